Context: an optimization exercise on an open-source flow, tuned for small area and a short achievable clock period. The choices shown serve that exercise and are no tape-out recipe. In this exercise RTL edits were held to simulation tests only and were not proved equivalent to the original. Runs are listed by start time; runs that overlapped did not see each other's results, and the first one shown may already differ from the original design. The series may have gaps, and a smaller design here may also do less where the tests do not look.

$ cat design.v
`default_nettype none
package mc_dec_pkg;
    localparam logic MC_RD = 1'b0;
    localparam logic MC_WR = 1'b1;
    localparam int MC_ADDR_W = 32;
    localparam int MC_DATA_W = 256;
    typedef struct packed {
        logic                 rdwr;
        logic [MC_ADDR_W-1:0] addr;
        logic [MC_DATA_W-1:0] wr_data;
    } mc_req_t;
    function automatic int mc_bank_idx(input logic [63:0] addr, input int lsb, input int bank_w);
        logic [63:0] mask;
        mask = (64'd1 << bank_w) - 64'd1;
        mc_bank_idx = (addr >> lsb) & mask;
    endfunction
endpackage
`default_nettype wire
`default_nettype none
module mc_sync_fifo
#(
    parameter int WIDTH = 289,
    parameter int DEPTH = 8
) (
    input  logic                   clk,
    input  logic                   rst_n,
    input  logic                   push,
    input  logic                   pop,
    input  logic [WIDTH-1:0]       wdata,
    output logic [WIDTH-1:0]       rdata,
    output logic                   full,
    output logic                   empty,
    output logic [$clog2(DEPTH):0] count
);
    localparam int c_ptr_w = $clog2(DEPTH);
    localparam int c_cnt_w = $clog2(DEPTH) + 1;
    logic [WIDTH-1:0]   mem_q [DEPTH];
    logic [c_ptr_w-1:0] wr_ptr_q, wr_ptr_d;
    logic [c_ptr_w-1:0] rd_ptr_q, rd_ptr_d;
    logic [c_cnt_w-1:0] count_q, count_d;
    logic               w_do_push;
    logic               w_do_pop;
    assign full      = (count_q == c_cnt_w'(DEPTH));
    assign empty     = (count_q == '0);
    assign count     = count_q;
    assign rdata     = mem_q[rd_ptr_q];
    assign w_do_push = push && !full;
    assign w_do_pop  = pop && !empty;
    always_comb begin
        wr_ptr_d = wr_ptr_q;
        rd_ptr_d = rd_ptr_q;
        count_d  = count_q;
        if (w_do_push) wr_ptr_d = wr_ptr_q + c_ptr_w'(1);
        if (w_do_pop)  rd_ptr_d = rd_ptr_q + c_ptr_w'(1);
        unique case ({w_do_push, w_do_pop})
            2'b10:   count_d = count_q + c_cnt_w'(1);
            2'b01:   count_d = count_q - c_cnt_w'(1);
            default: count_d = count_q;
        endcase
    end
    always_ff @(posedge clk or negedge rst_n) begin
        if (!rst_n) begin
            wr_ptr_q <= '0;
            rd_ptr_q <= '0;
            count_q  <= '0;
        end else begin
            wr_ptr_q <= wr_ptr_d;
            rd_ptr_q <= rd_ptr_d;
            count_q  <= count_d;
        end
    end
    always_ff @(posedge clk) begin
        if (w_do_push) mem_q[wr_ptr_q] <= wdata;
    end
endmodule
`default_nettype wire
`default_nettype none
module mc_bank_dispatch
#(
    parameter int NUM_BANKS  = 32,
    parameter int ADDR_W     = 32,
    parameter int DATA_W     = 256,
    parameter int FIFO_DEPTH = 8,
    parameter int BANK_LSB   = 5
) (
    input  logic                          clk,
    input  logic                          reset,
    input  logic                          sys__mc__dram_req,
    input  logic                          sys__mc__dram_rdwr,
    input  logic [ADDR_W-1:0]             sys__mc__dram_addr,
    input  logic [DATA_W-1:0]             sys__mc__dram_wr_data,
    output logic                          mc__sys__dram_busy,
    output logic                          input_fifo_empty,
    output logic [$clog2(FIFO_DEPTH):0]   input_fifo_count,
    output logic [NUM_BANKS-1:0]          dec__bnc__valid,
    output logic                          dec__bnc__rdwr,
    output logic [ADDR_W-1:0]             dec__bnc__addr,
    output logic [DATA_W-1:0]             dec__bnc__wr_data,
    input  logic [NUM_BANKS-1:0]          bnc__dec__ready
    ,
    output logic [15:0]                   stat__drop_cnt,
    output logic [31:0]                   stat__rd_cnt,
    output logic [31:0]                   stat__wr_cnt
);
    localparam int c_bank_w = $clog2(NUM_BANKS);
    localparam int c_req_w  = 1 + ADDR_W + DATA_W;
    localparam logic [NUM_BANKS-1:0] c_sel_lsb = {{(NUM_BANKS-1){1'b0}}, 1'b1};
    typedef struct packed {
        logic              rdwr;
        logic [ADDR_W-1:0] addr;
        logic [DATA_W-1:0] wr_data;
    } disp_req_t;
    disp_req_t            w_push_req, w_head_req;
    logic                 w_push, w_pop, w_full, w_empty, w_xfer;
    logic [NUM_BANKS-1:0] w_head_sel;
    logic                 out_valid_q, out_valid_d;
    logic [NUM_BANKS-1:0] sel_q, sel_d;
    disp_req_t            out_req_q, out_req_d;
    assign w_push_req = {sys__mc__dram_rdwr, sys__mc__dram_addr, sys__mc__dram_wr_data};
    assign w_push     = sys__mc__dram_req && !w_full;
    assign w_xfer     = |(sel_q & bnc__dec__ready);
    assign w_pop      = !w_empty && (!out_valid_q || w_xfer);
    assign w_head_sel = c_sel_lsb << mc_dec_pkg::mc_bank_idx({{(64-ADDR_W){1'b0}}, w_head_req.addr}, BANK_LSB, c_bank_w);
    mc_sync_fifo #(
        .WIDTH (c_req_w),
        .DEPTH (FIFO_DEPTH)
    ) u_fifo (
        .clk   (clk),
        .rst_n (reset),
        .push  (w_push),
        .pop   (w_pop),
        .wdata (w_push_req),
        .rdata (w_head_req),
        .full  (w_full),
        .empty (w_empty),
        .count (input_fifo_count)
    );
    always_comb begin
        out_valid_d = out_valid_q;
        sel_d       = sel_q;
        out_req_d   = out_req_q;
        if (w_pop) begin
            out_valid_d = 1'b1;
            sel_d       = w_head_sel;
            out_req_d   = w_head_req;
        end else if (w_xfer) begin
            out_valid_d = 1'b0;
            sel_d       = '0;
        end
    end
    always_ff @(posedge clk or negedge reset) begin
        if (!reset) begin
            out_valid_q <= 1'b0;
            sel_q       <= '0;
            out_req_q   <= '0;
        end else begin
            out_valid_q <= out_valid_d;
            sel_q       <= sel_d;
            out_req_q   <= out_req_d;
        end
    end
    assign mc__sys__dram_busy = w_full;
    assign input_fifo_empty   = w_empty;
    assign dec__bnc__valid    = sel_q;
    assign dec__bnc__rdwr     = out_req_q.rdwr;
    assign dec__bnc__addr     = out_req_q.addr;
    assign dec__bnc__wr_data  = out_req_q.wr_data;
    logic [15:0] drop_cnt_q, drop_cnt_d;
    logic [31:0] rd_cnt_q, rd_cnt_d;
    logic [31:0] wr_cnt_q, wr_cnt_d;
    always_comb begin
        drop_cnt_d = drop_cnt_q;
        rd_cnt_d   = rd_cnt_q;
        wr_cnt_d   = wr_cnt_q;
        if (sys__mc__dram_req && w_full && (drop_cnt_q != 16'hFFFF))
            drop_cnt_d = drop_cnt_q + 16'd1;
        if (w_xfer && (out_req_q.rdwr == mc_dec_pkg::MC_WR)) wr_cnt_d = wr_cnt_q + 32'd1;
        if (w_xfer && (out_req_q.rdwr == mc_dec_pkg::MC_RD)) rd_cnt_d = rd_cnt_q + 32'd1;
    end
    always_ff @(posedge clk or negedge reset) begin
        if (!reset) begin
            drop_cnt_q <= '0;
            rd_cnt_q   <= '0;
            wr_cnt_q   <= '0;
        end else begin
            drop_cnt_q <= drop_cnt_d;
            rd_cnt_q   <= rd_cnt_d;
            wr_cnt_q   <= wr_cnt_d;
        end
    end
    assign stat__drop_cnt = drop_cnt_q;
    assign stat__rd_cnt   = rd_cnt_q;
    assign stat__wr_cnt   = wr_cnt_q;
endmodule
`default_nettype wire
$ cat config.mk
export PLATFORM = sky130hd
export DESIGN_NAME = mc_bank_dispatch
export DESIGN_NICKNAME = mc_bank_dispatch
export VERILOG_FILES = /design/flow/design.v
export SDC_FILE = /design/flow/constraint.sdc
export NUM_CORES = 4
export LEC_CHECK = 0
export CAP_MARGIN = 20
export CORE_MARGIN = 2
export CORE_UTILIZATION = 40
export SLEW_MARGIN = 20
$ cat constraint.sdc
create_clock -name core_clock -period 4.0 [get_ports {clk}]
set_input_delay 0.8000 -clock core_clock [delete_from_list [all_inputs] [get_ports {clk}]]
set_output_delay 0.8000 -clock core_clock [all_outputs]
set_load 0.01 [all_outputs]
$ cat run.sh
#!/bin/bash
# synth_recipe.tcl (not shown) runs the flow's synth.tcl, then flattens the netlist and writes it again
# the make line also repeats each setting of config.mk as NAME=value (left out here)
make -C /OpenROAD-flow-scripts/flow DESIGN_CONFIG=/design/flow/config.mk WORK_HOME=/design/flow/orfs CLKGATE_MAP_FILE= SYNTH_SCRIPT=/design/flow/synth_recipe.tcl finish
==> flow_summary_export.csv, run 1 <==
group,metric,value,unit
yosys,synth.distinct_cells,48,
placed_design,hpwlAfterDp,152000,um
sta,rsz0062_at_grt,"no",
floorplan,design.core.area,254000,um^2
sta,finalSetupTns,0,ps
hold_path,hold_class,"reg2reg",
critical_path,r2r_cells,5,
critical_path,timing.critical_path.required,3200,ps
yosys,yosysMostFrequentCell,"edfxtp_1",
grt,grt_pass1_wl,357000,um
drt,vias_per_cell,5.30,
yosys,synth_common_cells,"edfxtp_1 (2312), mux4_2 (578), dfrtp_1 (412), nor2_1 (301), a21oi_1 (293)",
cells_and_area,drive_above_1_share,20.7,%
critical_path,worstSetupPathType,"reg2out",
yosys,synth_top_area_share,68.0,%
yosys,synth_edf_count,2312,
yosys,ys_seq_elements,2724,
sta,layout_min_cycle_time,3630,ps
floorplan,die_width,509,um
yosys,synth.area.top_cells,"edfxtp_1 (68%), mux4_2 (13%), dfrtp_1 (10%), mux2i_1 (2.8%), a21oi_1 (1.4%)",
yosys,async_flop_share,15.1,%
yosys,syn-num-nets,5127,
critical_path,reg2reg_from,"u_fifo.rd_ptr_q[1]",
grt,grt_antenna_before_repair,81,
clocking,htree_levels,5,
critical_path,cp_max_fo,5,
yosys,yosysTopAreaCell,"edfxtp_1",
critical_path,critPathCaptureType,"output pin",
sta,slew_viol_final,0,
sta,hold_viol_final,0,
floorplan,rows,185,
grt,grt_pass1_vias,51800,
clocking,cts.path.max_buffers,4,
hold_path,holdCritStartpoint,"rd_cnt_q[31]",
cells_and_area,nFillCells,20500,
cells_and_area,area_growth,22.1,%
grt,grt_max_degree,170,
critical_path,startpoint_type,"register",
run_status,outcome,"timing/DRC/antenna clean",
placed_design,portBuffers,730,
placed_design,gp_congestion,0.794,
yosys,ys_seq_area_share,78.1,%
floorplan,pin_count,731,
clocking,cts.clk_slew.worst_paths,60,ps
yosys,avgSynthCellArea,21.3,um^2
placed_design,place_area,115000,um^2
job,cap_violations,0,
clocking,clock_latency,920,ps
sta,setup_violations,0,
hold_path,hold_path_end,"rd_cnt_q[31]",
yosys,synth_top_flop_cell,"edfxtp_1",
critical_path,arrival,2830,ps
cells_and_area,final_cell_area,125000,um^2
clocking,cts_tree,"built",
floorplan,die-area,259000,um^2
drt,drt_iter0_drc,4135,
clocking,cts_root_buffer,"clkbuf_16",
drt,finalWirelength,247000,um
sta,finalCritPeriodShare,90.8,%
clocking,cts.sinks,2724,
clocking,cts_made_buffers,302,
drt,via_count,50000,
drt,first_pass_iters,6,
hold_path,min_path_cells,1,
sta,fin_skew,70.2,ps
sta,max_freq,275,MHz
grt,grt_usage,18.8,%
cells_and_area,fin_nets,6137,
yosys,yosys_warnings,2,
critical_path,reg2reg_to,"out_req_q[71]",
sta,tightest_slew,1100,ps
grt,grt.overflow.total,0,
floorplan,die_h,509,um
drt,drtAntennaViolNets,0,
sta,slew_headroom,26.5,%
yosys,postSynthCellCount,4794,
floorplan,start_util,40.2,%
critical_path,rrSetupSlack,960,ps
yosys,syn-cell-area,102000,um^2
drt,drc,0,
drt,routedWlPerCell,26.2,um
cells in the final DEF, fill, tap and decap left out, types with 33 or more instances in the layout:
master and count:
edfxtp_1 2312, clkdlybuf4s50_1 729, mux4_2 578, dfrtp_1 409
clkbuf_16 310, nor2_1 300, a21oi_1 292, mux2i_1 287
buf_4 136, buf_12 81, clkbuf_1 76, xnor2_1 73
nand2_1 66, nand4_1 43, clkinv_2 43, clkbuf_8 33
kinds of logic after synthesis:
logic type / share of synthesized area (%)
XOR/XNOR: 0.730
adder cells (fa/ha/maj): 0.118
flip-flops: 78.1
buffers and inverters: 1.35
AO/OA/AOI/OAI: 1.77
AND/OR/NAND/NOR: 2.21
multiplexers: 15.7
layer usage:
layer	up-vias	global-route usage [%]	wire, um
met5	-	0	499
met4	80	6.63	7160
met3	452	5.18	17800
met2	1485	30.4	120000
met1	26400	24.4	101000
li1	21500	-	-
cell type report:
| cell class | count | area (um^2) | area share (%) |
|---|---|---|---|
| clock inverter | 112 | 1060 | 0.851 |
| tap | 3366 | 4210 | 3.38 |
| antenna | 28 | 70.1 | 0.0562 |
| sequential | 2724 | 79700 | 64.0 |
| timing repair buffer | 948 | 9960 | 8.00 |
| multi-input combinational | 1819 | 21000 | 16.9 |
| inverter | 9 | 33.8 | 0.0271 |
| clock buffer | 419 | 8500 | 6.82 |
worst max-delay path, cell delays in order, from the launching register on:
cell and delay, ps:
dfrtp_1 470, nor4_2 770, clkdlybuf4s50_1 690
how the worst max path moves through the flow:
stage,start,end,slack [ps]
2_1_floorplan,sys__mc__dram_req,u_fifo.mem_q[0][0],-6670
6_report,u_fifo.count_q[2],input_fifo_empty,370
5_1_grt,u_fifo.count_q[2],input_fifo_empty,250
3_3_place_gp,bnc__dec__ready[13],u_fifo.count_q[3],140
3_5_place_dp,bnc__dec__ready[14],u_fifo.count_q[3],230
4_1_cts,u_fifo.count_q[2],input_fifo_empty,270
state kept, by name, summed over array words and instances, names as in the netlist, 3 cells and up:
name	cells
rd_cnt_q	32
sel_q	32
out_req_q	289
wr_cnt_q	32
u_fifo.rd_ptr_q	3
u_fifo.mem_q	2312
drop_cnt_q	16
u_fifo.wr_ptr_q	3
u_fifo.count_q	4
repair_timing:
item	CTS	global route
resized for setup	0	0
endpoints found under the setup margin	0	0
endpoints found under the hold margin	34	0
setup buffers	0	0
hold buffers	1	0
per-stage QoR:
step	setup WS, ps	instances	hold WS [ps]	util [%]
6_report	367	9425	472	49.1
5_1_grt	249	9419	483	49.1
2_1_floorplan	-6670	4794	504	-
3_5_place_dp	229	8865	463	45.3
4_1_cts	267	9397	470	49.1
3_3_place_gp	141	8865	462	45.3
Power of run 1 is not shown: the default activity estimate is doubtful for this run.
==> run 2: changes to the inputs <==
==> design.v (replaced) <==
`default_nettype none
package mc_dec_pkg;
    localparam logic MC_RD = 1'b0;
    localparam logic MC_WR = 1'b1;
    localparam int MC_ADDR_W = 32;
    localparam int MC_DATA_W = 256;
    typedef struct packed {
        logic                 rdwr;
        logic [MC_ADDR_W-1:0] addr;
        logic [MC_DATA_W-1:0] wr_data;
    } mc_req_t;
    function automatic int mc_bank_idx(input logic [63:0] addr, input int lsb, input int bank_w);
        logic [63:0] mask;
        mask = (64'd1 << bank_w) - 64'd1;
        mc_bank_idx = (addr >> lsb) & mask;
    endfunction
endpackage
`default_nettype wire
`default_nettype none
module mc_sync_fifo
#(
    parameter int WIDTH = 289,
    parameter int DEPTH = 8
) (
    input  logic                   clk,
    input  logic [DEPTH-1:0]       wsel,
    input  logic [DEPTH-1:0]       rsel,
    input  logic [WIDTH-1:0]       wdata,
    output logic [WIDTH-1:0]       rdata
);
    logic [WIDTH-1:0] mem_q [DEPTH];
    always_ff @(posedge clk) begin
        for (int i = 0; i < DEPTH; i++)
            if (wsel[i]) mem_q[i] <= wdata;
    end
    always_comb begin
        rdata = '0;
        for (int i = 0; i < DEPTH; i++)
            rdata = rdata | (mem_q[i] & {WIDTH{rsel[i]}});
    end
endmodule
`default_nettype wire
`default_nettype none
module mc_bank_dispatch
#(
    parameter int NUM_BANKS  = 32,
    parameter int ADDR_W     = 32,
    parameter int DATA_W     = 256,
    parameter int FIFO_DEPTH = 8,
    parameter int BANK_LSB   = 5
) (
    input  logic                          clk,
    input  logic                          reset,
    input  logic                          sys__mc__dram_req,
    input  logic                          sys__mc__dram_rdwr,
    input  logic [ADDR_W-1:0]             sys__mc__dram_addr,
    input  logic [DATA_W-1:0]             sys__mc__dram_wr_data,
    output logic                          mc__sys__dram_busy,
    output logic                          input_fifo_empty,
    output logic [$clog2(FIFO_DEPTH):0]   input_fifo_count,
    output logic [NUM_BANKS-1:0]          dec__bnc__valid,
    output logic                          dec__bnc__rdwr,
    output logic [ADDR_W-1:0]             dec__bnc__addr,
    output logic [DATA_W-1:0]             dec__bnc__wr_data,
    input  logic [NUM_BANKS-1:0]          bnc__dec__ready
    ,
    output logic [15:0]                   stat__drop_cnt,
    output logic [31:0]                   stat__rd_cnt,
    output logic [31:0]                   stat__wr_cnt
);
    localparam int c_bank_w = $clog2(NUM_BANKS);
    localparam int c_req_w  = 1 + ADDR_W + DATA_W;
    localparam int c_cnt_w  = $clog2(FIFO_DEPTH) + 1;
    logic [c_req_w-1:0]    w_push_req, w_head_req;
    logic                  w_push, w_pop, w_xfer, w_load;
    logic [c_bank_w-1:0]   w_head_bank;
    logic [FIFO_DEPTH-1:0] wr_oh_q, rd_oh_q;
    logic [c_cnt_w-1:0]    count_q, count_d;
    logic                  full_q, empty_q;
    logic [FIFO_DEPTH-1:0] wen_q, wr_oh_d;
    logic                  nempty_q;
    logic                  out_valid_q;
    logic [NUM_BANKS-1:0]  sel_q;
    logic [c_req_w-1:0]    out_req_q;
    assign w_push_req = {sys__mc__dram_rdwr, sys__mc__dram_addr, sys__mc__dram_wr_data};
    assign w_push     = sys__mc__dram_req && !full_q;
    assign w_xfer     = |(sel_q & bnc__dec__ready);
    assign w_load     = !out_valid_q || w_xfer;
    assign w_pop      = w_load && nempty_q;
    mc_sync_fifo #(
        .WIDTH (c_req_w),
        .DEPTH (FIFO_DEPTH)
    ) u_fifo (
        .clk   (clk),
        .wsel  (wen_q),
        .rsel  (rd_oh_q),
        .wdata (w_push_req),
        .rdata (w_head_req)
    );
    assign w_head_bank = w_head_req[DATA_W + BANK_LSB +: c_bank_w];
    assign wr_oh_d = w_push ? {wr_oh_q[FIFO_DEPTH-2:0], wr_oh_q[FIFO_DEPTH-1]} : wr_oh_q;
    always_comb begin
        count_d = count_q;
        if (w_push && !w_pop) count_d = count_q + c_cnt_w'(1);
        if (!w_push && w_pop) count_d = count_q - c_cnt_w'(1);
    end
    always_ff @(posedge clk or negedge reset) begin
        if (!reset) begin
            wr_oh_q     <= {{(FIFO_DEPTH-1){1'b0}}, 1'b1};
            rd_oh_q     <= {{(FIFO_DEPTH-1){1'b0}}, 1'b1};
            count_q     <= '0;
            full_q      <= 1'b0;
            empty_q     <= 1'b1;
            wen_q       <= {{(FIFO_DEPTH-1){1'b0}}, 1'b1};
            nempty_q    <= 1'b0;
            out_valid_q <= 1'b0;
            sel_q       <= '0;
        end else begin
            wr_oh_q <= wr_oh_d;
            if (w_pop)  rd_oh_q <= {rd_oh_q[FIFO_DEPTH-2:0], rd_oh_q[FIFO_DEPTH-1]};
            count_q <= count_d;
            full_q  <= (count_d == c_cnt_w'(FIFO_DEPTH));
            empty_q <= (count_d == '0);
            wen_q    <= wr_oh_d & {FIFO_DEPTH{count_d != c_cnt_w'(FIFO_DEPTH)}};
            nempty_q <= (count_d != '0);
            if (w_load) begin
                out_valid_q <= nempty_q;
                for (int b = 0; b < NUM_BANKS; b++)
                    sel_q[b] <= nempty_q && (w_head_bank == c_bank_w'(b));
            end
        end
    end
    always_ff @(posedge clk) begin
        if (w_load) out_req_q <= w_head_req;
    end
    assign mc__sys__dram_busy = full_q;
    assign input_fifo_empty   = empty_q;
    assign input_fifo_count   = count_q;
    assign dec__bnc__valid    = sel_q;
    assign dec__bnc__rdwr     = out_req_q[c_req_w-1];
    assign dec__bnc__addr     = out_req_q[DATA_W +: ADDR_W];
    assign dec__bnc__wr_data  = out_req_q[DATA_W-1:0];
    logic [15:0] drop_cnt_q;
    logic [31:0] rd_cnt_q;
    logic [31:0] wr_cnt_q;
    always_ff @(posedge clk or negedge reset) begin
        if (!reset) begin
            drop_cnt_q <= '0;
            rd_cnt_q   <= '0;
            wr_cnt_q   <= '0;
        end else begin
            if (sys__mc__dram_req && full_q && (drop_cnt_q != 16'hFFFF))
                drop_cnt_q <= drop_cnt_q + 16'd1;
            if (w_xfer && out_req_q[c_req_w-1] == mc_dec_pkg::MC_WR) wr_cnt_q <= wr_cnt_q + 32'd1;
            if (w_xfer && out_req_q[c_req_w-1] == mc_dec_pkg::MC_RD) rd_cnt_q <= rd_cnt_q + 32'd1;
        end
    end
    assign stat__drop_cnt = drop_cnt_q;
    assign stat__rd_cnt   = rd_cnt_q;
    assign stat__wr_cnt   = wr_cnt_q;
endmodule
`default_nettype wire
==> flow/run.sh (new file) <==
#!/bin/bash
# Standard layout, with plain fast buffers (instead of the default delay
# cells) on every input and output port.
set -euo pipefail
export BUFFER_PORTS_ARGS="-buffer_cell sky130_fd_sc_hd__buf_2"
bash standard.sh > standard_flow.log 2>&1
==> standard.sh (new file) <==
#!/bin/bash
# synth_recipe.tcl (not shown) runs the flow's synth.tcl, then flattens the netlist and writes it again
# the make line also repeats each setting of config.mk as NAME=value (left out here)
make -C /OpenROAD-flow-scripts/flow DESIGN_CONFIG=/design/flow/config.mk WORK_HOME=/design/flow/orfs CLKGATE_MAP_FILE= SYNTH_SCRIPT=/design/flow/synth_recipe.tcl "${@:-finish}"
--- a/config.mk
+++ b/config.mk
@@ -8,4 +8,5 @@
 export CAP_MARGIN = 20
-export CORE_MARGIN = 2
-export CORE_UTILIZATION = 40
+export CORE_AREA = 2.3 2.72 443.44 437.92
+export DIE_AREA = 0 0 445.74 440.64
+export SETUP_SLACK_MARGIN = 1.8
 export SLEW_MARGIN = 20
removed: run.sh
==> flow_summary_export.csv, run 2 <==
group,metric,value,unit
grt,grt_antenna_before_repair,96,
clocking,cts.clk_slew.worst_paths,60,ps
floorplan,pin_count,731,
cells_and_area,fin_nets,6290,
drt,vias_per_cell,6.13,
drt,drc,0,
floorplan,rows,160,
yosys,synth_fa_ha_area_share,0.0862,%
yosys,yosysMostFrequentCell,"edfxtp_1",
drt,first_pass_iters,6,
yosys,syn-num-nets,5200,
yosys,synth_top_flop_cell,"edfxtp_1",
sta,hold_viol_final,0,
clocking,cts_root_buffer,"clkbuf_16",
critical_path,arrival,3140,ps
cells_and_area,area_growth,20.6,%
critical_path,startpoint_type,"register",
placed_design,portBuffers,730,
critical_path,timing.critical_path.required,4630,ps
critical_path,cp_cell_sequence,"a22o_1 -> a221oi_2 -> and4_4 -> and3_4 -> inv_16 -> buf_4 -> buf_6 -> buf_16",
sta,finalSetupTns,0,ps
floorplan,start_util,49.9,%
critical_path,cp_max_fo,26,
yosys,synth_xor_area_share,0.760,%
hold_path,min_path_cells,1,
cells_and_area,top_regs,"u_fifo.mem_q x2312, out_req_q x289",
sta,fin_skew,43.2,ps
placed_design,dp_slack,541,ps
yosys,ys_seq_area_share,85.3,%
run_status,outcome,"timing/DRC/antenna clean",
critical_path,cpPeakStageDelay,400,ps
critical_path,critPathSlowestCell,"dfrtp_1",
grt,grt_max_degree,125,
clocking,cts_tree,"built",
job,cap_violations,0,
clocking,htree_levels,5,
placed_design,dp.cells,7970,
grt,grt_pass1_wl,365000,um
critical_path,crit_family,"buffers and inverters",
placed_design,hpwlAfterDp,137000,um
floorplan,die-area,196000,um^2
yosys,yosys_warnings,3,
grt,grt_usage,25.5,%
sta,setup_violations,0,
yosys,ys_seq_elements,2745,
yosys,synth.area.top_cells,"edfxtp_1 (82%), a22oi_1 (9.1%), dfrtp_1 (3.7%), nand4_1 (2.0%), clkbuf_1 (0.99%)",
yosys,yosysTopAreaCell,"edfxtp_1",
sta,rsz0062_at_grt,"yes",
critical_path,r2r_cells,8,
clocking,cts_made_buffers,289,
yosys,synthMuxAreaShare,0.138,%
drt,routedWlPerCell,30.1,um
sta,slew_headroom,22.1,%
critical_path,crit_cells,8,
cells_and_area,final_common_cell,"edfxtp_1",
yosys,synth-simple-area-share,3.04,%
yosys,synth_comb_area_leader,"compound AO/OA/AOI/OAI gates",
cells_and_area,final_cell_mix,"edfxtp_1 (2601), a22oi_1 (1164), buf_2 (595), clkbuf_16 (314), nand4_1 (308)",
yosys,syn-cell-area,95800,um^2
cells_and_area,drive_above_1_share,24.6,%
yosys,synth_compound_area_share,9.55,%
critical_path,critPathCaptureType,"register",
sta,tightest_slew,1170,ps
cells_and_area,largest_reg_flops,2312,
sta,layout_min_cycle_time,2510,ps
floorplan,die_width,446,um
cells_and_area,final_util,60.2,%
sta,max_freq,398,MHz
placed_design,gp_congestion,0.797,
clocking,cts.sinks,2745,
floorplan,die_h,441,um
floorplan,design.core.area,192000,um^2
yosys,synth_top_area_share,81.5,%
drt,drt_iter0_drc,5442,
drt,finalWirelength,262000,um
critical_path,cp.buffers_inverters,4,
yosys,synth_common_cells,"edfxtp_1 (2601), a22oi_1 (1164), nand4_1 (308), clkbuf_1 (252), dfrtp_1 (140)",
hold_path,hold_class,"in2reg",
sta,finalWorstSetupSlack,1490,ps
yosys,postSynthCellCount,4871,
drt,drtAntennaViolNets,0,
yosys,synth_edf_count,2601,
drt,via_count,53300,
yosys,async_flop_share,5.25,%
sta,finalCritPeriodShare,62.8,%
critical_path,worstSetupPathType,"reg2reg",
yosys,synth.distinct_cells,43,
yosys,avgSynthCellArea,19.7,um^2
clocking,cts.path.max_buffers,4,
grt,grt.overflow.total,0,
cells_and_area,layoutNonFillerInstCount,8693,
cells_and_area,top_register,"u_fifo.mem_q",
grt,grt_pass1_vias,51500,
sta,slew_viol_final,0,
clocking,clock_latency,920,ps
==> run 2: cell types whose count changed in the layout (fill, tap and decap cells not counted), sizes merged, moves of 265 or more <==
cell and delta:
mux2i -288, nand4 +265, clkdlybuf4s50 -729, mux4 -578, nor2 -283, edfxtp +289, a22oi +1156, buf +834
a21oi -289, dfrtp -272
==> run 2: layer usage <==
layer | track usage [%] | vias to the layer above | wire, um
li1 | - | 22700 | -
met1 | 34.2 | 27700 | 104000
met2 | 41.9 | 2286 | 128000
met3 | 4.95 | 567 | 19400
met4 | 8.81 | 42 | 9690
met5 | 0 | - | 276
==> run 2: worst register-to-register path: stages (launching register included) <==
cell and delay, ps:
dfrtp_1 400, a22o_1 230, a221oi_2 240, and4_4 330, and3_4 270, inv_16 40
buf_4 260, buf_6 270, buf_16 170
==> run 2: layout make-up <==
type | instances | area, um^2
Sequential cell | 2745 | 81800
Fill cell | 13800 | 76400
Multi-Input combinational cell | 1841 | 13200
Timing Repair Buffer | 1070 | 8620
Clock buffer | 370 | 7760
Tap cell | 2511 | 3140
Clock inverter | 113 | 902
Antenna cell | 29 | 72.6
Inverter | 13 | 65.1
Timing Repair inverter | 1 | 8.76
==> run 2: final timing paths <==
| check | from | to | slack [ps] |
|---|---|---|---|
| setup / recovery | sel_q[17] | out_req_q[200] | 1490 |
| hold / removal | sys__mc__dram_wr_data[111] | u_fifo.mem_q[1][111] | 140 |
| setup reg to reg | sel_q[17] | out_req_q[200] | 1490 |
| hold reg to reg | wr_oh_q[4] | wr_oh_q[5] | 490 |
| max in group asynchronous | reset | wr_cnt_q[23] | 2600 |
| min in group asynchronous | reset | wr_cnt_q[13] | 580 |
==> run 2: cells by family after synthesis <==
kind of cell / after synthesis
flops: 2745
compound gates: 1224
simple gates: 516
buf+inv: 286
xor+xnor: 81
mux: 12
fa+ha+maj: 7
==> run 2: timing repair <==
action                                  CTS  global route
endpoints found under the setup margin  882           760
hold endpoints to repair                 89             0
gates resized for setup                 231            77
hold buffers                              1             0
setup buffers                           124            53
gates cloned                              8            25
pin swaps                                13            11
==> run 2: stage by stage <==
stage | instance area (um^2) | hold WS (ps)
finish | 116000 | 141
floorplan | 95900 | 456
global placement | 103000 | 472
detailed placement | 103000 | 480
global route | 116000 | 106
CTS | 114000 | 75.5
Power of run 2 is not shown: the default activity estimate is doubtful for this run.
==> run 3: changes to the inputs <==
--- a/design.v
+++ b/design.v
@@ -133,3 +133,3 @@
     always_ff @(posedge clk) begin
-        if (w_load) out_req_q <= w_head_req;
+        out_req_q <= (w_head_req & {c_req_w{w_load}}) | (out_req_q & {c_req_w{!w_load}});
     end
--- a/config.mk
+++ b/config.mk
@@ -9,2 +9,4 @@
 export CORE_AREA = 2.3 2.72 443.44 437.92
+export CTS_CLUSTER_DIAMETER = 80
+export CTS_CLUSTER_SIZE = 30
 export DIE_AREA = 0 0 445.74 440.64
==> flow_summary_export.csv, run 3 <==
group,metric,value,unit
clocking,hold_buffers,0,
clocking,cts.clk_slew.worst_paths,100,ps
floorplan,pin_count,731,
yosys,yosysTopAreaCell,"edfxtp_1",
critical_path,reg2reg_from,"sel_q[24]",
critical_path,r2r_cells,8,
drt,drt_iter0_drc,5838,
clocking,cts_tree,"built",
grt,grt_antenna_before_repair,95,
sta,slew_viol_final,0,
yosys,yosys_warnings,3,
sta,tightest_slew,1190,ps
sta,slew_headroom,20.6,%
grt,busiest_layer,"met2",
yosys,synth.distinct_cells,52,
critical_path,cp_max_fo,13,
clocking,htree_levels,4,
critical_path,worstSetupPathType,"reg2reg",
floorplan,design.core.area,192000,um^2
job,cap_violations,0,
floorplan,die_h,441,um
grt,grt_util_met2,42.0,%
yosys,async_flop_share,5.25,%
clocking,cts_root_buffer,"clkbuf_16",
yosys,ys_seq_elements,2745,
placed_design,portBuffers,730,
sta,setup_violations,0,
yosys,synth_common_cells,"edfxtp_1 (2601), a22oi_1 (1172), nand4_1 (313), clkbuf_1 (241), dfrtp_1 (140)",
placed_design,dp.cells,7957,
floorplan,rows,160,
yosys,synth_top_area_share,81.5,%
placed_design,gp_congestion,0.852,
cells_and_area,area_growth,16.5,%
critical_path,crit_start,"sel_q[24]",
critical_path,rrSetupSlack,1550,ps
run_status,outcome,"timing/DRC/antenna clean",
critical_path,timing.critical_path.required,4570,ps
sta,finalSetupTns,0,ps
critical_path,startpoint_type,"register",
cells_and_area,drive_above_1_share,23.4,%
grt,met1_usage,35.3,%
yosys,postSynthCellCount,4871,
yosys,avgSynthCellArea,19.7,um^2
grt,grt_pass1_wl,368000,um
floorplan,die_width,446,um
grt,gr-usage-met3,4.91,%
cells_and_area,layoutNonFillerInstCount,8442,
yosys,syn-num-nets,5200,
cells_and_area,final_cell_mix,"edfxtp_1 (2601), a22oi_1 (1163), buf_2 (571), nand4_1 (313), buf_4 (212)",
placed_design,place_area,103000,um^2
cells_and_area,final_common_cell,"edfxtp_1",
drt,first_pass_iters,5,
cells_and_area,final_cell_area,112000,um^2
critical_path,arrival,3010,ps
sta,rsz0062_at_grt,"yes",
yosys,syn-cell-area,95900,um^2
drt,drc,0,
sta,fin_skew,42.0,ps
yosys,yosysMostFrequentCell,"edfxtp_1",
grt,grt_pass1_vias,50000,
sta,whs,76.6,ps
drt,via_count,52100,
clocking,cts_made_buffers,131,
yosys,synth_top_flop_cell,"edfxtp_1",
critical_path,critPathCaptureType,"register",
hold_path,hold_class,"in2async",
grt,grt.overflow.total,0,
floorplan,die-area,196000,um^2
cells_and_area,nFillCells,14100,
drt,vias_per_cell,6.18,
clocking,cts.path.max_buffers,3,
grt,grt_usage,25.8,%
sta,layout_min_cycle_time,2450,ps
yosys,ys_seq_area_share,85.2,%
cells_and_area,fin_nets,6124,
clocking,clock_latency,830,ps
yosys,synth.area.top_cells,"edfxtp_1 (81%), a22oi_1 (9.2%), dfrtp_1 (3.7%), nand4_1 (2.0%), clkbuf_1 (0.94%)",
floorplan,start_util,49.9,%
sta,finalCritPeriodShare,61.2,%
grt,grt_max_degree,130,
sta,hold_viol_final,0,
placed_design,hpwlAfterDp,138000,um
yosys,synth_edf_count,2601,
drt,drtAntennaViolNets,0,
drt,routedWlPerCell,31.0,um
clocking,cts.sinks,2745,
sta,max_freq,409,MHz
drt,finalWirelength,262000,um
run 3: cell types whose count changed in the layout (fill, tap and decap cells not counted), sizes merged, moves of 5 or more:
cell,before,now
a22oi,1164,1174
nand3,31,22
nand4,308,314
diode,29,42
nand2,95,107
inv,16,42
nor3,10,5
clkinv,91,32
xor2,26,20
clkbuf,386,154
xnor2,55,61
run 3: routing by layer:
layer  wire (um)  share of wire, %  up-vias
met5         253             0.097        -
met4        8650               3.3       42
met3       19300               7.4      425
met2      128000                49     2098
met1      105000                40    27300
li1            -                 -    22200
run 3: how the worst min path moves through the flow:
stage,from,to,slack [ps],cells past startpoint
floorplan,wr_oh_q[5],wr_oh_q[6],460,2
global placement,rd_cnt_q[31],rd_cnt_q[31],460,1
detailed placement,rd_cnt_q[31],rd_cnt_q[31],470,1
CTS,reset,drop_cnt_q[12],50,1
global route,reset,drop_cnt_q[12],100,1
finish,reset,drop_cnt_q[11],80,1
run 3: cells by family after synthesis:
family                   after synthesis  share of synthesized area, %
adder cells (fa/ha/maj)                5                        0.0653
AND/OR/NAND/NOR                      520                          3.13
XOR/XNOR                              81                         0.748
buffers and inverters                283                          1.13
flip-flops                          2745                          85.2
multiplexers                          12                         0.140
AO/OA/AOI/OAI                       1225                          9.55
run 3: per-stage QoR:
stage / util, % / worst slack, ps
4_1_cts: 57.6 / 1590
2_1_floorplan: - / -2540
3_3_place_gp: 53.8 / 757
6_report: 58.2 / 1550
3_5_place_dp: 53.8 / 732
5_1_grt: 58.1 / 1490
run 3: layout make-up:
| class | instances | area [um^2] | area share [%] |
|---|---|---|---|
| tap | 2511 | 3140 | 2.81 |
| clock buffer | 146 | 3460 | 3.10 |
| inverter | 11 | 45.0 | 0.0403 |
| antenna | 42 | 105 | 0.0941 |
| multi-input combinational | 1844 | 13400 | 12.0 |
| clock inverter | 81 | 982 | 0.880 |
| timing repair buffer | 1062 | 8750 | 7.84 |
| sequential | 2745 | 81800 | 73.3 |
run 3: critical path, cell delays in order (launching register included):
cell	delay, ps
dfrtp_1	420
a22oi_1	280
nand4_1	150
nor2_2	320
and3_4	270
clkinvlp_4	130
buf_12	190
buf_4	190
buf_16	150
run 3: what timing repair did:
action                                  4_1_cts  5_1_grt
resized for setup                           309      108
cloned                                       15       15
pin swaps                                    20       19
endpoints found under the setup margin      992      783
setup buffers                               157       29
Power of run 3 is not shown: the default activity estimate is doubtful for this run.
==> run 4: changes to the inputs <==
--- a/config.mk
+++ b/config.mk
@@ -8,6 +8,6 @@
 export CAP_MARGIN = 20
-export CORE_AREA = 2.3 2.72 443.44 437.92
+export CORE_AREA = 2.3 2.72 419.98 421.6
 export CTS_CLUSTER_DIAMETER = 80
 export CTS_CLUSTER_SIZE = 30
-export DIE_AREA = 0 0 445.74 440.64
+export DIE_AREA = 0 0 422.28 424.32
 export SETUP_SLACK_MARGIN = 1.8
==> flow_summary_export.csv, run 4 <==
group,metric,value,unit
sta,hold_viol_final,0,
yosys,async_flop_share,5.25,%
critical_path,cp_cell_sequence,"a22oi_2 -> nand2_2 -> nor4_4 -> and3_4 -> clkinvlp_4 -> buf_12 -> buf_16 -> buf_12 -> buf_16",
grt,grt_usage,27.7,%
yosys,yosysTopAreaCell,"edfxtp_1",
cells_and_area,final_cell_mix,"edfxtp_1 (2601), a22oi_1 (1163), buf_2 (629), nand4_1 (313), buf_4 (200)",
clocking,cts_root_buffer,"clkbuf_16",
sta,slew_viol_final,0,
clocking,cts.sinks,2745,
yosys,synth_top_area_share,81.5,%
sta,setup_violations,0,
yosys,syn-num-nets,5200,
clocking,htree_levels,4,
yosys,synth_common_cells,"edfxtp_1 (2601), a22oi_1 (1172), nand4_1 (313), clkbuf_1 (241), dfrtp_1 (140)",
cells_and_area,multi_input_area,13300,um^2
critical_path,reg2reg_from,"sel_q[21]",
clocking,cts.path.max_buffers,3,
critical_path,worstSetupPathType,"reg2reg",
yosys,synth.distinct_cells,52,
drt,via_count,52300,
sta,rsz0062_at_grt,"yes",
critical_path,crit_family,"simple AND/OR/NAND/NOR gates",
drt,drtAntennaViolNets,0,
clocking,clock_latency,820,ps
critical_path,rrSetupSlack,1550,ps
sta,fin_skew,40.0,ps
cells_and_area,regArea,81800,um^2
yosys,ys_seq_elements,2745,
grt,grt_pass1_vias,50100,
grt,grt_pass1_wl,362000,um
floorplan,die_width,422,um
clocking,hold_buffers,0,
critical_path,timing.critical_path.required,4600,ps
yosys,yosysMostFrequentCell,"edfxtp_1",
floorplan,design.core.area,175000,um^2
critical_path,cp_max_fo,9,
cells_and_area,layoutNonFillerInstCount,8294,
critical_path,critPathCaptureType,"register",
critical_path,cp.buffers_inverters,5,
critical_path,r2r_cells,9,
cells_and_area,drive_above_1_share,23.6,%
critical_path,cpPeakStageDelay,410,ps
yosys,synth_top_flop_cell,"edfxtp_1",
sta,tightest_slew,1080,ps
cells_and_area,fin_nets,6146,
drt,routedWlPerCell,30.9,um
yosys,postSynthCellCount,4871,
placed_design,portBuffers,730,
floorplan,rows,154,
drt,finalWirelength,256000,um
drt,drc,0,
clocking,cts.clk_slew.worst_paths,100,ps
cells_and_area,nFillCells,12200,
cells_and_area,area_growth,16.6,%
placed_design,dp.cells,7773,
sta,whs,58.9,ps
sta,layout_min_cycle_time,2450,ps
yosys,ys_seq_area_share,85.2,%
critical_path,arrival,3050,ps
sta,finalSetupTns,0,ps
yosys,synth.area.top_cells,"edfxtp_1 (81%), a22oi_1 (9.2%), dfrtp_1 (3.7%), nand4_1 (2.0%), clkbuf_1 (0.94%)",
job,cap_violations,0,
yosys,synth_edf_count,2601,
placed_design,gp_congestion,0.845,
sta,max_freq,407,MHz
clocking,cts_tree,"built",
run_status,outcome,"timing/DRC/antenna clean",
drt,first_pass_iters,8,
critical_path,crit_start,"sel_q[21]",
yosys,avgSynthCellArea,19.7,um^2
sta,finalCritPeriodShare,61.4,%
cells_and_area,final_common_cell,"edfxtp_1",
floorplan,start_util,54.8,%
drt,drt_iter0_drc,5975,
yosys,yosys_warnings,3,
grt,grt.overflow.total,0,
critical_path,startpoint_type,"register",
yosys,syn-cell-area,95900,um^2
floorplan,pin_count,731,
grt,grt_antenna_before_repair,104,
clocking,cts_made_buffers,132,
floorplan,die-area,179000,um^2
hold_path,hold_class,"in2async",
floorplan,die_h,424,um
critical_path,critPathSlowestCell,"dfrtp_1",
sta,slew_headroom,27.8,%
drt,vias_per_cell,6.31,
critical_path,crit_cells,9,
placed_design,hpwlAfterDp,132000,um
grt,grt_max_degree,112,
==> run 4: cell counts after synthesis <==
No cell type changed its count.
==> run 4: how the worst min path moves through the flow <==
stage | start | to | cells after the start
2_1_floorplan | wr_oh_q[5] | wr_oh_q[6] | 2
3_3_place_gp | wr_cnt_q[31] | wr_cnt_q[31] | 1
3_5_place_dp | wr_cnt_q[31] | wr_cnt_q[31] | 1
4_1_cts | reset | drop_cnt_q[4] | 1
5_1_grt | reset | drop_cnt_q[14] | 1
6_report | reset | drop_cnt_q[4] | 1
==> run 4: metrics by stage <==
stage / utilization (%) / cell area (um^2) / setup WS, ps
after floorplan: - / 95900 / -2540
after global placement: 58.9 / 103000 / 761
after detailed placement: 58.9 / 103000 / 734
after CTS: 63.2 / 111000 / 1550
after global routing: 63.9 / 112000 / 1510
final: 63.9 / 112000 / 1550
==> run 4: final cells by class <==
type	count	share of cell area [%]
Sequential cell	2745	73.2
Antenna cell	42	0.0940
Inverter	11	0.0403
Clock buffer	149	3.22
Clock inverter	80	0.852
Timing Repair Buffer	1082	8.10
Multi-Input combinational cell	1845	11.9
Tap cell	2340	2.62
==> run 4: kinds of logic (layout without fill, tap and decap cells) <==
logic type | after synthesis | in the layout | synth area share, %
adder cells (fa/ha/maj) | 5 | 5 | 0.0653
AO/OA/AOI/OAI | 1225 | 1226 | 9.55
other | 0 | 42 | 0
multiplexers | 12 | 12 | 0.140
AND/OR/NAND/NOR | 520 | 520 | 3.13
buffers and inverters | 283 | 1322 | 1.13
XOR/XNOR | 81 | 82 | 0.748
flip-flops | 2745 | 2745 | 85.2
==> run 4: repair_timing <==
action | 4_1_cts | 5_1_grt
cloned | 33 | 12
setup endpoints to repair | 983 | 735
gates resized for setup | 218 | 88
setup buffers | 147 | 58
pin swaps | 17 | 14
==> run 4: layer usage <==
layer,share of wire [%],GRT usage [%],up-vias
met2,50,45.1,2240
li1,-,-,22300
met4,3.0,9.91,42
met5,0.096,0,-
met1,40,38.5,27400
met3,7.2,4.51,373
Power of run 4 is not shown: the default activity estimate is doubtful for this run.
==> run 5: changes to the inputs <==
--- a/config.mk
+++ b/config.mk
@@ -8,7 +8,7 @@
 export CAP_MARGIN = 20
-export CORE_AREA = 2.3 2.72 419.98 421.6
+export CORE_AREA = 2.3 2.72 443.44 437.92
 export CTS_CLUSTER_DIAMETER = 80
 export CTS_CLUSTER_SIZE = 30
-export DIE_AREA = 0 0 422.28 424.32
-export SETUP_SLACK_MARGIN = 1.8
+export DIE_AREA = 0 0 445.74 440.64
+export SETUP_SLACK_MARGIN = 2.3
 export SLEW_MARGIN = 20
==> flow_summary_export.csv, run 5 <==
group,metric,value,unit
floorplan,design.core.area,192000,um^2
hold_path,hold_class,"in2async",
yosys,synth.area.top_cells,"edfxtp_1 (81%), a22oi_1 (9.2%), dfrtp_1 (3.7%), nand4_1 (2.0%), clkbuf_1 (0.94%)",
yosys,synth_top_area_share,81.5,%
cells_and_area,final_common_cell,"edfxtp_1",
critical_path,reg2reg_from,"sel_q[12]",
grt,grt.overflow.total,0,
critical_path,timing.critical_path.required,4620,ps
sta,finalCritPeriodShare,65.2,%
sta,hold_viol_final,0,
clocking,cts_tree,"built",
yosys,yosysMostFrequentCell,"edfxtp_1",
yosys,syn-num-nets,5200,
grt,grt_usage,32.5,%
placed_design,gp_congestion,0.852,
sta,slew_viol_final,0,
sta,setup_violations,0,
clocking,cts_root_buffer,"clkbuf_16",
yosys,synth.distinct_cells,52,
yosys,postSynthCellCount,4871,
cells_and_area,area_growth,27.1,%
floorplan,start_util,49.9,%
sta,tightest_slew,952,ps
placed_design,portBuffers,730,
critical_path,rrSetupSlack,1390,ps
yosys,avgSynthCellArea,19.7,um^2
critical_path,startpoint_type,"register",
cells_and_area,drive_above_1_share,35.7,%
sta,rsz0062_at_grt,"yes",
drt,drc,0,
cells_and_area,final_cell_mix,"edfxtp_1 (2601), a22oi_1 (735), buf_2 (571), a22oi_2 (439), nand4_1 (313)",
clocking,cts_made_buffers,131,
clocking,cts.path.max_buffers,3,
floorplan,die_h,441,um
yosys,yosys_warnings,3,
yosys,synth_top_flop_cell,"edfxtp_1",
placed_design,hpwlAfterDp,138000,um
critical_path,critPathCaptureType,"register",
yosys,ys_seq_area_share,85.2,%
sta,whs,54.3,ps
run_status,outcome,"timing/DRC/antenna clean",
drt,vias_per_cell,6.58,
grt,grt_antenna_before_repair,101,
sta,slew_headroom,36.5,%
job,cap_violations,0,
critical_path,arrival,3220,ps
yosys,synth_common_cells,"edfxtp_1 (2601), a22oi_1 (1172), nand4_1 (313), clkbuf_1 (241), dfrtp_1 (140)",
clocking,cts.clk_slew.worst_paths,110,ps
sta,max_freq,384,MHz
grt,grt_pass1_wl,442000,um
sta,fin_skew,42.4,ps
critical_path,r2r_cells,10,
drt,drt_iter0_drc,8460,
drt,drtAntennaViolNets,0,
clocking,clock_latency,840,ps
clocking,hold_buffers,0,
cells_and_area,fin_nets,6466,
floorplan,die-area,196000,um^2
floorplan,die_width,446,um
yosys,async_flop_share,5.25,%
yosys,syn-cell-area,95900,um^2
drt,first_pass_iters,6,
floorplan,pin_count,731,
placed_design,dp_slack,732,ps
critical_path,worstSetupPathType,"reg2reg",
drt,finalWirelength,334000,um
clocking,cts.sinks,2745,
drt,via_count,57900,
sta,finalWorstSetupSlack,1390,ps
grt,grt_max_degree,98,
yosys,yosysTopAreaCell,"edfxtp_1",
floorplan,rows,160,
sta,layout_min_cycle_time,2610,ps
critical_path,cp_max_fo,6,
yosys,ys_seq_elements,2745,
grt,grt_pass1_vias,54100,
yosys,synth_edf_count,2601,
drt,routedWlPerCell,37.9,um
clocking,htree_levels,4,
-- run 5: kinds of logic (layout without fill, tap and decap cells) --
logic type | after synthesis | in the layout | synth area share [%]
AOI/OAI and AO/OA | 1225 | 1226 | 9.55
muxes | 12 | 12 | 0.140
xor gates and xnor gates | 81 | 81 | 0.748
and+or+nand+nor | 520 | 520 | 3.13
adders and majority gates | 5 | 5 | 0.0653
buffers and inverters | 283 | 1642 | 1.13
other | 0 | 55 | 0
DFF | 2745 | 2745 | 85.2
-- run 5: layout make-up --
class	instances	area [um^2]
flip-flops and latches	2745	81800
repair buffers	1404	16400
fillers	12900	70100
clock buffers	146	3460
well taps	2511	3140
multi-input cells	1844	15900
inverters	11	47.5
diodes	55	138
clock inverters	81	982
-- run 5: worst max-delay path by stage --
stage / start / end / slack [ps] / depth (start not counted)
2_1_floorplan: bnc__dec__ready[21] / register / -2540 / 7
5_1_grt: sel_q[12] / register / 1380 / 10
4_1_cts: register / dec__bnc__rdwr / 1590 / 1
6_report: sel_q[12] / register / 1390 / 10
3_3_place_gp: bnc__dec__ready[28] / wen_q[5] / 760 / 9
3_5_place_dp: bnc__dec__ready[28] / wen_q[4] / 730 / 9
-- run 5: critical path, stage by stage, from the launching register on --
cell        delay (ps)
dfrtp_1            440
a22oi_1            230
nand2_2            170
nor4_4             390
and3_4             270
clkinvlp_4         100
buf_12             160
buf_6              140
buf_16             150
buf_8              150
buf_16             130
-- run 5: repair_timing --
item	4_1_cts	5_1_grt
resized for setup	993	319
setup buffers	303	58
setup endpoints to repair	2926	1158
gates cloned	165	32
pin swaps	313	210
-- run 5: metrics by stage --
step	util, %	area [um^2]	std cells	TNS [ps]
floorplan	-	95900	4871	-819750
global placement	53.8	103000	7957	0
detailed placement	53.8	103000	7957	0
CTS	62.1	119000	8652	0
global route	63.4	122000	8779	0
finish	63.5	122000	8797	0
-- run 5: metal layers --
metal	GRT usage [%]	up-vias	routed length [um]
met1	44.5	30400	125000
met2	51.2	3746	158000
li1	-	23100	-
met5	0	-	307
met3	6.67	711	35300
met4	13.6	48	16000
Power of run 5 is not shown: the default activity estimate is doubtful for this run.
==> run 6: changes to the inputs <==
--- a/design.v
+++ b/design.v
@@ -74,3 +74,3 @@
     logic [c_req_w-1:0]    w_push_req, w_head_req;
-    logic                  w_push, w_pop, w_xfer, w_load;
+    logic                  w_push, w_pop, w_xfer, w_load, w_hit;
     logic [c_bank_w-1:0]   w_head_bank;
@@ -83,2 +83,3 @@
     logic [NUM_BANKS-1:0]  sel_q;
+    logic [NUM_BANKS-1:0]  selx_q;
     logic [c_req_w-1:0]    out_req_q;
@@ -86,4 +87,5 @@
     assign w_push     = sys__mc__dram_req && !full_q;
-    assign w_xfer     = |(sel_q & bnc__dec__ready);
-    assign w_load     = !out_valid_q || w_xfer;
+    assign w_hit      = |(selx_q & bnc__dec__ready);
+    assign w_xfer     = out_valid_q && w_hit;
+    assign w_load     = !out_valid_q || w_hit;
     assign w_pop      = w_load && nempty_q;
@@ -133,3 +135,7 @@
     always_ff @(posedge clk) begin
-        out_req_q <= (w_head_req & {c_req_w{w_load}}) | (out_req_q & {c_req_w{!w_load}});
+        if (w_load) begin
+            out_req_q <= w_head_req;
+            for (int b = 0; b < NUM_BANKS; b++)
+                selx_q[b] <= nempty_q && (w_head_bank == c_bank_w'(b));
+        end
     end
--- a/config.mk
+++ b/config.mk
@@ -12,3 +12,3 @@
 export DIE_AREA = 0 0 445.74 440.64
-export SETUP_SLACK_MARGIN = 2.3
+export SETUP_SLACK_MARGIN = 1.8
 export SLEW_MARGIN = 20
==> flow_summary_export.csv, run 6 <==
group,metric,value,unit
sta,setup_violations,0,
grt,grt_max_degree,126,
yosys,ys_seq_area_share,85.2,%
critical_path,cp_max_fo,1,
yosys,synth_top_flop_cell,"edfxtp_1",
yosys,synth_top_area_share,81.5,%
cells_and_area,area_growth,16.1,%
clocking,htree_levels,4,
critical_path,critPathSlowestCell,"edfxtp_1",
sta,finalWorstSetupSlack,1650,ps
yosys,synth.area.top_cells,"edfxtp_1 (81%), a22oi_1 (9.1%), dfrtp_1 (3.6%), nand4_1 (2.0%), clkbuf_1 (0.93%)",
sta,fin_skew,43.6,ps
grt,grt_antenna_before_repair,116,
placed_design,dp.cells,8081,
yosys,yosysMostFrequentCell,"edfxtp_1",
yosys,synth_common_cells,"edfxtp_1 (2633), a22oi_1 (1174), nand4_1 (307), clkbuf_1 (240), nand2_1 (198)",
drt,first_pass_iters,8,
clocking,cts.path.max_buffers,3,
grt,grt.overflow.total,0,
critical_path,cp_cell_sequence,"buf_2",
sta,hold_viol_final,0,
drt,finalWirelength,260000,um
placed_design,portBuffers,730,
cells_and_area,top_regs,"u_fifo.mem_q x2312, out_req_q x289",
critical_path,startpoint_type,"register",
cells_and_area,largest_reg_flops,2312,
job,cap_violations,0,
floorplan,die_width,446,um
sta,max_freq,426,MHz
yosys,synth.distinct_cells,49,
run_status,outcome,"timing/DRC/antenna clean",
yosys,yosys_warnings,3,
floorplan,design.core.area,192000,um^2
drt,drt_iter0_drc,5445,
critical_path,cpPeakStageDelay,550,ps
sta,finalSetupTns,0,ps
clocking,cts_root_buffer,"clkbuf_16",
yosys,synth_edf_count,2633,
cells_and_area,final_cell_mix,"edfxtp_1 (2633), a22oi_1 (1167), buf_2 (618), nand4_1 (307), buf_4 (204)",
yosys,ys_seq_elements,2777,
floorplan,die-area,196000,um^2
cells_and_area,drive_above_1_share,22.9,%
drt,vias_per_cell,6.18,
clocking,cts.clk_slew.worst_paths,110,ps
sta,slew_viol_final,0,
clocking,clock_latency,830,ps
cells_and_area,top_register,"u_fifo.mem_q",
sta,slew_headroom,26.1,%
cells_and_area,fin_nets,6252,
placed_design,dp_slack,608,ps
sta,layout_min_cycle_time,2350,ps
yosys,yosysTopAreaCell,"edfxtp_1",
drt,wl_met2,127000,um
grt,grt_usage,25.5,%
floorplan,die_h,441,um
sta,rsz0062_at_grt,"yes",
clocking,cts_tree,"built",
yosys,postSynthCellCount,5000,
placed_design,place_area,105000,um^2
sta,tightest_slew,1110,ps
drt,via_count,53100,
sta,finalCritPeriodShare,58.6,%
floorplan,start_util,50.6,%
drt,drt-met1-wl,105000,um
placed_design,gp_congestion,0.827,
cells_and_area,final_common_cell,"edfxtp_1",
cells_and_area,final_cell_area,113000,um^2
yosys,syn-num-nets,5329,
yosys,async_flop_share,5.19,%
drt,routedWlPerCell,30.3,um
critical_path,arrival,1550,ps
grt,grt_pass1_vias,51000,
placed_design,hpwlAfterDp,137000,um
drt,top_layer,"met5",
drt,drc,0,
critical_path,worstSetupPathType,"reg2out",
floorplan,pin_count,731,
drt,wl_met3,18100,um
yosys,avgSynthCellArea,19.4,um^2
drt,drtAntennaViolNets,0,
yosys,syn-cell-area,97100,um^2
floorplan,rows,160,
critical_path,critPathCaptureType,"output pin",
grt,grt_pass1_wl,365000,um
cells_and_area,layoutNonFillerInstCount,8580,
hold_path,hold_class,"in2reg",
clocking,cts_made_buffers,130,
critical_path,cp.buffers_inverters,1,
critical_path,crit_family,"flip-flops",
critical_path,timing.critical_path.required,3200,ps
clocking,cts.sinks,2777,
## run 6: changes by cell type after synthesis, sizes merged, moves of 8 or more
cell,before,now
nand2,107,199
nor2,18,51
edfxtp,2601,2633
o21ai,32,0
nor3,5,15
mux2,11,2
a21boi,0,8
## run 6: logic make-up after synthesis
kind of cell / count (synthesis) / synth area share [%]
xor gates and xnor gates: 80 / 0.722
buffers and inverters: 285 / 1.11
muxes: 3 / 0.0335
AOI/OAI and AO/OA: 1200 / 9.32
and+or+nand+nor: 650 / 3.57
adders and majority gates: 5 / 0.0644
DFF: 2777 / 85.2
## run 6: metal layers
| metal | GRT usage, % | vias to the layer above |
|---|---|---|
| li1 | - | 22600 |
| met1 | 34.9 | 27800 |
| met2 | 41.6 | 2158 |
| met3 | 4.28 | 450 |
| met4 | 8.98 | 54 |
| met5 | 0 | - |
## run 6: area by class of cell
cell class,count,area (um^2)
antenna,58,145
timing repair buffer,1056,8330
tap,2511,3140
clock buffer,151,3530
clock inverter,69,872
timing repair inverter,7,133
inverter,11,67.6
sequential,2777,82700
multi-input combinational,1940,13700
fill,14100,79300
## run 6: path summary, 6_finish.rpt
| path | depth (start not counted) | to | slack (ps) | startpoint |
|---|---|---|---|---|
| setup reg to reg | 11 | wr_cnt_q[28] | 1670 | selx_q[8] |
| hold / removal | 1 | u_fifo.mem_q[7][237] | 230 | sys__mc__dram_wr_data[237] |
| hold reg to reg | 2 | sel_q[0] | 470 | sel_q[0] |
| setup / recovery | 1 | dec__bnc__addr[1] | 1650 | out_req_q[257] |
| max in group asynchronous | 3 | wr_oh_q[0] | 2620 | reset |
| min in group asynchronous | 2 | rd_cnt_q[25] | 570 | reset |
## run 6: stage by stage
step / utilization, % / hold slack, ps
final: 58.7 / 230
after detailed placement: 54.4 / 452
after CTS: 58.0 / 165
after global routing: 58.6 / 193
after global placement: 54.4 / 458
after floorplan: - / 451
## run 6: timing repair
action	in CTS	in global routing
endpoints found under the setup margin	971	773
setup buffers	141	43
pin swaps	29	37
endpoints found under the hold margin	60	0
gates cloned	18	18
hold buffers	1	0
gates resized for setup	214	119
Power of run 6 is not shown: the default activity estimate is doubtful for this run.
==> run 7: changes to the inputs <==
--- a/design.v
+++ b/design.v
@@ -103,7 +103,11 @@
     assign wr_oh_d = w_push ? {wr_oh_q[FIFO_DEPTH-2:0], wr_oh_q[FIFO_DEPTH-1]} : wr_oh_q;
-    always_comb begin
-        count_d = count_q;
-        if (w_push && !w_pop) count_d = count_q + c_cnt_w'(1);
-        if (!w_push && w_pop) count_d = count_q - c_cnt_w'(1);
-    end
+    logic w_inc, w_dec, full_d, nempty_d;
+    logic [c_cnt_w-1:0] count_up, count_dn;
+    assign w_inc    = w_push && !w_pop;
+    assign w_dec    = w_pop && !w_push;
+    assign count_up = count_q + c_cnt_w'(1);
+    assign count_dn = count_q - c_cnt_w'(1);
+    assign count_d  = w_inc ? count_up : (w_dec ? count_dn : count_q);
+    assign full_d   = w_inc ? (count_q == c_cnt_w'(FIFO_DEPTH - 1)) : (full_q && !w_dec);
+    assign nempty_d = w_inc || (nempty_q && !(w_dec && count_q == c_cnt_w'(1)));
     always_ff @(posedge clk or negedge reset) begin
@@ -123,6 +127,6 @@
             count_q <= count_d;
-            full_q  <= (count_d == c_cnt_w'(FIFO_DEPTH));
-            empty_q <= (count_d == '0);
-            wen_q    <= wr_oh_d & {FIFO_DEPTH{count_d != c_cnt_w'(FIFO_DEPTH)}};
-            nempty_q <= (count_d != '0);
+            full_q   <= full_d;
+            empty_q  <= !nempty_d;
+            wen_q    <= wr_oh_d & {FIFO_DEPTH{!full_d}};
+            nempty_q <= nempty_d;
             if (w_load) begin
@@ -134,5 +138,11 @@
     end
+    always_ff @(posedge clk or negedge reset) begin
+        if (!reset) begin
+            out_req_q <= '0;
+        end else if (w_load) begin
+            out_req_q <= w_head_req;
+        end
+    end
     always_ff @(posedge clk) begin
         if (w_load) begin
-            out_req_q <= w_head_req;
             for (int b = 0; b < NUM_BANKS; b++)
==> flow_summary_export.csv, run 7 <==
group,metric,value,unit
yosys,syn-num-nets,5601,
critical_path,startpoint_type,"register",
grt,grt_pass1_wl,404000,um
clocking,cts_tree,"built",
yosys,synth.distinct_cells,50,
yosys,synth_top_area_share,71.4,%
cells_and_area,top_regs,"u_fifo.mem_q x2312, out_req_q x289",
critical_path,arrival,3060,ps
sta,tightest_slew,1090,ps
placed_design,portBuffers,730,
grt,grt_antenna_before_repair,106,
critical_path,rrSetupSlack,1640,ps
floorplan,pin_count,731,
yosys,async_flop_share,15.6,%
clocking,hold_buffers,0,
sta,layout_min_cycle_time,2360,ps
floorplan,die_h,441,um
yosys,yosysMostFrequentCell,"edfxtp_1",
placed_design,hpwlAfterDp,138000,um
yosys,ys_seq_area_share,82.4,%
sta,whs,25.4,ps
grt,grt.overflow.total,0,
run_status,outcome,"timing/DRC/antenna clean",
floorplan,start_util,51.3,%
cells_and_area,area_growth,21.7,%
drt,first_pass_iters,6,
critical_path,timing.critical_path.required,4700,ps
sta,slew_headroom,27.1,%
yosys,postSynthCellCount,5269,
sta,hold_viol_final,0,
cells_and_area,fin_nets,6750,
cells_and_area,drive_above_1_share,29.3,%
sta,max_freq,423,MHz
drt,via_count,58100,
floorplan,rows,160,
yosys,avgSynthCellArea,18.7,um^2
yosys,yosys_warnings,3,
placed_design,gp_congestion,0.803,
critical_path,cp_max_fo,17,
drt,drc,0,
grt,busiest_layer,"met2",
hold_path,hold_class,"in2async",
cells_and_area,largest_reg_flops,2312,
sta,setup_violations,0,
clocking,cts.sinks,2777,
cells_and_area,final_common_cell,"edfxtp_1",
grt,grt_pass1_vias,54400,
drt,drt_iter0_drc,6590,
clocking,cts.path.max_buffers,3,
sta,slew_viol_final,0,
grt,grt_util_met2,45.9,%
cells_and_area,final_cell_mix,"edfxtp_1 (2344), a22o_1 (572), a221oi_1 (567), buf_2 (493), buf_4 (419)",
floorplan,die-area,196000,um^2
yosys,synth_top_flop_cell,"edfxtp_1",
clocking,cts.clk_slew.worst_paths,110,ps
grt,grt_max_degree,128,
grt,grt_usage,28.5,%
yosys,ys_seq_elements,2777,
floorplan,design.core.area,192000,um^2
sta,rsz0062_at_grt,"yes",
floorplan,die_width,446,um
yosys,yosysTopAreaCell,"edfxtp_1",
sta,fin_skew,38.4,ps
yosys,synth_edf_count,2344,
drt,routedWlPerCell,32.7,um
critical_path,critPathCaptureType,"register",
drt,drtAntennaViolNets,0,
cells_and_area,top_register,"u_fifo.mem_q",
drt,vias_per_cell,6.39,
yosys,syn-cell-area,98600,um^2
yosys,synth.area.top_cells,"edfxtp_1 (71%), dfrtp_1 (11%), a22o_1 (5.1%), a221oi_1 (5.1%), a31oi_1 (1.8%)",
sta,finalSetupTns,0,ps
grt,gr-usage-met3,4.95,%
grt,met1_usage,39.5,%
job,cap_violations,0,
clocking,clock_latency,830,ps
yosys,synth_common_cells,"edfxtp_1 (2344), a22o_1 (572), a221oi_1 (569), dfrtp_1 (429), nor2_1 (340)",
clocking,cts_root_buffer,"clkbuf_16",
critical_path,worstSetupPathType,"reg2reg",
clocking,htree_levels,4,
clocking,cts_made_buffers,130,
drt,finalWirelength,297000,um
sta,finalCritPeriodShare,59.1,%
[run 7: path summary, 6_finish.rpt]
path,from,endpoint,depth (start not counted)
worst max-delay path,selx_q[0],out_req_q[208],10
worst min-delay path,reset,rd_cnt_q[0],1
worst max register to register,selx_q[0],out_req_q[208],10
worst min register to register,wr_oh_q[2],wr_oh_q[3],1
max in group asynchronous,reset,out_req_q[204],2
min in group core_clock,sys__mc__dram_wr_data[158],u_fifo.mem_q[6][158],1
[run 7: metrics by stage]
step	utilization (%)	setup slack (ps)	cells	area [um^2]
6_report	62.5	1640	9089	120000
5_1_grt	62.5	1550	9066	120000
4_1_cts	60.3	1650	8838	116000
3_5_place_dp	55.0	707	8293	106000
3_3_place_gp	55.0	697	8293	106000
2_1_floorplan	-	1300	5269	98600
[run 7: logic make-up (layout without fill, tap and decap cells)]
| family | after synthesis | after routing | share of synthesized area [%] |
|---|---|---|---|
| flip-flops | 2777 | 2777 | 82.4 |
| AO/OA/AOI/OAI | 1465 | 1466 | 12.3 |
| AND/OR/NAND/NOR | 534 | 534 | 2.44 |
| buffers and inverters | 349 | 1602 | 1.43 |
| XOR/XNOR | 79 | 79 | 0.702 |
| multiplexers | 57 | 57 | 0.650 |
| adder cells (fa/ha/maj) | 8 | 8 | 0.102 |
| other | 0 | 55 | 0 |
[run 7: layer usage]
metal,vias to the layer above,wire length [um]
met1,30500,119000
met4,44,11000
li1,24300,-
met3,488,24100
met5,-,256
met2,2738,143000
[run 7: what timing repair did]
item / in CTS / in global routing
setup endpoints to repair: 788 / 762
setup buffers: 250 / 159
resized for setup: 533 / 425
pin swaps: 14 / 10
cloned: 58 / 37
hold endpoints to repair: 0 / 0
[run 7: worst max-delay path: stages (launching register included)]
cell      delay, ps
edfxtp_1        410
a22o_1          230
a221oi_2        160
and4_4          270
nand3_4         130
buf_12          190
buf_12          160
buf_16          180
buf_16          190
nor2_1          230
a31oi_4          50
[run 7: cell type report]
type	instances	area [um^2]
well taps	2511	3140
repair buffers	1354	13000
multi-input cells	2144	17800
clock inverters	81	987
inverters	11	43.8
flip-flops and latches	2777	81300
diodes	55	138
clock buffers	156	3530
fillers	13700	72000
Power of run 7 is not shown: the default activity estimate is doubtful for this run.
==> run 8: changes to the inputs <==
--- a/design.v
+++ b/design.v
@@ -138,11 +138,5 @@
     end
-    always_ff @(posedge clk or negedge reset) begin
-        if (!reset) begin
-            out_req_q <= '0;
-        end else if (w_load) begin
-            out_req_q <= w_head_req;
-        end
-    end
     always_ff @(posedge clk) begin
         if (w_load) begin
+            out_req_q <= w_head_req;
             for (int b = 0; b < NUM_BANKS; b++)
==> flow_summary_export.csv, run 8 <==
group,metric,value,unit
yosys,yosysTopAreaCell,"edfxtp_1",
cells_and_area,nFillCells,14200,
drt,finalWirelength,255000,um
critical_path,timing.critical_path.required,3200,ps
yosys,yosys_warnings,3,
yosys,yosysMostFrequentCell,"edfxtp_1",
yosys,synth_top_area_share,81.2,%
yosys,postSynthCellCount,4930,
cells_and_area,drive_above_1_share,23.3,%
drt,first_pass_iters,5,
yosys,syn-cell-area,97400,um^2
sta,finalSetupTns,0,ps
placed_design,hpwlAfterDp,133000,um
yosys,synthMuxAreaShare,0.600,%
run_status,outcome,"timing/DRC/antenna clean",
cells_and_area,multi_input_area,13800,um^2
drt,drtAntennaViolNets,0,
hold_path,hold_class,"in2async",
critical_path,reg2reg_from,"selx_q[4]",
critical_path,worstSetupPathType,"reg2out",
yosys,synth.area.top_cells,"edfxtp_1 (81%), a22oi_1 (9.0%), dfrtp_1 (3.6%), nand4_1 (2.0%), clkbuf_1 (0.88%)",
job,cap_violations,0,
drt,routedWlPerCell,30.1,um
cells_and_area,largest_reg_flops,2312,
sta,slew_viol_final,0,
critical_path,critPathCaptureType,"output pin",
cells_and_area,final_cell_mix,"edfxtp_1 (2633), a22oi_1 (1166), buf_2 (605), nand4_1 (316), buf_4 (210)",
grt,grt_antenna_before_repair,101,
yosys,synth_comb_area_leader,"compound AO/OA/AOI/OAI gates",
grt,grt_pass1_vias,51000,
grt,grt_usage,25.2,%
sta,tightest_slew,1140,ps
sta,hold_viol_final,0,
floorplan,pin_count,731,
floorplan,rows,160,
clocking,cts_root_buffer,"clkbuf_16",
drt,vias_per_cell,6.20,
critical_path,cp_cell_sequence,"buf_2",
critical_path,startpoint_type,"register",
critical_path,cp.buffers_inverters,1,
cells_and_area,area_growth,15.1,%
grt,grt.overflow.total,0,
clocking,cts_made_buffers,131,
sta,max_freq,417,MHz
clocking,cts.sinks,2777,
placed_design,gp_congestion,0.792,
critical_path,crit_start,"out_req_q[161]",
yosys,synth_top_flop_cell,"edfxtp_1",
grt,grt_max_degree,124,
critical_path,arrival,1600,ps
critical_path,cp_max_fo,1,
cells_and_area,top_regs,"u_fifo.mem_q x2312, out_req_q x289",
clocking,cts_tree,"built",
grt,grt_pass1_wl,362000,um
clocking,cts.clk_slew.worst_paths,100,ps
clocking,clock_latency,830,ps
clocking,cts.path.max_buffers,3,
drt,via_count,52500,
yosys,synth_compound_area_share,9.07,%
drt,drc,0,
yosys,avgSynthCellArea,19.8,um^2
drt,drt_iter0_drc,5426,
yosys,syn-num-nets,5262,
yosys,synth_edf_count,2633,
cells_and_area,regArea,82800,um^2
yosys,ys_seq_elements,2777,
placed_design,portBuffers,730,
floorplan,die-area,196000,um^2
critical_path,crit_family,"flip-flops",
yosys,async_flop_share,5.19,%
sta,finalCritPeriodShare,60.0,%
sta,fin_skew,35.1,ps
yosys,synth_common_cells,"edfxtp_1 (2633), a22oi_1 (1168), nand4_1 (316), clkbuf_1 (227), dfrtp_1 (140)",
floorplan,die_h,441,um
cells_and_area,top_register,"u_fifo.mem_q",
yosys,synth-simple-area-share,3.45,%
floorplan,design.core.area,192000,um^2
yosys,synth_fa_ha_area_share,0.103,%
yosys,synth.distinct_cells,54,
sta,slew_headroom,23.7,%
clocking,htree_levels,4,
sta,rsz0062_at_grt,"yes",
critical_path,critPathSlowestCell,"edfxtp_1",
floorplan,die_width,446,um
yosys,synth_xor_area_share,0.729,%
sta,setup_violations,0,
yosys,ys_seq_area_share,84.9,%
critical_path,cpPeakStageDelay,570,ps
floorplan,start_util,50.7,%
sta,layout_min_cycle_time,2400,ps
cells_and_area,final_common_cell,"edfxtp_1",
cells_and_area,fin_nets,6146,
run 8: cell types whose count changed in the layout (fill, tap and decap cells not counted), sizes merged, moves of 41 or more:
cell / delta
a221oi: -570
a22o: -570
a22oi: +1140
a31oi: -285
buf: -301
clkbuf: -41
dfrtp: -289
edfxtp: +289
nand4: +285
nor2: -289
run 8: kinds of logic (layout without fill, tap and decap cells):
| logic type | Yosys count | after routing |
|---|---|---|
| AOI/OAI and AO/OA | 1177 | 1178 |
| xor gates and xnor gates | 81 | 81 |
| adders and majority gates | 8 | 8 |
| buffers and inverters | 287 | 1260 |
| DFF | 2777 | 2777 |
| muxes | 52 | 52 |
| other | 0 | 52 |
| and+or+nand+nor | 548 | 548 |
run 8: layout make-up:
| class | instances | area share, % |
|---|---|---|
| flip-flops and latches | 2777 | 73.9 |
| diodes | 52 | 0.116 |
| multi-input cells | 1867 | 12.3 |
| repair buffers | 1025 | 6.94 |
| inverters | 12 | 0.0424 |
| clock buffers | 141 | 3.07 |
| well taps | 2511 | 2.80 |
| clock inverters | 82 | 0.879 |
run 8: per-stage QoR:
stage	area (um^2)	hold slack [ps]	std cells	util, %	setup slack (ps)
6_report	112000	53.2	8467	58.4	1600
5_1_grt	112000	65.5	8446	58.3	1530
4_1_cts	111000	22.1	8377	58.0	1490
3_5_place_dp	105000	462	8011	54.5	906
3_3_place_gp	105000	455	8011	54.5	906
2_1_floorplan	97500	457	4930	-	1300
run 8: worst paths after layout:
| kind | cells past startpoint | to | slack [ps] |
|---|---|---|---|
| worst max register to register | 10 | wen_q[4] | 1750 |
| worst max-delay path | 1 | dec__bnc__wr_data[161] | 1600 |
| max in group asynchronous | 2 | wr_cnt_q[20] | 3100 |
| worst min-delay path | 1 | sel_q[3] | 50 |
| min in group core_clock | 1 | u_fifo.mem_q[5][248] | 220 |
| worst min register to register | 1 | rd_cnt_q[24] | 500 |
run 8: timing repair:
item,in CTS,in global routing
cloned,8,3
endpoints found under the setup margin,978,626
pin swaps,13,10
setup buffers,135,35
hold buffers,0,0
gates resized for setup,229,57
run 8: layer usage:
layer | wire (um) | GRT usage (%)
met1 | 103000 | 34.6
met5 | 312 | 0
met4 | 7510 | 8.00
met3 | 17500 | 4.39
met2 | 126000 | 41.5
Power of run 8 is not shown: the default activity estimate is doubtful for this run.
==> run 9: changes to the inputs <==
--- a/design.v
+++ b/design.v
@@ -103,11 +103,7 @@
     assign wr_oh_d = w_push ? {wr_oh_q[FIFO_DEPTH-2:0], wr_oh_q[FIFO_DEPTH-1]} : wr_oh_q;
-    logic w_inc, w_dec, full_d, nempty_d;
-    logic [c_cnt_w-1:0] count_up, count_dn;
-    assign w_inc    = w_push && !w_pop;
-    assign w_dec    = w_pop && !w_push;
-    assign count_up = count_q + c_cnt_w'(1);
-    assign count_dn = count_q - c_cnt_w'(1);
-    assign count_d  = w_inc ? count_up : (w_dec ? count_dn : count_q);
-    assign full_d   = w_inc ? (count_q == c_cnt_w'(FIFO_DEPTH - 1)) : (full_q && !w_dec);
-    assign nempty_d = w_inc || (nempty_q && !(w_dec && count_q == c_cnt_w'(1)));
+    always_comb begin
+        count_d = count_q;
+        if (w_push && !w_pop) count_d = count_q + c_cnt_w'(1);
+        if (!w_push && w_pop) count_d = count_q - c_cnt_w'(1);
+    end
     always_ff @(posedge clk or negedge reset) begin
@@ -127,6 +123,6 @@
             count_q <= count_d;
-            full_q   <= full_d;
-            empty_q  <= !nempty_d;
-            wen_q    <= wr_oh_d & {FIFO_DEPTH{!full_d}};
-            nempty_q <= nempty_d;
+            full_q  <= (count_d == c_cnt_w'(FIFO_DEPTH));
+            empty_q <= (count_d == '0);
+            wen_q    <= wr_oh_d & {FIFO_DEPTH{count_d != c_cnt_w'(FIFO_DEPTH)}};
+            nempty_q <= (count_d != '0);
             if (w_load) begin
--- a/config.mk
+++ b/config.mk
@@ -14 +14,2 @@
 export SLEW_MARGIN = 20
+export TNS_END_PERCENT = 0
==> flow_summary_export.csv, run 9 <==
group,metric,value,unit
clocking,cts.path.max_buffers,3,
cells_and_area,top_regs,"u_fifo.mem_q x2312, out_req_q x289",
clocking,cts_tree,"built",
hold_path,hold_class,"in2async",
yosys,async_flop_share,5.19,%
drt,drc,0,
drt,finalWirelength,251000,um
grt,grt.overflow.total,0,
placed_design,gp_congestion,0.802,
floorplan,rows,160,
grt,grt_pass1_wl,354000,um
critical_path,cp_cell_sequence,"buf_6",
sta,finalSetupTns,0,ps
yosys,yosys_warnings,3,
job,cap_violations,0,
drt,vias_per_cell,6.19,
yosys,synth.distinct_cells,49,
cells_and_area,fin_nets,6038,
sta,max_freq,407,MHz
grt,grt_antenna_before_repair,120,
clocking,cts_made_buffers,134,
sta,finalCritPeriodShare,61.4,%
floorplan,start_util,50.6,%
yosys,synth_top_flop_cell,"edfxtp_1",
yosys,yosysTopAreaCell,"edfxtp_1",
grt,grt_usage,24.8,%
clocking,cts.sinks,2777,
critical_path,critPathCaptureType,"output pin",
drt,routedWlPerCell,30.0,um
cells_and_area,final_util,57.0,%
sta,finalWorstSetupSlack,1540,ps
yosys,syn-num-nets,5329,
sta,hold_viol_final,0,
cells_and_area,largest_reg_flops,2312,
clocking,cts.clk_slew.worst_paths,100,ps
yosys,ys_seq_area_share,85.2,%
placed_design,dp_slack,589,ps
floorplan,die-area,196000,um^2
sta,tightest_slew,1060,ps
cells_and_area,final_cell_mix,"edfxtp_1 (2633), a22oi_1 (1170), buf_2 (728), nand4_1 (307), nand2_1 (196)",
placed_design,hpwlAfterDp,139000,um
sta,slew_viol_final,0,
run_status,outcome,"timing/DRC/antenna clean",
drt,first_pass_iters,6,
yosys,synth_edf_count,2633,
yosys,avgSynthCellArea,19.4,um^2
clocking,cts_root_buffer,"clkbuf_16",
cells_and_area,area_growth,12.8,%
clocking,htree_levels,4,
sta,fin_skew,38.7,ps
sta,rsz0062_at_grt,"yes",
cells_and_area,final_common_cell,"edfxtp_1",
cells_and_area,drive_above_1_share,19.0,%
placed_design,portBuffers,730,
drt,drt_iter0_drc,5437,
grt,grt_max_degree,137,
critical_path,cp.buffers_inverters,1,
floorplan,pin_count,731,
floorplan,die_h,441,um
clocking,clock_latency,820,ps
critical_path,worstSetupPathType,"reg2out",
floorplan,design.core.area,192000,um^2
drt,via_count,51800,
yosys,ys_seq_elements,2777,
yosys,syn-cell-area,97100,um^2
drt,drtAntennaViolNets,0,
sta,setup_violations,0,
critical_path,crit_family,"flip-flops",
sta,layout_min_cycle_time,2460,ps
critical_path,critPathSlowestCell,"edfxtp_1",
yosys,postSynthCellCount,5000,
grt,grt_pass1_vias,49500,
yosys,synth.area.top_cells,"edfxtp_1 (81%), a22oi_1 (9.1%), dfrtp_1 (3.6%), nand4_1 (2.0%), clkbuf_1 (0.93%)",
critical_path,cpPeakStageDelay,620,ps
critical_path,startpoint_type,"register",
yosys,synth_common_cells,"edfxtp_1 (2633), a22oi_1 (1174), nand4_1 (307), clkbuf_1 (240), nand2_1 (198)",
critical_path,cp_max_fo,1,
critical_path,arrival,1660,ps
sta,whs,70.2,ps
yosys,synth_top_area_share,81.5,%
cells_and_area,top_register,"u_fifo.mem_q",
critical_path,timing.critical_path.required,3200,ps
floorplan,die_width,446,um
sta,slew_headroom,29.6,%
yosys,yosysMostFrequentCell,"edfxtp_1",
## run 9: cell types whose count changed after synthesis, moves of 5 or more
cell / delta
xnor2_1: +37
xor2_1: -38
nor3_1: -5
nor4_1: -17
nand2_1: +160
a21boi_1: +8
nand4_1: -9
a22oi_1: +6
nor4_2: -8
nor2b_1: -7
buf_2: -13
mux2_2: -47
clkbuf_1: +13
## run 9: area by class of cell
type	count	area, um^2
Clock buffer	151	3610
Antenna cell	51	128
Fill cell	14300	82500
Timing Repair Buffer	847	5410
Clock inverter	83	996
Tap cell	2511	3140
Multi-Input combinational cell	1938	13400
Sequential cell	2777	82700
Inverter	11	67.6
## run 9: metal layers
| layer | vias up | share of wire, % | global-route usage [%] |
|---|---|---|---|
| li1 | 22200 | - | - |
| met4 | 68 | 3.3 | 9.27 |
| met2 | 2065 | 49 | 40.0 |
| met3 | 420 | 7.1 | 4.79 |
| met1 | 27100 | 41 | 33.6 |
| met5 | - | 0.17 | 0 |
## run 9: worst paths after layout
| path | startpoint | endpoint | slack [ps] | cells after the start |
|---|---|---|---|---|
| worst min register to register | sel_q[0] | sel_q[0] | 470 | 2 |
| max in group asynchronous | reset | drop_cnt_q[5] | 3130 | 2 |
| worst max-delay path | out_req_q[262] | dec__bnc__addr[6] | 1540 | 1 |
| min in group core_clock | sys__mc__dram_wr_data[254] | u_fifo.mem_q[0][254] | 240 | 1 |
| worst min-delay path | reset | rd_cnt_q[11] | 70 | 1 |
| worst max register to register | rd_oh_q[5] | sel_q[4] | 1580 | 6 |
## run 9: per-stage QoR
step / instance area [um^2] / cells
after floorplan: 97200 / 5000
after global placement: 105000 / 8069
after detailed placement: 105000 / 8069
after CTS: 109000 / 8306
after global routing: 109000 / 8358
final: 109000 / 8369
## run 9: cell families after synthesis
group                    after synthesis  synth area share, %
AO/OA/AOI/OAI                       1200                 9.32
XOR/XNOR                              80                0.722
adder cells (fa/ha/maj)                5               0.0644
buffers and inverters                285                 1.11
flip-flops                          2777                 85.2
multiplexers                           3               0.0335
AND/OR/NAND/NOR                      650                 3.57
## run 9: what timing repair did
action / 4_1_cts / 5_1_grt
pin swaps: 3 / 7
setup endpoints to repair: 971 / 1066
resized for setup: 5 / 7
hold buffers: 0 / 0
setup buffers: 3 / 12
Power of run 9 is not shown: the default activity estimate is doubtful for this run.
==> run 10: changes to the inputs <==
--- a/design.v
+++ b/design.v
@@ -103,7 +103,11 @@
     assign wr_oh_d = w_push ? {wr_oh_q[FIFO_DEPTH-2:0], wr_oh_q[FIFO_DEPTH-1]} : wr_oh_q;
-    always_comb begin
-        count_d = count_q;
-        if (w_push && !w_pop) count_d = count_q + c_cnt_w'(1);
-        if (!w_push && w_pop) count_d = count_q - c_cnt_w'(1);
-    end
+    logic w_inc, w_dec, full_d, nempty_d;
+    logic [c_cnt_w-1:0] count_up, count_dn;
+    assign w_inc    = w_push && !w_pop;
+    assign w_dec    = w_pop && !w_push;
+    assign count_up = count_q + c_cnt_w'(1);
+    assign count_dn = count_q - c_cnt_w'(1);
+    assign count_d  = w_inc ? count_up : (w_dec ? count_dn : count_q);
+    assign full_d   = w_inc ? (count_q == c_cnt_w'(FIFO_DEPTH - 1)) : (full_q && !w_dec);
+    assign nempty_d = w_inc || (nempty_q && !(w_dec && count_q == c_cnt_w'(1)));
     always_ff @(posedge clk or negedge reset) begin
@@ -123,6 +127,6 @@
             count_q <= count_d;
-            full_q  <= (count_d == c_cnt_w'(FIFO_DEPTH));
-            empty_q <= (count_d == '0);
-            wen_q    <= wr_oh_d & {FIFO_DEPTH{count_d != c_cnt_w'(FIFO_DEPTH)}};
-            nempty_q <= (count_d != '0);
+            full_q   <= full_d;
+            empty_q  <= !nempty_d;
+            wen_q    <= wr_oh_d & {FIFO_DEPTH{!full_d}};
+            nempty_q <= nempty_d;
             if (w_load) begin
==> flow_summary_export.csv, run 10 <==
group,metric,value,unit
sta,finalCritPeriodShare,62.3,%
drt,routedWlPerCell,30.1,um
yosys,synth_edf_count,2633,
yosys,synth_compound_area_share,9.07,%
clocking,cts_tree,"built",
placed_design,gp_congestion,0.792,
floorplan,pin_count,731,
yosys,synth_top_flop_cell,"edfxtp_1",
placed_design,portBuffers,730,
yosys,avgSynthCellArea,19.8,um^2
yosys,synth.area.top_cells,"edfxtp_1 (81%), a22oi_1 (9.0%), dfrtp_1 (3.6%), nand4_1 (2.0%), clkbuf_1 (0.88%)",
critical_path,cp_max_fo,86,
drt,drc,0,
critical_path,path_common_cell,"buf_12",
grt,grt.overflow.total,0,
yosys,synth_fa_ha_area_share,0.103,%
clocking,cts_root_buffer,"clkbuf_16",
critical_path,crit_family,"simple AND/OR/NAND/NOR gates",
critical_path,cp.buffers_inverters,3,
sta,fin_skew,42.1,ps
yosys,async_flop_share,5.19,%
hold_path,hold_class,"in2async",
drt,drtAntennaViolNets,0,
critical_path,cpPeakStageDelay,430,ps
sta,finalSetupTns,0,ps
cells_and_area,top_regs,"u_fifo.mem_q x2312, out_req_q x289",
drt,first_pass_iters,6,
yosys,synth_comb_area_leader,"compound AO/OA/AOI/OAI gates",
floorplan,die_h,441,um
yosys,synth_common_cells,"edfxtp_1 (2633), a22oi_1 (1168), nand4_1 (316), clkbuf_1 (227), dfrtp_1 (140)",
cells_and_area,largest_reg_flops,2312,
cells_and_area,final_util,57.1,%
sta,max_freq,402,MHz
yosys,ys_seq_elements,2777,
yosys,synth_top_area_share,81.2,%
critical_path,cp_cell_sequence,"a22oi_1 -> nand4_1 -> nor2_2 -> nand4_4 -> buf_16 -> buf_12 -> buf_12",
sta,slew_viol_final,0,
grt,grt_usage,24.6,%
grt,grt_max_degree,131,
sta,slew_headroom,23.9,%
yosys,synth-simple-area-share,3.45,%
cells_and_area,final_common_cell,"edfxtp_1",
yosys,yosys_warnings,3,
sta,layout_min_cycle_time,2490,ps
job,cap_violations,0,
cells_and_area,fin_nets,5990,
floorplan,start_util,50.7,%
cells_and_area,drive_above_1_share,20.7,%
cells_and_area,top_register,"u_fifo.mem_q",
clocking,cts.path.max_buffers,3,
sta,tightest_slew,1140,ps
clocking,cts.sinks,2777,
floorplan,die-area,196000,um^2
sta,finalWorstSetupSlack,1510,ps
yosys,ys_seq_area_share,84.9,%
sta,hold_viol_final,0,
critical_path,arrival,2910,ps
yosys,postSynthCellCount,4930,
clocking,cts.clk_slew.worst_paths,100,ps
critical_path,critPathCaptureType,"register",
clocking,htree_levels,4,
yosys,synth.distinct_cells,54,
critical_path,timing.critical_path.required,4420,ps
yosys,yosysTopAreaCell,"edfxtp_1",
yosys,yosysMostFrequentCell,"edfxtp_1",
critical_path,critPathSlowestCell,"edfxtp_1",
sta,setup_violations,0,
floorplan,rows,160,
yosys,syn-cell-area,97400,um^2
critical_path,startpoint_type,"register",
cells_and_area,area_growth,12.7,%
cells_and_area,final_cell_mix,"edfxtp_1 (2633), a22oi_1 (1167), buf_2 (729), nand4_1 (316), clkbuf_16 (140)",
yosys,synth_xor_area_share,0.729,%
critical_path,rrSetupSlack,1510,ps
drt,via_count,51800,
cells_and_area,multi_input_area,13700,um^2
drt,finalWirelength,250000,um
grt,grt_pass1_vias,50200,
drt,drt_iter0_drc,5144,
clocking,clock_latency,830,ps
sta,rsz0062_at_grt,"yes",
cells_and_area,regArea,82700,um^2
yosys,syn-num-nets,5262,
placed_design,dp_slack,906,ps
cells_and_area,nFillCells,14400,
run_status,outcome,"timing/DRC/antenna clean",
clocking,cts_made_buffers,131,
floorplan,die_width,446,um
floorplan,design.core.area,192000,um^2
placed_design,hpwlAfterDp,133000,um
grt,grt_pass1_wl,355000,um
drt,vias_per_cell,6.24,
critical_path,worstSetupPathType,"reg2reg",
grt,grt_antenna_before_repair,102,
yosys,synthMuxAreaShare,0.600,%
-- run 10: cell count changes in the layout (fill, tap and decap cells not counted), moves of 15 or more --
cell,delta
buf_12,-15
mux2_2,+40
nand2_1,-158
nor4_1,+17
xor2_1,+38
xnor2_1,-36
buf_4,+29
-- run 10: area by class of cell --
cell class	instances	share of cell area (%)
clock buffers	141	3.14
clock inverters	82	0.898
inverters	12	0.0411
flip-flops and latches	2777	75.4
multi-input cells	1867	12.5
well taps	2511	2.86
repair buffers	869	5.07
diodes	42	0.0958
-- run 10: metrics by stage --
| stage | cell area, um^2 | instances | hold WS [ps] |
|---|---|---|---|
| 2_1_floorplan | 97500 | 4930 | 457 |
| 3_3_place_gp | 105000 | 8011 | 455 |
| 3_5_place_dp | 105000 | 8011 | 462 |
| 4_1_cts | 109000 | 8241 | 22.3 |
| 5_1_grt | 110000 | 8282 | 65.0 |
| 6_report | 110000 | 8301 | 49.8 |
-- run 10: repair_timing --
item	4_1_cts	5_1_grt
pin swaps	2	5
gates resized for setup	6	11
setup buffers	5	14
endpoints found under the setup margin	978	890
cloned	2	4
hold buffers	0	0
-- run 10: cell families after synthesis --
group / Yosys count
AO/OA/AOI/OAI: 1177
XOR/XNOR: 81
adder cells (fa/ha/maj): 8
buffers and inverters: 287
flip-flops: 2777
multiplexers: 52
AND/OR/NAND/NOR: 548
-- run 10: worst paths after layout --
path / startpoint / endpoint / cells after the start
setup / recovery: selx_q[17] / out_req_q[134] / 7
hold / removal: reset / rd_cnt_q[3] / 1
setup reg to reg: selx_q[17] / out_req_q[134] / 7
hold reg to reg: wr_cnt_q[31] / wr_cnt_q[31] / 1
max in group asynchronous: reset / wr_cnt_q[15] / 2
min in group core_clock: sys__mc__dram_wr_data[248] / u_fifo.mem_q[5][248] / 1
-- run 10: layer usage --
metal / track usage (%) / wire length, um / share of wire [%]
met5: 0 / 337 / 0.14
met4: 7.13 / 6720 / 2.7
met3: 4.25 / 16900 / 6.8
met2: 40.7 / 123000 / 49
met1: 33.9 / 102000 / 41
Power of run 10 is not shown: the default activity estimate is doubtful for this run.
==> run 11: changes to the inputs <==
==> flow/run.sh (replaced) <==
#!/bin/bash
# Standard layout, with plain fast buffers (instead of the default delay
# cells) on every input and output port, and clock tree synthesis without
# dummy balancing loads.
set -euo pipefail
export BUFFER_PORTS_ARGS="-buffer_cell sky130_fd_sc_hd__buf_2"
export CTS_ARGS="-sink_clustering_enable -repair_clock_nets -sink_clustering_size 30 -sink_clustering_max_diameter 80 -dont_use_dummy_load"
bash standard.sh > standard_flow.log 2>&1
--- a/config.mk
+++ b/config.mk
@@ -14,2 +14,2 @@
 export SLEW_MARGIN = 20
-export TNS_END_PERCENT = 0
+export TNS_END_PERCENT = 10
==> flow_summary_export.csv, run 11 <==
group,metric,value,unit
floorplan,start_util,50.7,%
floorplan,pin_count,731,
critical_path,crit_family,"flip-flops",
yosys,yosysMostFrequentCell,"edfxtp_1",
critical_path,startpoint_type,"register",
drt,drt-met1-wl,103000,um
drt,top_layer,"met5",
clocking,cts_made_buffers,131,
yosys,synth_top_flop_cell,"edfxtp_1",
yosys,async_flop_share,5.19,%
yosys,postSynthCellCount,4930,
sta,rsz0062_at_grt,"yes",
sta,tightest_slew,1150,ps
yosys,synth.area.top_cells,"edfxtp_1 (81%), a22oi_1 (9.0%), dfrtp_1 (3.6%), nand4_1 (2.0%), clkbuf_1 (0.88%)",
critical_path,cp_max_fo,1,
drt,wl_met2,125000,um
grt,grt_pass1_wl,358000,um
sta,layout_min_cycle_time,2370,ps
floorplan,die_h,441,um
floorplan,die-area,196000,um^2
floorplan,design.core.area,192000,um^2
grt,grt_max_degree,131,
sta,hold_viol_final,0,
sta,max_freq,423,MHz
cells_and_area,fin_nets,6030,
yosys,synth.distinct_cells,54,
clocking,cts.path.max_buffers,3,
yosys,synth_common_cells,"edfxtp_1 (2633), a22oi_1 (1168), nand4_1 (316), clkbuf_1 (227), dfrtp_1 (140)",
yosys,yosysTopAreaCell,"edfxtp_1",
placed_design,hpwlAfterDp,133000,um
yosys,avgSynthCellArea,19.8,um^2
placed_design,portBuffers,730,
cells_and_area,largest_reg_flops,2312,
drt,drtAntennaViolNets,0,
sta,fin_skew,71.6,ps
cells_and_area,final_cell_mix,"edfxtp_1 (2633), a22oi_1 (1166), buf_2 (718), nand4_1 (316), clkbuf_16 (133)",
sta,finalCritPeriodShare,59.1,%
sta,slew_headroom,23.5,%
cells_and_area,final_common_cell,"edfxtp_1",
yosys,ys_seq_area_share,84.9,%
drt,vias_per_cell,6.28,
yosys,synth_edf_count,2633,
critical_path,critPathSlowestCell,"edfxtp_1",
grt,grt.overflow.total,0,
yosys,syn-cell-area,97400,um^2
critical_path,cpPeakStageDelay,580,ps
grt,grt_pass1_vias,50400,
drt,first_pass_iters,6,
yosys,ys_seq_elements,2777,
drt,routedWlPerCell,30.6,um
critical_path,cp_cell_sequence,"buf_2",
drt,via_count,51800,
drt,drt_iter0_drc,5186,
clocking,cts_tree,"built",
floorplan,die_width,446,um
floorplan,rows,160,
sta,setup_violations,0,
sta,slew_viol_final,0,
critical_path,timing.critical_path.required,3200,ps
placed_design,gp_congestion,0.792,
cells_and_area,drive_above_1_share,20.3,%
clocking,clock_latency,820,ps
drt,drc,0,
cells_and_area,top_regs,"u_fifo.mem_q x2312, out_req_q x289",
critical_path,worstSetupPathType,"reg2out",
critical_path,critPathCaptureType,"output pin",
sta,finalSetupTns,0,ps
cells_and_area,final_util,56.9,%
hold_path,hold_class,"in2async",
yosys,syn-num-nets,5262,
job,cap_violations,0,
clocking,htree_levels,4,
clocking,cts.sinks,2777,
critical_path,arrival,1570,ps
critical_path,cp.buffers_inverters,1,
drt,finalWirelength,253000,um
clocking,cts_root_buffer,"clkbuf_16",
yosys,yosys_warnings,3,
drt,wl_met3,17400,um
grt,grt_usage,25.0,%
grt,grt_antenna_before_repair,101,
yosys,synth_top_area_share,81.2,%
clocking,hold_buffers,0,
cells_and_area,top_register,"u_fifo.mem_q",
cells_and_area,area_growth,12.2,%
clocking,cts.clk_slew.worst_paths,90,ps
run_status,outcome,"timing/DRC/antenna clean",
==> run 11: cell counts after synthesis <==
Identical to the previous run, type by type.
==> run 11: metrics by stage <==
step,setup WS [ps],hold WS (ps),instance area [um^2],std cells
6_report,1630,38.0,109000,8246
5_1_grt,1580,62.1,109000,8235
4_1_cts,1540,26.4,109000,8188
3_5_place_dp,906,462,105000,8011
3_3_place_gp,906,455,105000,8011
2_1_floorplan,1300,457,97500,4930
==> run 11: worst paths after layout <==
check | from | to | slack (ps) | cells after the start
max | out_req_q[161] | dec__bnc__wr_data[161] | 1630 | 1
min | reset | sel_q[30] | 40 | 1
max reg2reg | selx_q[26] | out_req_q[21] | 1660 | 8
min reg2reg | wr_cnt_q[31] | wr_cnt_q[31] | 470 | 1
max in group asynchronous | reset | wr_cnt_q[8] | 3100 | 2
min in group core_clock | sys__mc__dram_wr_data[192] | u_fifo.mem_q[3][192] | 230 | 1
==> run 11: repair_timing <==
item,4_1_cts,5_1_grt
setup endpoints to repair,936,661
resized for setup,29,30
setup buffers,38,17
gates cloned,8,2
pin swaps,12,7
==> run 11: cell type report <==
cell class | instances | area [um^2]
Sequential cell | 2777 | 82700
Antenna cell | 39 | 97.6
Clock buffer | 131 | 3280
Tap cell | 2511 | 3140
Multi-Input combinational cell | 1867 | 13700
Fill cell | 14400 | 82800
Timing Repair Buffer | 909 | 6180
Inverter | 12 | 47.5
==> run 11: kinds of logic (layout without fill, tap and decap cells) <==
family	count (synthesis)	after routing	share of synthesized area, %
other	0	39	0
muxes	52	52	0.600
AOI/OAI and AO/OA	1177	1178	9.07
DFF	2777	2777	84.9
and+or+nand+nor	548	548	3.45
buffers and inverters	287	1052	1.14
xor gates and xnor gates	81	81	0.729
adders and majority gates	8	8	0.103
==> run 11: routing by layer <==
metal,global-route usage (%),vias up
met5,0,-
met4,7.39,52
met3,4.35,397
met2,41.3,1999
met1,34.2,27300
li1,-,22100
Power of run 11 is not shown: the default activity estimate is doubtful for this run.
==> run 12: changes to the inputs <==
==> flow/run.sh (replaced) <==
#!/bin/bash
# Standard layout, with plain fast buffers (instead of the default delay
# cells) on every input and output port.
set -euo pipefail
export BUFFER_PORTS_ARGS="-buffer_cell sky130_fd_sc_hd__buf_2"
bash standard.sh > standard_flow.log 2>&1
--- a/config.mk
+++ b/config.mk
@@ -12,4 +12,3 @@
 export DIE_AREA = 0 0 445.74 440.64
-export SETUP_SLACK_MARGIN = 1.8
+export SETUP_SLACK_MARGIN = 1.65
 export SLEW_MARGIN = 20
-export TNS_END_PERCENT = 10
==> flow_summary_export.csv, run 12 <==
group,metric,value,unit
run_status,outcome,"timing/DRC/antenna clean",
critical_path,critPathSlowestCell,"edfxtp_1",
grt,grt_antenna_before_repair,101,
sta,layout_min_cycle_time,2420,ps
cells_and_area,drive_above_1_share,21.1,%
floorplan,die_h,441,um
yosys,syn-num-nets,5262,
drt,vias_per_cell,6.23,
yosys,yosysMostFrequentCell,"edfxtp_1",
grt,grt_usage,24.8,%
drt,drc,0,
yosys,synth.area.top_cells,"edfxtp_1 (81%), a22oi_1 (9.0%), dfrtp_1 (3.6%), nand4_1 (2.0%), clkbuf_1 (0.88%)",
yosys,yosys_warnings,3,
drt,via_count,51800,
clocking,cts_made_buffers,131,
yosys,synth_common_cells,"edfxtp_1 (2633), a22oi_1 (1168), nand4_1 (316), clkbuf_1 (227), dfrtp_1 (140)",
grt,grt_pass1_wl,357000,um
yosys,postSynthCellCount,4930,
critical_path,r2r_cells,6,
critical_path,worstSetupPathType,"reg2out",
yosys,synth_top_flop_cell,"edfxtp_1",
floorplan,pin_count,731,
clocking,cts.path.max_buffers,3,
critical_path,cp_cell_sequence,"buf_2",
cells_and_area,top_register,"u_fifo.mem_q",
sta,finalCritPeriodShare,60.5,%
cells_and_area,area_growth,13.0,%
drt,first_pass_iters,5,
placed_design,gp_congestion,0.792,
critical_path,cp.buffers_inverters,1,
critical_path,reg2reg_from,"rd_oh_q[4]",
clocking,cts_tree,"built",
cells_and_area,top_regs,"u_fifo.mem_q x2312, out_req_q x289",
cells_and_area,fin_nets,6008,
critical_path,timing.critical_path.required,3200,ps
cells_and_area,final_common_cell,"edfxtp_1",
sta,rsz0062_at_grt,"yes",
drt,finalWirelength,251000,um
placed_design,portBuffers,730,
floorplan,die_width,446,um
yosys,yosysTopAreaCell,"edfxtp_1",
job,cap_violations,0,
sta,fin_skew,44.4,ps
placed_design,hpwlAfterDp,133000,um
floorplan,start_util,50.7,%
hold_path,hold_class,"in2async",
drt,drtAntennaViolNets,0,
drt,routedWlPerCell,30.2,um
grt,grt_max_degree,124,
yosys,ys_seq_area_share,84.9,%
critical_path,rrSetupSlack,1680,ps
sta,max_freq,413,MHz
clocking,htree_levels,4,
grt,grt_pass1_vias,50300,
critical_path,critPathCaptureType,"output pin",
critical_path,cpPeakStageDelay,600,ps
floorplan,design.core.area,192000,um^2
clocking,cts.clk_slew.worst_paths,90,ps
cells_and_area,final_cell_mix,"edfxtp_1 (2633), a22oi_1 (1166), buf_2 (726), nand4_1 (316), clkbuf_16 (137)",
yosys,avgSynthCellArea,19.8,um^2
sta,slew_viol_final,0,
yosys,synth_edf_count,2633,
clocking,cts.sinks,2777,
sta,finalSetupTns,0,ps
cells_and_area,largest_reg_flops,2312,
critical_path,crit_family,"flip-flops",
yosys,synth.distinct_cells,54,
critical_path,reg2reg_to,"sel_q[13]",
sta,tightest_slew,1150,ps
yosys,synth_top_area_share,81.2,%
cells_and_area,nFillCells,14400,
sta,slew_headroom,23.2,%
drt,drt_iter0_drc,5421,
floorplan,die-area,196000,um^2
clocking,cts_root_buffer,"clkbuf_16",
critical_path,arrival,1620,ps
sta,setup_violations,0,
critical_path,cp_max_fo,1,
yosys,ys_seq_elements,2777,
sta,hold_viol_final,0,
grt,grt.overflow.total,0,
floorplan,rows,160,
critical_path,startpoint_type,"register",
yosys,syn-cell-area,97400,um^2
yosys,async_flop_share,5.19,%
clocking,clock_latency,840,ps
run 12: worst max-delay path by stage:
| stage | start | to | slack [ps] | depth (start not counted) |
|---|---|---|---|---|
| 6_report | out_req_q[161] | dec__bnc__wr_data[161] | 1580 | 1 |
| 3_3_place_gp | bnc__dec__ready[0] | out_req_q[131] | 910 | 8 |
| 3_5_place_dp | bnc__dec__ready[4] | wen_q[1] | 910 | 11 |
| 5_1_grt | out_req_q[161] | dec__bnc__wr_data[161] | 1530 | 1 |
| 2_1_floorplan | wen_q[1] | u_fifo.mem_q[1][0] | 1300 | 0 |
| 4_1_cts | out_req_q[161] | dec__bnc__wr_data[161] | 1490 | 1 |
run 12: cell families after synthesis:
| logic type | share of synthesized area [%] |
|---|---|
| AOI/OAI and AO/OA | 9.07 |
| xor gates and xnor gates | 0.729 |
| adders and majority gates | 0.103 |
| buffers and inverters | 1.14 |
| DFF | 84.9 |
| muxes | 0.600 |
| and+or+nand+nor | 3.45 |
run 12: metrics by stage:
step	cell area [um^2]	setup WS [ps]	hold WS [ps]	cells	util [%]
5_1_grt	110000	1530	68.6	8301	57.3
4_1_cts	110000	1490	22.3	8251	57.1
2_1_floorplan	97500	1300	457	4930	-
3_3_place_gp	105000	906	455	8011	54.5
3_5_place_dp	105000	906	462	8011	54.5
6_report	110000	1580	52.4	8322	57.3
run 12: layer usage:
metal / global-route usage, % / up-vias / routed length (um)
li1: - / 22100 / -
met1: 34.2 / 27400 / 103000
met2: 41.0 / 1867 / 125000
met3: 4.25 / 384 / 16300
met4: 7.20 / 48 / 6640
met5: 0 / - / 310
run 12: cell type report:
type,count,area [um^2],area share (%)
inverter,12,45.0,0.0410
tap,2511,3140,2.86
multi-input combinational,1867,13700,12.5
sequential,2777,82700,75.2
clock buffer,141,3440,3.13
clock inverter,82,985,0.895
antenna,45,113,0.102
timing repair buffer,887,5790,5.27
run 12: repair_timing:
item                                    in CTS  in global routing
setup buffers                               11                 26
cloned                                       6                  0
hold buffers                                 0                  0
pin swaps                                   10                  8
endpoints found under the setup margin     236                195
gates resized for setup                     28                 10
Power of run 12 is not shown: the default activity estimate is doubtful for this run.
==> run 13: changes to the inputs <==
==> flow/run.sh (replaced) <==
#!/bin/bash
# Standard layout, with plain fast buffers (instead of the default delay
# cells) on every input and output port, and clock tree synthesis without
# dummy balancing loads.
set -euo pipefail
export BUFFER_PORTS_ARGS="-buffer_cell sky130_fd_sc_hd__buf_2"
export CTS_ARGS="-sink_clustering_enable -repair_clock_nets -sink_clustering_size 30 -sink_clustering_max_diameter 80 -dont_use_dummy_load"
bash standard.sh > standard_flow.log 2>&1
--- a/config.mk
+++ b/config.mk
@@ -12,3 +12,4 @@
 export DIE_AREA = 0 0 445.74 440.64
-export SETUP_SLACK_MARGIN = 1.65
+export SETUP_SLACK_MARGIN = 1.8
 export SLEW_MARGIN = 20
+export TNS_END_PERCENT = 25
==> flow_summary_export.csv, run 13 <==
group,metric,value,unit
clocking,cts_tree,"built",
critical_path,r2r_cells,10,
drt,drc,0,
yosys,synthMuxAreaShare,0.600,%
drt,via_count,52000,
sta,hold_viol_final,0,
critical_path,crit_family,"simple AND/OR/NAND/NOR gates",
floorplan,pin_count,731,
critical_path,cpPeakStageDelay,440,ps
yosys,synth_compound_area_share,9.07,%
critical_path,cp_max_fo,5,
cells_and_area,top_register,"u_fifo.mem_q",
yosys,ys_seq_area_share,84.9,%
sta,rsz0062_at_grt,"yes",
job,cap_violations,0,
grt,grt_antenna_before_repair,100,
clocking,clock_latency,820,ps
cells_and_area,final_cell_mix,"edfxtp_1 (2633), a22oi_1 (1166), buf_2 (703), nand4_1 (316), clkbuf_16 (145)",
critical_path,arrival,3050,ps
drt,routedWlPerCell,30.8,um
grt,grt_pass1_wl,360000,um
yosys,synth-simple-area-share,3.45,%
drt,drtAntennaViolNets,0,
yosys,avgSynthCellArea,19.8,um^2
critical_path,worstSetupPathType,"reg2reg",
sta,fin_skew,73.8,ps
critical_path,cp.buffers_inverters,1,
grt,grt_pass1_vias,50400,
floorplan,die-area,196000,um^2
cells_and_area,final_common_cell,"edfxtp_1",
clocking,cts.sinks,2777,
yosys,yosys_warnings,3,
critical_path,reg2reg_from,"selx_q[17]",
sta,tightest_slew,1140,ps
floorplan,die_width,446,um
critical_path,timing.critical_path.required,4680,ps
hold_path,hold_class,"in2async",
yosys,syn-cell-area,97400,um^2
cells_and_area,fin_nets,6096,
sta,finalCritPeriodShare,59.4,%
placed_design,gp_congestion,0.792,
drt,finalWirelength,256000,um
yosys,synth.distinct_cells,54,
yosys,async_flop_share,5.19,%
clocking,cts_made_buffers,131,
clocking,cts.clk_slew.worst_paths,90,ps
drt,drt_iter0_drc,5433,
critical_path,critPathCaptureType,"register",
critical_path,critPathSlowestCell,"edfxtp_1",
cells_and_area,largest_reg_flops,2312,
placed_design,hpwlAfterDp,133000,um
yosys,synth_fa_ha_area_share,0.103,%
cells_and_area,area_growth,13.3,%
cells_and_area,nFillCells,14300,
yosys,ys_seq_elements,2777,
sta,max_freq,421,MHz
yosys,synth_xor_area_share,0.729,%
clocking,cts.path.max_buffers,3,
placed_design,portBuffers,730,
grt,grt_max_degree,124,
yosys,synth.area.top_cells,"edfxtp_1 (81%), a22oi_1 (9.0%), dfrtp_1 (3.6%), nand4_1 (2.0%), clkbuf_1 (0.88%)",
grt,grt_usage,25.1,%
yosys,yosysTopAreaCell,"edfxtp_1",
yosys,synth_top_flop_cell,"edfxtp_1",
sta,slew_headroom,23.9,%
cells_and_area,top_regs,"u_fifo.mem_q x2312, out_req_q x289",
sta,slew_viol_final,0,
yosys,yosysMostFrequentCell,"edfxtp_1",
critical_path,rrSetupSlack,1620,ps
sta,setup_violations,0,
yosys,synth_common_cells,"edfxtp_1 (2633), a22oi_1 (1168), nand4_1 (316), clkbuf_1 (227), dfrtp_1 (140)",
run_status,outcome,"timing/DRC/antenna clean",
floorplan,start_util,50.7,%
yosys,synth_edf_count,2633,
critical_path,startpoint_type,"register",
cells_and_area,drive_above_1_share,21.5,%
clocking,htree_levels,4,
floorplan,rows,160,
yosys,postSynthCellCount,4930,
yosys,synth_comb_area_leader,"compound AO/OA/AOI/OAI gates",
drt,first_pass_iters,5,
grt,grt.overflow.total,0,
critical_path,reg2reg_to,"wen_q[5]",
sta,layout_min_cycle_time,2380,ps
sta,finalSetupTns,0,ps
drt,vias_per_cell,6.25,
floorplan,design.core.area,192000,um^2
yosys,syn-num-nets,5262,
floorplan,die_h,441,um
clocking,cts_root_buffer,"clkbuf_16",
critical_path,cp_cell_sequence,"a22oi_2 -> nand4_1 -> nor2_2 -> nand4_4 -> buf_12 -> nand2_8 -> ha_4 -> nand4b_1 -> o21ai_4 -> nor2b_1",
yosys,synth_top_area_share,81.2,%
[run 13: cell count changes in the layout (fill, tap and decap cells not counted), sizes merged]
cell      before  now
clkinvlp      10    0
clkinv        34    0
inv           42   12
clkbuf       141  146
buf          883  956
bufinv         8    0
diode         45   42
[run 13: worst register-to-register path, cell delays in order, from the launching register on]
cell and delay (ps):
edfxtp_1 440, a22oi_2 190, nand4_1 200, nor2_2 220, nand4_4 200, buf_12 200
nand2_8 70, ha_4 160, nand4b_1 260, o21ai_4 210, nor2b_1 80
[run 13: logic make-up (layout without fill, tap and decap cells)]
kind of cell | count (synthesis) | after routing
other | 0 | 42
DFF | 2777 | 2777
muxes | 52 | 52
buffers and inverters | 287 | 1118
adders and majority gates | 8 | 8
AOI/OAI and AO/OA | 1177 | 1178
xor gates and xnor gates | 81 | 81
and+or+nand+nor | 548 | 548
[run 13: final cells by class]
cell class | count | area (um^2) | area share [%]
sequential | 2777 | 82800 | 75.0
multi-input combinational | 1867 | 13700 | 12.5
timing repair buffer | 975 | 7260 | 6.58
clock buffer | 131 | 3280 | 2.97
tap | 2511 | 3140 | 2.85
antenna | 42 | 105 | 0.0953
inverter | 12 | 47.5 | 0.0431
[run 13: timing repair]
item	CTS	global route
endpoints found under the setup margin	936	686
cloned	12	21
pin swaps	14	8
resized for setup	43	91
hold buffers	0	0
setup buffers	43	55
[run 13: worst max path at each step]
stage | endpoint | cells after the start | slack [ps] | start
3_5_place_dp | wen_q[1] | 11 | 910 | bnc__dec__ready[4]
3_3_place_gp | out_req_q[131] | 8 | 910 | bnc__dec__ready[0]
4_1_cts | dec__bnc__wr_data[161] | 1 | 1540 | out_req_q[161]
2_1_floorplan | u_fifo.mem_q[1][0] | 0 | 1300 | wen_q[1]
5_1_grt | wen_q[3] | 10 | 1560 | selx_q[26]
6_report | wen_q[5] | 10 | 1620 | selx_q[17]
[run 13: per-stage QoR]
stage	setup slack (ps)	hold slack, ps	utilization (%)	cell area [um^2]	cells
5_1_grt	1560	72.6	57.4	110000	8298
4_1_cts	1540	26.3	56.8	109000	8197
2_1_floorplan	1300	457	-	97500	4930
6_report	1620	63.1	57.5	110000	8315
3_5_place_dp	906	462	54.5	105000	8011
3_3_place_gp	906	455	54.5	105000	8011
[run 13: metal layers]
layer / vias to the layer above / part of all wire, % / track usage (%)
li1: 22200 / - / -
met1: 27400 / 41 / 34.6
met2: 1959 / 49 / 41.4
met3: 394 / 7.0 / 4.35
met4: 54 / 3.0 / 7.57
met5: - / 0.13 / 0
Power of run 13 is not shown: the default activity estimate is doubtful for this run.
==> run 14: changes to the inputs <==
--- a/config.mk
+++ b/config.mk
@@ -12,4 +12,4 @@
 export DIE_AREA = 0 0 445.74 440.64
-export SETUP_SLACK_MARGIN = 1.8
+export SETUP_SLACK_MARGIN = 1.65
 export SLEW_MARGIN = 20
-export TNS_END_PERCENT = 25
+export TNS_END_PERCENT = 10
==> flow_summary_export.csv, run 14 <==
group,metric,value,unit
yosys,yosysMostFrequentCell,"edfxtp_1",
clocking,cts_tree,"built",
floorplan,die_width,446,um
critical_path,cp_cell_sequence,"a22o_1 -> a221oi_2 -> and3_1 -> nand4_4 -> buf_16 -> buf_16 -> buf_4",
floorplan,start_util,50.7,%
yosys,ys_seq_elements,2777,
critical_path,crit_start,"selx_q[26]",
sta,fin_skew,70.6,ps
sta,finalSetupTns,0,ps
critical_path,startpoint_type,"register",
floorplan,rows,160,
cells_and_area,final_common_cell,"edfxtp_1",
grt,grt_pass1_wl,355000,um
yosys,postSynthCellCount,4930,
critical_path,worstSetupPathType,"reg2reg",
yosys,synth_edf_count,2633,
yosys,synth_top_area_share,81.2,%
grt,grt_max_degree,131,
yosys,yosysTopAreaCell,"edfxtp_1",
cells_and_area,multi_input_area,13700,um^2
floorplan,die-area,196000,um^2
cells_and_area,fin_nets,5984,
critical_path,path_common_cell,"buf_16",
cells_and_area,nFillCells,14500,
yosys,synth_top_flop_cell,"edfxtp_1",
drt,drc,0,
sta,max_freq,411,MHz
yosys,yosys_warnings,3,
yosys,syn-cell-area,97400,um^2
sta,layout_min_cycle_time,2430,ps
cells_and_area,final_cell_mix,"edfxtp_1 (2633), a22oi_1 (1166), buf_2 (729), nand4_1 (316), clkbuf_16 (133)",
yosys,ys_seq_area_share,84.9,%
grt,grt.overflow.total,0,
cells_and_area,top_register,"u_fifo.mem_q",
sta,slew_headroom,24.3,%
placed_design,dp.cells,8011,
drt,first_pass_iters,6,
placed_design,portBuffers,730,
clocking,cts_made_buffers,131,
yosys,async_flop_share,5.19,%
critical_path,rrSetupSlack,1570,ps
cells_and_area,regArea,82700,um^2
yosys,syn-num-nets,5262,
critical_path,critPathSlowestCell,"edfxtp_1",
run_status,outcome,"timing/DRC/antenna clean",
drt,routedWlPerCell,30.4,um
yosys,synth_common_cells,"edfxtp_1 (2633), a22oi_1 (1168), nand4_1 (316), clkbuf_1 (227), dfrtp_1 (140)",
grt,grt_usage,24.7,%
critical_path,reg2reg_from,"selx_q[26]",
critical_path,arrival,2960,ps
drt,drt_iter0_drc,5151,
critical_path,cp_max_fo,37,
yosys,avgSynthCellArea,19.8,um^2
critical_path,r2r_cells,7,
drt,vias_per_cell,6.26,
job,cap_violations,0,
yosys,synth.distinct_cells,54,
floorplan,pin_count,731,
drt,via_count,51400,
sta,setup_violations,0,
critical_path,timing.critical_path.required,4520,ps
clocking,hold_buffers,0,
sta,rsz0062_at_grt,"yes",
grt,grt_antenna_before_repair,103,
placed_design,hpwlAfterDp,133000,um
clocking,cts.sinks,2777,
sta,slew_viol_final,0,
clocking,htree_levels,4,
clocking,cts_root_buffer,"clkbuf_16",
sta,tightest_slew,1140,ps
critical_path,cpPeakStageDelay,400,ps
critical_path,crit_path_end,"out_req_q[164]",
cells_and_area,drive_above_1_share,19.5,%
sta,finalWorstSetupSlack,1570,ps
hold_path,hold_class,"in2async",
drt,drtAntennaViolNets,0,
cells_and_area,layoutNonFillerInstCount,8203,
clocking,cts.clk_slew.worst_paths,90,ps
cells_and_area,final_util,56.5,%
floorplan,design.core.area,192000,um^2
critical_path,reg2reg_to,"out_req_q[164]",
drt,finalWirelength,250000,um
placed_design,dp_slack,906,ps
sta,finalCritPeriodShare,60.8,%
clocking,clock_latency,810,ps
sta,hold_viol_final,0,
yosys,synth.area.top_cells,"edfxtp_1 (81%), a22oi_1 (9.0%), dfrtp_1 (3.6%), nand4_1 (2.0%), clkbuf_1 (0.88%)",
placed_design,gp_congestion,0.792,
grt,grt_pass1_vias,50300,
clocking,cts.path.max_buffers,3,
cells_and_area,largest_reg_flops,2312,
cells_and_area,area_growth,11.4,%
critical_path,critPathCaptureType,"register",
cells_and_area,top_regs,"u_fifo.mem_q x2312, out_req_q x289",
floorplan,die_h,441,um
==> run 14: worst min-delay path by stage <==
stage	from	end	depth (start not counted)
after floorplan	nempty_q	empty_q	1
after global placement	wr_cnt_q[31]	wr_cnt_q[31]	1
after detailed placement	wr_cnt_q[31]	wr_cnt_q[31]	1
after CTS	reset	sel_q[30]	1
after global routing	reset	sel_q[30]	1
final	reset	sel_q[30]	1
==> run 14: metal layers <==
layer | GRT usage, % | routed length, um | vias to the layer above
met5 | 0 | 367 | -
met4 | 7.07 | 6680 | 60
met3 | 4.48 | 16700 | 387
met2 | 40.9 | 123000 | 1864
met1 | 33.9 | 103000 | 27100
li1 | - | - | 22000
==> run 14: area by class of cell <==
| type | instances | share of cell area (%) |
|---|---|---|
| well taps | 2511 | 2.90 |
| repair buffers | 863 | 5.08 |
| flip-flops and latches | 2777 | 76.2 |
| inverters | 12 | 0.0415 |
| multi-input cells | 1867 | 12.6 |
| clock buffers | 131 | 3.02 |
| diodes | 42 | 0.0969 |
==> run 14: what timing repair did <==
item                                    CTS  global route
setup buffers                            12             0
endpoints found under the setup margin  245           238
resized for setup                        13             4
gates cloned                              5             2
pin swaps                                 9             1
==> run 14: critical path, delay by kind of cell (launching register included) <==
kind,cells,cell delay (ps)
AOI/OAI and AO/OA,2,430
buffers and inverters,3,750
DFF,1,400
and+or+nand+nor,2,470
==> run 14: cells by family (layout without fill, tap and decap cells) <==
group                      Yosys count  in the layout  synth area share (%)
AOI/OAI and AO/OA                 1177           1178                  9.07
muxes                               52             52                 0.600
and+or+nand+nor                    548            548                  3.45
other                                0             42                     0
xor gates and xnor gates            81             81                 0.729
DFF                               2777           2777                  84.9
adders and majority gates            8              8                 0.103
buffers and inverters              287           1006                  1.14
==> run 14: metrics by stage <==
stage | hold WS, ps | area (um^2)
floorplan | 457 | 97500
finish | 46.3 | 109000
detailed placement | 462 | 105000
global placement | 455 | 105000
CTS | 26.4 | 108000
global route | 64.6 | 108000
Power of run 14 is not shown: the default activity estimate is doubtful for this run.
==> run 15: changes to the inputs <==
--- a/config.mk
+++ b/config.mk
@@ -12,4 +12,4 @@
 export DIE_AREA = 0 0 445.74 440.64
-export SETUP_SLACK_MARGIN = 1.65
+export SETUP_SLACK_MARGIN = 1.8
 export SLEW_MARGIN = 20
-export TNS_END_PERCENT = 10
+export TNS_END_PERCENT = 5
==> flow_summary_export.csv, run 15 <==
group,metric,value,unit
critical_path,timing.critical_path.required,4350,ps
cells_and_area,final_util,56.8,%
yosys,avgSynthCellArea,19.8,um^2
sta,hold_viol_final,0,
grt,grt_pass1_wl,358000,um
yosys,syn-cell-area,97400,um^2
yosys,postSynthCellCount,4930,
critical_path,rrSetupSlack,1590,ps
sta,tightest_slew,1140,ps
yosys,synth_top_flop_cell,"edfxtp_1",
placed_design,place_area,105000,um^2
placed_design,portBuffers,730,
critical_path,crit_family,"simple AND/OR/NAND/NOR gates",
floorplan,die_width,446,um
grt,met1_usage,34.2,%
cells_and_area,top_register,"u_fifo.mem_q",
yosys,async_flop_share,5.19,%
floorplan,die-area,196000,um^2
clocking,htree_levels,4,
clocking,hold_buffers,0,
clocking,cts.sinks,2777,
critical_path,reg2reg_to,"out_req_q[178]",
yosys,ys_seq_elements,2777,
critical_path,critPathCaptureType,"register",
job,cap_violations,0,
yosys,syn-num-nets,5262,
clocking,cts_tree,"built",
sta,finalSetupTns,0,ps
critical_path,path_common_cell,"buf_12",
drt,finalWirelength,252000,um
grt,gr-usage-met3,4.35,%
clocking,cts.clk_slew.worst_paths,90,ps
critical_path,critPathSlowestCell,"edfxtp_1",
yosys,yosys_warnings,3,
critical_path,cp_cell_sequence,"a22oi_2 -> nand4_1 -> nor2_2 -> nand4_4 -> buf_12 -> buf_16 -> buf_12",
clocking,clock_latency,820,ps
critical_path,startpoint_type,"register",
drt,drt_iter0_drc,5249,
placed_design,hpwlAfterDp,133000,um
drt,via_count,51700,
sta,slew_headroom,24.0,%
critical_path,worstSetupPathType,"reg2reg",
cells_and_area,fin_nets,6022,
yosys,ys_seq_area_share,84.9,%
yosys,synth.area.top_cells,"edfxtp_1 (81%), a22oi_1 (9.0%), dfrtp_1 (3.6%), nand4_1 (2.0%), clkbuf_1 (0.88%)",
clocking,cts.path.max_buffers,3,
cells_and_area,largest_reg_flops,2312,
critical_path,r2r_cells,7,
grt,grt_usage,25.0,%
drt,routedWlPerCell,30.6,um
floorplan,rows,160,
drt,vias_per_cell,6.28,
sta,slew_viol_final,0,
grt,grt_util_met2,41.3,%
floorplan,pin_count,731,
cells_and_area,area_growth,12.0,%
critical_path,cpPeakStageDelay,440,ps
critical_path,reg2reg_from,"selx_q[17]",
grt,grt_pass1_vias,50400,
grt,busiest_layer,"met2",
run_status,outcome,"timing/DRC/antenna clean",
critical_path,cp.buffers_inverters,3,
placed_design,gp_congestion,0.792,
drt,drc,0,
cells_and_area,layoutNonFillerInstCount,8237,
floorplan,start_util,50.7,%
cells_and_area,top_regs,"u_fifo.mem_q x2312, out_req_q x289",
yosys,yosysMostFrequentCell,"edfxtp_1",
floorplan,die_h,441,um
clocking,cts_root_buffer,"clkbuf_16",
yosys,synth_top_area_share,81.2,%
grt,grt_max_degree,131,
sta,max_freq,414,MHz
drt,drtAntennaViolNets,0,
hold_path,hold_class,"in2async",
sta,fin_skew,72.2,ps
drt,first_pass_iters,6,
critical_path,cp_max_fo,86,
placed_design,dp.cells,8011,
yosys,synth_common_cells,"edfxtp_1 (2633), a22oi_1 (1168), nand4_1 (316), clkbuf_1 (227), dfrtp_1 (140)",
yosys,synth_edf_count,2633,
cells_and_area,final_cell_area,109000,um^2
cells_and_area,drive_above_1_share,20.1,%
sta,finalCritPeriodShare,60.4,%
grt,grt.overflow.total,0,
clocking,cts_made_buffers,131,
cells_and_area,final_cell_mix,"edfxtp_1 (2633), a22oi_1 (1166), buf_2 (725), nand4_1 (316), clkbuf_16 (132)",
grt,grt_antenna_before_repair,100,
sta,setup_violations,0,
sta,layout_min_cycle_time,2410,ps
sta,rsz0062_at_grt,"yes",
floorplan,design.core.area,192000,um^2
yosys,synth.distinct_cells,54,
critical_path,arrival,2770,ps
cells_and_area,final_common_cell,"edfxtp_1",
yosys,yosysTopAreaCell,"edfxtp_1",
-- run 15: stage by stage --
stage / hold WS [ps] / setup WS, ps
2_1_floorplan: 457 / 1300
3_3_place_gp: 455 / 906
3_5_place_dp: 462 / 906
4_1_cts: 26.4 / 1540
5_1_grt: 58.1 / 1580
6_report: 42.7 / 1590
-- run 15: metal layers --
metal	routed length (um)	part of all wire [%]
met5	330	0.13
met2	124000	49
met4	7000	2.8
met1	103000	41
met3	17600	7.0
-- run 15: timing repair --
item / CTS / global route
resized for setup: 28 / 14
pin swaps: 12 / 6
cloned: 8 / 1
setup buffers: 38 / 10
setup endpoints to repair: 936 / 661
-- run 15: kinds of logic (layout without fill, tap and decap cells) --
family | after synthesis | in the layout | share of synthesized area, %
compound gates | 1177 | 1178 | 9.07
xor+xnor | 81 | 81 | 0.729
simple gates | 548 | 548 | 3.45
fa+ha+maj | 8 | 8 | 0.103
buf+inv | 287 | 1044 | 1.14
other cells | 0 | 38 | 0
mux | 52 | 52 | 0.600
flops | 2777 | 2777 | 84.9
-- run 15: worst max-delay path by stage --
stage                        from                      to  cells after the start
3_3_place_gp   bnc__dec__ready[0]          out_req_q[131]                      8
4_1_cts            out_req_q[161]  dec__bnc__wr_data[161]                      1
2_1_floorplan            wen_q[1]      u_fifo.mem_q[1][0]                      0
6_report               selx_q[17]          out_req_q[178]                      7
5_1_grt            out_req_q[161]  dec__bnc__wr_data[161]                      1
3_5_place_dp   bnc__dec__ready[4]                wen_q[1]                     11
-- run 15: cell type report --
cell class              count  area (um^2)
multi-input cells        1867        13700
well taps                2511         3140
diodes                     38         95.1
flip-flops and latches   2777        82700
fillers                 14400        82900
repair buffers            901         6040
inverters                  12         47.5
clock buffers             131         3280
Power of run 15 is not shown: the default activity estimate is doubtful for this run.
==> run 16: changes to the inputs <==
--- a/config.mk
+++ b/config.mk
@@ -12,4 +12,4 @@
 export DIE_AREA = 0 0 445.74 440.64
-export SETUP_SLACK_MARGIN = 1.8
+export SETUP_SLACK_MARGIN = 2.0
 export SLEW_MARGIN = 20
-export TNS_END_PERCENT = 5
+export TNS_END_PERCENT = 10
==> flow_summary_export.csv, run 16 <==
group,metric,value,unit
yosys,synthMuxAreaShare,0.600,%
drt,drt_iter0_drc,5394,
clocking,cts.path.max_buffers,3,
yosys,yosysMostFrequentCell,"edfxtp_1",
yosys,synth_xor_area_share,0.729,%
yosys,synth_top_area_share,81.2,%
floorplan,die_width,446,um
grt,grt_antenna_before_repair,102,
sta,setup_violations,0,
placed_design,hpwlAfterDp,133000,um
yosys,synth.area.top_cells,"edfxtp_1 (81%), a22oi_1 (9.0%), dfrtp_1 (3.6%), nand4_1 (2.0%), clkbuf_1 (0.88%)",
grt,grt_pass1_wl,363000,um
cells_and_area,final_util,57.7,%
floorplan,design.core.area,192000,um^2
sta,tightest_slew,1150,ps
sta,finalSetupTns,0,ps
sta,rsz0062_at_grt,"yes",
placed_design,gp_congestion,0.792,
grt,grt_max_degree,124,
clocking,cts_root_buffer,"clkbuf_16",
yosys,avgSynthCellArea,19.8,um^2
critical_path,cp.buffers_inverters,4,
critical_path,startpoint_type,"register",
run_status,outcome,"timing/DRC/antenna clean",
yosys,yosysTopAreaCell,"edfxtp_1",
yosys,synth_common_cells,"edfxtp_1 (2633), a22oi_1 (1168), nand4_1 (316), clkbuf_1 (227), dfrtp_1 (140)",
critical_path,worstSetupPathType,"reg2reg",
sta,hold_viol_final,0,
yosys,syn-cell-area,97400,um^2
floorplan,start_util,50.7,%
grt,grt_pass1_vias,50700,
yosys,synth_fa_ha_area_share,0.103,%
yosys,ys_seq_area_share,84.9,%
drt,drc,0,
clocking,hold_buffers,0,
critical_path,cpPeakStageDelay,440,ps
yosys,synth_top_flop_cell,"edfxtp_1",
yosys,synth_edf_count,2633,
floorplan,die-area,196000,um^2
drt,finalWirelength,258000,um
drt,vias_per_cell,6.28,
yosys,yosys_warnings,3,
cells_and_area,fin_nets,6119,
drt,drtAntennaViolNets,0,
drt,first_pass_iters,5,
yosys,synth_comb_area_leader,"compound AO/OA/AOI/OAI gates",
grt,grt_usage,25.4,%
yosys,syn-num-nets,5262,
cells_and_area,largest_reg_flops,2312,
sta,whs,42.7,ps
sta,layout_min_cycle_time,2370,ps
critical_path,critPathSlowestCell,"edfxtp_1",
yosys,postSynthCellCount,4930,
clocking,htree_levels,4,
sta,max_freq,421,MHz
yosys,async_flop_share,5.19,%
sta,slew_headroom,23.0,%
placed_design,portBuffers,730,
cells_and_area,area_growth,13.8,%
drt,routedWlPerCell,30.9,um
sta,slew_viol_final,0,
critical_path,path_common_cell,"buf_4",
clocking,cts_made_buffers,131,
clocking,clock_latency,820,ps
hold_path,hold_class,"in2async",
critical_path,crit_family,"buffers and inverters",
critical_path,timing.critical_path.required,4520,ps
sta,fin_skew,72.3,ps
cells_and_area,nFillCells,14200,
yosys,synth_compound_area_share,9.07,%
job,cap_violations,0,
floorplan,pin_count,731,
clocking,cts_tree,"built",
yosys,synth-simple-area-share,3.45,%
cells_and_area,drive_above_1_share,21.9,%
cells_and_area,top_register,"u_fifo.mem_q",
critical_path,cp_max_fo,5,
floorplan,die_h,441,um
yosys,synth.distinct_cells,54,
floorplan,rows,160,
grt,grt.overflow.total,0,
critical_path,critPathCaptureType,"register",
cells_and_area,final_common_cell,"edfxtp_1",
clocking,cts.clk_slew.worst_paths,90,ps
critical_path,arrival,2890,ps
drt,via_count,52300,
yosys,ys_seq_elements,2777,
clocking,cts.sinks,2777,
sta,finalCritPeriodShare,59.4,%
cells_and_area,final_cell_mix,"edfxtp_1 (2633), a22oi_1 (1164), buf_2 (715), nand4_1 (316), clkbuf_16 (143)",
cells_and_area,top_regs,"u_fifo.mem_q x2312, out_req_q x289",
critical_path,cp_cell_sequence,"a22oi_2 -> nand4_1 -> nor2_2 -> nand4_4 -> buf_4 -> clkbuf_16 -> buf_16 -> buf_4",
run 16: final timing paths:
| kind | from | endpoint | slack (ps) | depth (start not counted) |
|---|---|---|---|---|
| max in group asynchronous | reset | wr_cnt_q[8] | 3090 | 2 |
| setup reg to reg | selx_q[17] | out_req_q[238] | 1630 | 8 |
| hold reg to reg | wr_cnt_q[31] | wr_cnt_q[31] | 470 | 1 |
| min in group core_clock | sys__mc__dram_wr_data[192] | u_fifo.mem_q[3][192] | 230 | 1 |
| setup / recovery | selx_q[17] | out_req_q[238] | 1630 | 8 |
| hold / removal | reset | sel_q[30] | 40 | 1 |
run 16: metrics by stage:
step / instance area [um^2] / cells / setup WS (ps)
3_5_place_dp: 105000 / 8011 / 906
5_1_grt: 111000 / 8322 / 1580
2_1_floorplan: 97500 / 4930 / 1300
6_report: 111000 / 8339 / 1630
4_1_cts: 110000 / 8247 / 1540
3_3_place_gp: 105000 / 8011 / 906
run 16: metal layers:
| metal | part of all wire [%] | GRT usage [%] |
|---|---|---|
| met5 | 0.14 | 0 |
| met4 | 2.8 | 7.45 |
| met3 | 7.0 | 4.42 |
| met2 | 49 | 41.9 |
| met1 | 41 | 34.9 |
run 16: cell type report:
cell class | count | area [um^2] | area share, %
multi-input combinational | 1867 | 13900 | 12.5
sequential | 2777 | 82700 | 74.7
tap | 2511 | 3140 | 2.84
timing repair buffer | 998 | 7600 | 6.86
clock buffer | 131 | 3280 | 2.96
antenna | 43 | 108 | 0.0971
inverter | 12 | 47.5 | 0.0429
run 16: kinds of logic after synthesis:
logic type,count (synthesis)
DFF,2777
AOI/OAI and AO/OA,1177
and+or+nand+nor,548
buffers and inverters,287
xor gates and xnor gates,81
muxes,52
adders and majority gates,8
run 16: what timing repair did:
action                     in CTS  in global routing
pin swaps                      22                 10
resized for setup              83                 75
setup buffers                  82                 33
setup endpoints to repair    1309               1270
hold endpoints to repair        0                  0
gates cloned                   23                 16
Power of run 16 is not shown: the default activity estimate is doubtful for this run.

[separate check: timing with driven ports]
No port has a modelled driver above. Below, the same layouts with a new extraction and two added sets of constraints. Step 1: set_driving_cell puts a clkbuf_16 on clk and a buf_2 on each other input, an assumption about the parent block. Step 2 moves the port delays by t, midway between the first and last clock arrival at a register: inputs arrive t later, outputs are due t later. That takes back most of the time a late clock gives input paths. Three values: no drivers, after step 1, after step 2; two values: the first two.
run | t (ns) | slack for setup (ns) | hold WS [ns] | clock arrival spread, ns | worst slew at a driven data input, ns | cell pins on the clock port's net
run 1 | 0.986 | 0.367 / 0.265 / 0.256 | 0.472 / 0.448 / 0.472 | 0.089 / 0.088 | 0.20 | 1
run 2 | 0.987 | 1.488 / 1.488 / 0.949 | 0.141 / 0.080 / 0.494 | 0.052 / 0.051 | 0.22 | 1
run 3 | 0.895 | 1.552 / 1.531 / 1.005 | 0.077 / 0.034 / 0.493 | 0.051 / 0.050 | 0.24 | 1
run 4 | 0.885 | 1.546 / 1.546 / 1.028 | 0.059 / 0.022 / 0.503 | 0.048 / 0.048 | 0.21 | 1
run 5 | 0.918 | 1.393 / 1.393 / 0.927 | 0.054 / 0.007 / 0.496 | 0.052 / 0.052 | 0.24 | 1
run 6 | 0.889 | 1.654 / 1.569 / 1.158 | 0.230 / 0.164 / 0.468 | 0.052 / 0.053 | 0.24 | 1
run 7 | 0.901 | 1.638 / 1.618 / 1.103 | 0.025 / -0.009 / 0.491 | 0.041 / 0.041 | 0.22 | 1
run 8 | 0.899 | 1.602 / 1.516 / 1.230 | 0.053 / 0.010 / 0.498 | 0.037 / 0.037 | 0.19 | 1
run 9 | 0.878 | 1.544 / 1.464 / 1.090 | 0.070 / 0.031 / 0.467 | 0.041 / 0.040 | 0.28 | 1
run 10 | 0.893 | 1.510 / 1.499 / 1.012 | 0.050 / 0.007 / 0.476 | 0.043 / 0.043 | 0.19 | 1
run 11 | 0.877 | 1.634 / 1.549 / 1.173 | 0.038 / -0.005 / 0.473 | 0.086 / 0.086 | 0.19 | 1
run 12 | 0.899 | 1.581 / 1.495 / 1.192 | 0.052 / 0.009 / 0.476 | 0.045 / 0.045 | 0.21 | 1
run 13 | 0.872 | 1.623 / 1.566 / 1.166 | 0.063 / 0.021 / 0.473 | 0.088 / 0.088 | 0.18 | 1
run 14 | 0.871 | 1.567 / 1.550 / 1.091 | 0.046 / 0.001 / 0.473 | 0.086 / 0.086 | 0.19 | 1
run 15 | 0.875 | 1.586 / 1.551 / 1.105 | 0.043 / -0.002 / 0.473 | 0.084 / 0.084 | 0.19 | 1
run 16 | 0.877 | 1.625 / 1.552 / 1.143 | 0.043 / -0.001 / 0.473 | 0.085 / 0.085 | 0.18 | 1
After both steps every run listed still meets setup and hold. The setup slack of run 3, which loses most, moves by -0.021 ns with the drivers and by -0.547 ns with both steps.
